Source: an optimization exercise on an open RTL-to-GDS flow (aim: small area, a short achievable clock period and few clock cycles per item). Production flows keep margins and buffers that such runs may drop.
Where RTL was checked, it was by simulation tests only, not by an equivalence proof against the original.
Runs are listed by start time; runs that overlapped did not see each other's results, and the first one shown may already differ from the original design.
The series may have gaps, and a smaller design here may also do less where the tests do not look.
Only the layout flow was run in run 1; the RTL was not checked for function there.

<file path="flow/config.mk">
export PLATFORM = sky130hd
export DESIGN_NAME = chacha_top
export DESIGN_NICKNAME = chacha_top
export VERILOG_FILES = /design/flow/design.v
export SDC_FILE = /design/flow/constraint.sdc
export NUM_CORES = 4
export LEC_CHECK = 0
export CAP_MARGIN = 20
export CORE_MARGIN = 2
export CORE_UTILIZATION = 60
export PLACE_DENSITY = 0.75
export SLEW_MARGIN = 20
</file>
<file path="flow/constraint.sdc">
create_clock -name core_clock -period 14.0 [get_ports {clk}]
set_input_delay 2.8000 -clock core_clock [delete_from_list [all_inputs] [get_ports {clk}]]
set_output_delay 2.8000 -clock core_clock [all_outputs]
set_load 0.01 [all_outputs]
</file>
<file path="flow/design.v">
package chacha_pkg;
    localparam int CHACHA_ROUNDS    = 20;
    localparam int CHACHA_REQ_DEPTH = 2;
    localparam int CHACHA_BLK_DEPTH = 2;   
    localparam logic [31:0] CHACHA_CONST0 = 32'h61707865;
    localparam logic [31:0] CHACHA_CONST1 = 32'h3320646e;
    localparam logic [31:0] CHACHA_CONST2 = 32'h79622d32;
    localparam logic [31:0] CHACHA_CONST3 = 32'h6b206574;
    typedef logic [31:0] word_t;
    typedef word_t [15:0] chacha_state_t;
    typedef struct packed {
        logic [255:0] key;
        logic [31:0]  counter;
        logic [95:0]  nonce;
    } chacha_req_t;
    typedef logic [511:0] block_t;
endpackage
`timescale 1ns/1ps
module add32 (
    input  logic [31:0] a,
    input  logic [31:0] b,
    output logic [31:0] s
);
  logic [31:0] g [0:5];
  logic [31:0] p [0:5];
  always_comb begin
    g[0] = a & b; p[0] = a ^ b;
    for (int l = 0; l < 5; l++) begin
      for (int i = 0; i < 32; i++) begin
        if (i[l]) begin
          g[l+1][i] = g[l][i] | (p[l][i] & g[l][((i >> l) << l) - 1]);
          p[l+1][i] = p[l][i] & p[l][((i >> l) << l) - 1];
        end else begin
          g[l+1][i] = g[l][i]; p[l+1][i] = p[l][i];
        end
      end
    end
    s[0] = p[0][0];
    for (int i = 1; i < 32; i++) s[i] = p[0][i] ^ g[5][i-1];
  end
endmodule
`timescale 1ns/1ps
import chacha_pkg::*;
module chacha_top (
    input  logic        clk,
    input  logic        rst_n,
    input  logic        req_valid,
    output logic        req_ready,
    input  logic [383:0] req,   
    output logic        ks_valid,
    output logic [31:0]       ks_word,
    input  logic        ks_ready
);
    localparam logic [1:0] M_IDLE = 2'd0, M_RUN = 2'd1, M_REPLAY = 2'd2;
    localparam logic [4:0] LAST = 5'd20;
    localparam logic [4:0] ADMIT = 5'd8;
    function automatic logic [31:0] rotl(input logic [31:0] x, input int n);
        rotl = (x << n) | (x >> (32 - n));
    endfunction
    function automatic logic [31:0] in_word(input logic [383:0] r, input int w);
        if (w < 12)       in_word = r[128 + 32*(w - 4) +: 32];
        else if (w == 12) in_word = r[96 +: 32];
        else              in_word = r[32*(w - 13) +: 32];
    endfunction
    logic [15:0][31:0] r1, r2, s1, s2, init1, ob_in;
    logic [383:0]      i1, i2, i1_d;
    logic [1:0]        m1, m2, m2_d, m1_d;
    logic [4:0]        n1, n2, n1_d;
    logic              ph, older;
    logic              fin1, can_xfer, accept;
    logic [15:0][31:0] ob;        
    logic [383:0]      ib;        
    logic              ob_valid;
    logic [3:0]        ob_idx;
    logic              take;
    for (genvar i = 0; i < 4; i++) begin : g_s1
        logic [31:0] a, b, c, d;
        add32 add_a (.a(r1[i]), .b(r1[4 + i]), .s(a));
        assign d = rotl(r1[12 + i] ^ a, 16);
        add32 add_c (.a(r1[8 + i]), .b(d), .s(c));
        assign b = rotl(r1[4 + i] ^ c, 12);
        assign s1[i] = a;
        assign s1[4 + i] = b;
        assign s1[8 + i] = c;
        assign s1[12 + i] = d;
    end
    for (genvar i = 0; i < 4; i++) begin : g_s2
        logic [31:0] a, b, c, d;
        add32 add_a (.a(r2[i]), .b(r2[4 + i]), .s(a));
        assign d = rotl(r2[12 + i] ^ a, 8);
        add32 add_c (.a(r2[8 + i]), .b(d), .s(c));
        assign b = rotl(r2[4 + i] ^ c, 7);
        assign s2[(4 - i) % 4] = a;
        assign s2[4 + (5 - i) % 4] = b;
        assign s2[8 + (6 - i) % 4] = c;
        assign s2[12 + (7 - i) % 4] = d;
    end
    assign i1_d = (m2 == M_IDLE) ? req : i2;
    always_comb begin
        init1[0] = CHACHA_CONST0;
        init1[1] = CHACHA_CONST1;
        init1[2] = CHACHA_CONST2;
        init1[3] = CHACHA_CONST3;
        for (int w = 4; w < 16; w++) init1[w] = in_word(i1_d, w);
    end
    always_comb begin
        ob_in[0] = CHACHA_CONST0;
        ob_in[1] = CHACHA_CONST1;
        ob_in[2] = CHACHA_CONST2;
        ob_in[3] = CHACHA_CONST3;
        for (int w = 4; w < 16; w++) ob_in[w] = in_word(ib, w);
    end
    assign fin1     = (m1 == M_RUN) && (n1 == LAST);
    assign can_xfer = fin1 && !ob_valid && (m2 == M_IDLE || older == ph);
    assign accept   = req_valid && req_ready;
    always_comb begin
        if (m1 == M_RUN && n1 != LAST) m2_d = M_RUN;
        else if (fin1 && !can_xfer)    m2_d = M_REPLAY;
        else                           m2_d = M_IDLE;
        if (m2 == M_RUN || m2 == M_REPLAY) m1_d = M_RUN;
        else if (accept)                   m1_d = M_RUN;
        else                               m1_d = M_IDLE;
        n1_d = (m2 == M_RUN) ? n2 + 1'b1 : 5'd0;
    end
    always_ff @(posedge clk) begin
        r2 <= s1;
        i2 <= i1;
        n2 <= n1;
        r1 <= (m2 == M_RUN) ? s2 : init1;
        i1 <= i1_d;
        n1 <= n1_d;
    end
    always_ff @(posedge clk or negedge rst_n) begin
        if (!rst_n) begin
            m1        <= M_IDLE;
            m2        <= M_IDLE;
            ph        <= 1'b0;
            older     <= 1'b0;
            req_ready <= 1'b1;
        end else begin
            m1 <= m1_d;
            m2 <= m2_d;
            ph <= !ph;
            if (accept) older <= (m2_d != M_IDLE) ? ph : !ph;
            req_ready <= (m2_d == M_IDLE) && !(m1_d == M_RUN && n1_d < ADMIT);
        end
    end
    assign take = !ks_valid || ks_ready;
    always_ff @(posedge clk) begin
        if (can_xfer) begin
            ob <= r1;
            ib <= i1;
        end
        if (take && ob_valid) ks_word <= ob[ob_idx] + ob_in[ob_idx];   
    end
    always_ff @(posedge clk or negedge rst_n) begin
        if (!rst_n) begin
            ob_valid <= 1'b0;
            ob_idx   <= '0;
            ks_valid <= 1'b0;
        end else begin
            if (can_xfer) begin
                ob_valid <= 1'b1;
                ob_idx   <= '0;
            end else if (take && ob_valid) begin
                ob_idx <= ob_idx + 1'b1;
                if (ob_idx == 4'd15) ob_valid <= 1'b0;
            end
            if (take) ks_valid <= ob_valid;
        end
    end
endmodule
</file>
<file path="flow/flow/run.sh">
#!/bin/bash
set -euo pipefail
bash standard.sh SETUP_SLACK_MARGIN=8 finish > standard.log 2>&1
</file>
<file path="flow/standard.sh">
#!/bin/bash
# synth_recipe.tcl (not shown) runs the flow's synth.tcl, then flattens the netlist and writes it again
# the make line also repeats each setting of config.mk as NAME=value (left out here)
make -C /OpenROAD-flow-scripts/flow DESIGN_CONFIG=/design/flow/config.mk WORK_HOME=/design/flow/orfs CLKGATE_MAP_FILE= SYNTH_SCRIPT=/design/flow/synth_recipe.tcl "${@:-finish}"
</file>
==> impl_metrics.yaml, run 1 <==
critical_path:
  worstPathArrival_ps: 7100
  cp_max_fo: 4
  endpoint_kind: "flip-flop"
  critical_path_class: "reg2reg"
  startpoint_type: "flip-flop"
  cp_data_required_time_ps: 14780
  ff2ff_path_depth: 24
clock_network:
  cts_tree: "built"
  postCtsHoldBufs: 0
  cts.sinks: 2742
  cts_buffers: 289
  clkSlewWorstSetupHoldPaths_ps: 70
  cts_max_level: 5
  cts_root_buffer: "clkbuf_16"
  cts.path.max_buffers: 4
  insertion_delay_ps: 1000
synth:
  syn-num-nets: 8784
  synth.area.top_cells: "dfxtp_1 34%, edfxtp_1 26%, ha_1 6.1%"
  avgSynthCellArea_um2: 13.7
  async_flop_share: 0.00438
  yosysTopAreaCell: "dfxtp_1"
  syn_inst: 7794
  synth_enable_flop_cells: 928
  synth_ff_type: "dfxtp_1"
  yosys_warnings: 4
  synthesis.area_um2: 107000
  synth_cell_types: 91
  ys_ff_latch: 2742
  ys_seq_area_frac: 0.603
  synth_top_area_frac: 0.338
detailed_routing:
  drt_first_iter_violations: 13600
  final_antenna_net_count: 0
  vias_per_cell: 6.93
  drc: 0
  first_pass_iters: 9
  vias: 77700
  postRouteWirelength_mm: 512
  wire_per_inst_um: 45.7
layout:
  register_area_um2: 64300
  drive_gt1_frac: 0.224
  area_growth_pct: 20.8
  layout_commonest_cell: "dfxtp_1"
  fin_nets: 9553
  finalNonFillerCells: 11200
  fillCellCount: 10700
  layout_common_cells: "1774 x dfxtp_1, 928 x edfxtp_1, 655 x nor2_1, 497 x ha_1, 468 x mux2_2"
  multi_input_area_um2: 44400
sta:
  drv_slew: 0
  finalClockSkew_ps: 74.9
  slew_headroom: 0.0489
  setup_tns_ps: 0
  timing.final.crit_period_ps: 6330
  setup_violations: 0
  final-hold-violation-count: 0
  fin_crit_sh: 0.452
  tightest_slew_ps: 1420
  rsz0062_at_grt: "true"
  timing.fmax_mhz: 158
global_route:
  grt_pass1_wl_mm: 648
  grt_use_met3: 0.305
  use_met1: 0.605
  antenna_found_initial: 115
  grt_overflow: 0
  grt_use_met2: 0.756
  grt_max_degree: 174
  grt_pass1_vias: 72700
  busiest_layer: "met2"
  grt_util_all_layers: 0.550
die:
  die_w_um: 425
  io_pins: 422
  core_area_um2: 176000
  start_util: 0.605
  die_h_um: 425
  fp-row-count: 154
  dieArea_um2: 181000
run:
  cap_violations: 0
placed_design:
  io_buffers: 421
  routabilityCongestion: 1.17
  hpwl_mm: 393
  dp.cells: 10400
status:
  status: "timing/DRC/antenna clean"
min_path:
  hold_depth: 0
  hp-class: "reg2reg"
layer usage:
layer  up-vias  share of wire
met3      2306           0.17
met2      7756           0.40
li1      29400              -
met5         -         0.0031
met4        62           0.12
met1     38200           0.31
stage by stage:
step	setup WS [ps]	utilization	cell area, um2	hold slack (ps)
2_1_floorplan	-8630	-	107000	327
3_3_place_gp	5240	0.646	114000	328
3_5_place_dp	5220	0.646	114000	332
4_1_cts	7910	0.719	127000	331
5_1_grt	7810	0.730	129000	337
6_report	7670	0.730	129000	336
cells in the mapped netlist, types with 19 or more instances:
| master | number |
|---|---|
| o21a_1 | 50 |
| xor2_1 | 528 |
| or3_1 | 26 |
| xnor3_1 | 28 |
| nand4_1 | 36 |
| nand2_1 | 204 |
| a211oi_1 | 31 |
| nand2b_1 | 73 |
| o21ai_0 | 106 |
| a21o_1 | 173 |
| nor2b_1 | 25 |
| buf_1 | 27 |
| a31oi_1 | 36 |
| nor3_1 | 58 |
| ha_1 | 521 |
| mux2_2 | 470 |
| inv_1 | 197 |
| nand3_1 | 46 |
| nor2_1 | 669 |
| dfxtp_1 | 1802 |
| o211ai_1 | 19 |
| o21bai_1 | 49 |
| clkbuf_1 | 166 |
| fa_1 | 81 |
| a21oi_1 | 447 |
| edfxtp_1 | 928 |
| xnor2_1 | 383 |
| mux4_2 | 259 |
| and3_1 | 27 |
| and2_1 | 67 |
flip-flops by register name, summed over array words and instances, names as in the netlist, 2 cells and up:
register and count:
ob 512, r1 512, r2 512, i1 384, i2 384, ib 384, ks_word 32, n1 5
n2 5, ob_idx 4, m2 2
what timing repair did:
item | in CTS | in global routing
pin swaps | 121 | 163
gates cloned | 2 | 0
setup endpoints to repair | 401 | 227
gates resized for setup | 424 | 222
setup buffers | 97 | 67
final timing paths:
path,from,to,slack (ps)
worst min-delay path,i1[46],i2[46],340
max in group asynchronous,rst_n,ob_idx[2],11020
worst min register to register,i1[46],i2[46],340
min in group asynchronous,rst_n,ob_valid,2330
worst max-delay path,r2[224],r1[193],7670
worst max register to register,r2[224],r1[193],7670
layout make-up:
cell class              count  area share
clock buffers             394      0.0638
multi-input cells        4646       0.345
clock inverters           116      0.0101
flip-flops and latches   2742       0.499
repair buffers            687      0.0515
well taps                2340      0.0227
diodes                     93     0.00181
inverters                 197     0.00586
cells by family after synthesis:
group,count (synthesis),synth area share
AND/OR/NAND/NOR,1281,0.0540
multiplexers,739,0.105
AO/OA/AOI/OAI,1078,0.0648
adder cells (fa/ha/maj),602,0.0764
buffers and inverters,406,0.0145
XOR/XNOR,946,0.0823
flip-flops,2742,0.603
critical path: stages (launching register included):
cell	delay (ps)
dfxtp_4	560
ha_4	180
inv_2	40
fa_2	380
nor2b_2	150
o31a_2	210
o21ai_4	80
o21a_4	230
or4_4	610
a21oi_4	210
o21ai_2	90
a211oi_2	200
buf_4	190
xor2_4	290
ha_4	270
a211oi_4	260
o21a_1	230
o31ai_4	90
buf_6	150
a31o_4	250
a32oi_4	230
nand2_2	130
xnor2_2	270
xor2_2	550
a21oi_1	260
Power of run 1 is not shown: default switching activity piles up to over one toggle a cycle in this logic, so the estimate is an artifact.
==> run 2, diff against run 1 <==
--- a/flow/design.v
+++ b/flow/design.v
@@ -51,9 +51,8 @@
     output logic [31:0]       ks_word,
     input  logic        ks_ready
 );
-    localparam logic [1:0] M_IDLE = 2'd0, M_RUN = 2'd1, M_REPLAY = 2'd2;
-    localparam logic [4:0] LAST = 5'd20;
-    localparam logic [4:0] ADMIT = 5'd8;
+    localparam logic [4:0] LAST = 5'd19;    
+    localparam logic [4:0] GAP = 5'd17;
     function automatic logic [31:0] rotl(input logic [31:0] x, input int n);
         rotl = (x << n) | (x >> (32 - n));
     endfunction
@@ -64,15 +63,17 @@
     endfunction
     logic [15:0][31:0] r1, r2, s1, s2, init1, ob_in;
     logic [383:0]      i1, i2, i1_d;
-    logic [1:0]        m1, m2, m2_d, m1_d;
-    logic [4:0]        n1, n2, n1_d;
-    logic              ph, older;
-    logic              fin1, can_xfer, accept;
+    logic              b1, b2, b1_d;            
+    logic [4:0]        n1, n2, n1_d;            
+    logic [1:0]        t1, t2, t1_d;            
+    logic [1:0]        next_in, next_out, next_out_d;
+    logic [4:0]        since, since_d;
+    logic              fin2, can_xfer, free2, accept, ob_valid_d;
     logic [15:0][31:0] ob;        
     logic [383:0]      ib;        
     logic              ob_valid;
-    logic [3:0]        ob_idx;
-    logic              take;
+    logic [3:0]        ob_idx, ob_head;
+    logic              take, load;
     for (genvar i = 0; i < 4; i++) begin : g_s1
         logic [31:0] a, b, c, d;
         add32 add_a (.a(r1[i]), .b(r1[4 + i]), .s(a));
@@ -95,7 +96,7 @@
         assign s2[8 + (6 - i) % 4] = c;
         assign s2[12 + (7 - i) % 4] = d;
     end
-    assign i1_d = (m2 == M_IDLE) ? req : i2;
+    assign i1_d = free2 ? req : i2;
     always_comb begin
         init1[0] = CHACHA_CONST0;
         init1[1] = CHACHA_CONST1;
@@ -110,63 +111,69 @@
         ob_in[3] = CHACHA_CONST3;
         for (int w = 4; w < 16; w++) ob_in[w] = in_word(ib, w);
     end
-    assign fin1     = (m1 == M_RUN) && (n1 == LAST);
-    assign can_xfer = fin1 && !ob_valid && (m2 == M_IDLE || older == ph);
+    assign fin2     = b2 && (n2 == LAST);
+    assign can_xfer = fin2 && !ob_valid && (t2 == next_out);
+    assign free2    = !b2 || can_xfer;
     assign accept   = req_valid && req_ready;
     always_comb begin
-        if (m1 == M_RUN && n1 != LAST) m2_d = M_RUN;
-        else if (fin1 && !can_xfer)    m2_d = M_REPLAY;
-        else                           m2_d = M_IDLE;
-        if (m2 == M_RUN || m2 == M_REPLAY) m1_d = M_RUN;
-        else if (accept)                   m1_d = M_RUN;
-        else                               m1_d = M_IDLE;
-        n1_d = (m2 == M_RUN) ? n2 + 1'b1 : 5'd0;
+        b1_d = (b2 && !can_xfer) || accept;
+        n1_d = (b2 && !fin2) ? n2 + 1'b1 : 5'd0;
+        t1_d = free2 ? next_in : t2;
+        next_out_d = next_out + can_xfer;
+        since_d = accept ? 5'd1 : (since == 5'd31) ? since : since + 1'b1;
     end
     always_ff @(posedge clk) begin
         r2 <= s1;
         i2 <= i1;
         n2 <= n1;
-        r1 <= (m2 == M_RUN) ? s2 : init1;
+        t2 <= t1;
+        r1 <= (b2 && !fin2) ? s2 : init1;
         i1 <= i1_d;
         n1 <= n1_d;
+        t1 <= t1_d;
     end
     always_ff @(posedge clk or negedge rst_n) begin
         if (!rst_n) begin
-            m1        <= M_IDLE;
-            m2        <= M_IDLE;
-            ph        <= 1'b0;
-            older     <= 1'b0;
+            b1        <= 1'b0;
+            b2        <= 1'b0;
+            next_in   <= '0;
+            next_out  <= '0;
+            since     <= 5'd31;
             req_ready <= 1'b1;
         end else begin
-            m1 <= m1_d;
-            m2 <= m2_d;
-            ph <= !ph;
-            if (accept) older <= (m2_d != M_IDLE) ? ph : !ph;
-            req_ready <= (m2_d == M_IDLE) && !(m1_d == M_RUN && n1_d < ADMIT);
+            b1 <= b1_d;
+            b2 <= b1;
+            if (accept) next_in <= next_in + 1'b1;
+            next_out <= next_out_d;
+            since <= since_d;
+            req_ready <= (!b1 || (n1 == LAST && !ob_valid_d && t1 == next_out_d))
+                         && (since_d >= GAP);
         end
     end
     assign take = !ks_valid || ks_ready;
+    assign load = take && ob_valid && (ob_head == ob_idx);
+    assign ob_valid_d = can_xfer || (ob_valid && !(load && ob_idx == 4'd15));
     always_ff @(posedge clk) begin
         if (can_xfer) begin
-            ob <= r1;
-            ib <= i1;
+            ob <= s2;
+            ib <= i2;
+        end else begin
+            ob <= {ob[0], ob[15:1]};
         end
-        if (take && ob_valid) ks_word <= ob[ob_idx] + ob_in[ob_idx];   
+        if (load) ks_word <= ob[0] + ob_in[ob_idx];   
     end
     always_ff @(posedge clk or negedge rst_n) begin
         if (!rst_n) begin
             ob_valid <= 1'b0;
             ob_idx   <= '0;
+            ob_head  <= '0;
             ks_valid <= 1'b0;
         end else begin
-            if (can_xfer) begin
-                ob_valid <= 1'b1;
-                ob_idx   <= '0;
-            end else if (take && ob_valid) begin
-                ob_idx <= ob_idx + 1'b1;
-                if (ob_idx == 4'd15) ob_valid <= 1'b0;
-            end
-            if (take) ks_valid <= ob_valid;
+            ob_valid <= ob_valid_d;
+            ob_head  <= can_xfer ? 4'd0 : ob_head + 1'b1;
+            if (can_xfer) ob_idx <= '0;
+            else if (load) ob_idx <= ob_idx + 1'b1;
+            if (take) ks_valid <= load;
         end
     end
 endmodule
==> impl_metrics.yaml, run 2 <==
synth:
  yosys_warnings: 4
  ys_seq_area_frac: 0.573
  synth_enable_flop_cells: 416
  synthTopCellsByCount: "2318 x dfxtp_1, 1081 x nand2_1, 964 x nor2_1"
  synthesis.area_um2: 104000
  syn-num-nets: 10100
  ys_ff_latch: 2756
  synth_ff_type: "dfxtp_1"
  syn_inst: 9106
  async_flop_share: 0.00798
  synth_cell_types: 98
  synth_top_area_frac: 0.447
  avgSynthCellArea_um2: 11.4
  synth.area.top_cells: "dfxtp_1 45%, edfxtp_1 12%, ha_1 6.3%"
  synth.most_common_cell: "dfxtp_1"
  yosysTopAreaCell: "dfxtp_1"
die:
  die_w_um: 420
  core_area_um2: 172000
  start_util: 0.605
  io_pins: 422
  dieArea_um2: 176000
  die_h_um: 420
  fp-row-count: 152
critical_path:
  cp_slowest_cell: "xnor2_1"
  endpoint_kind: "flip-flop"
  r2r_setup_slack_ps: 7730
  worstPathArrival_ps: 6980
  critical_path_class: "reg2reg"
  critPathMostFrequentCell: "xnor2_1"
  startpoint: "r2[166]"
  cp_data_required_time_ps: 14710
  crit_chain: "ha_1 > o21ai_0 > a21oi_1 > o211ai_1 > o211ai_2 > o21ai_2 > nand2_1 > xnor2_2 > xnor2_1 > ha_1 > fa_1 > a211oi_2 > o21bai_1 > a21oi_1 > xnor2_1 > buf_4 > xnor2_1 > o21ai_0"
  ff2ff_path_depth: 18
  rr_endpoint: "ob[141]"
  cp.depth: 18
  cp_max_fo: 3
  crit_path_max_incr_delay_ps: 1060
  critical_path.top_delay_family: "compound AO/OA/AOI/OAI gates"
  path_buf_inv: 1
  r2r_start: "r2[166]"
  cp-endpoint: "ob[141]"
  startpoint_type: "flip-flop"
sta:
  setup_violations: 0
  drv_slew: 16
  rsz0062_at_grt: "true"
  tightest_slew_ps: 1680
  final-hold-violation-count: 0
  fin_crit_sh: 0.448
  setup_tns_ps: 0
  slew_headroom: -0.122
  finalClockSkew_ps: 59.9
  timing.final.crit_period_ps: 6270
  setup_ws_ps: 7730
  timing.fmax_mhz: 159
clock_network:
  cts_root_buffer: "clkbuf_16"
  cts.path.max_buffers: 4
  clkSlewWorstSetupHoldPaths_ps: 60
  cts_max_level: 5
  cts_buffers: 290
  cts.sinks: 2756
  postCtsHoldBufs: 0
  cts_tree: "built"
  insertion_delay_ps: 1000
status:
  status: "finished with violations"
  failed_checks: "antenna rules, capacitance limit, slew limit"
global_route:
  grt_overflow: 0
  grt_max_degree: 204
  grt_pass1_vias: 76000
  antenna_found_initial: 149
  grt_pass1_wl_mm: 669
  grt_util_all_layers: 0.580
detailed_routing:
  drt_first_iter_violations: 16800
  wire_per_inst_um: 42.6
  first_pass_iters: 9
  vias_per_cell: 6.71
  drc: 0
  final_antenna_net_count: 1
  vias: 83600
  postRouteWirelength_mm: 531
layout:
  fin_nets: 10800
  largest_registers: "ob (512), r1 (512), r2 (512)"
  drive_gt1_frac: 0.176
  area_growth_pct: 21.1
  layout_common_cells: "2294 x dfxtp_1, 1076 x nand2_1, 952 x nor2_1, 504 x ha_1, 430 x mux2_2"
  layout_commonest_cell: "dfxtp_1"
placed_design:
  routabilityCongestion: 1.19
  hpwl_mm: 406
  place_ws_ps: 6460
  io_buffers: 421
run:
  cap_violations: 2
min_path:
  hp-class: "reg2reg"
  hold_path_startpoint: "i1[352]"
[run 2: changes by cell type in the layout (fill, tap and decap cells not counted), sizes merged, moves of 29 or more]
cell    previous run  this run
nand2b            73        44
dfxtp           1802      2318
diode             93       154
nor2             670       965
and2              67        23
nand2            204      1082
mux2             471       431
o21ai            117       412
xnor2            384       457
edfxtp           928       416
mux4             259       101
xor2             528       483
[run 2: worst min path at each step]
stage	endpoint	slack (ps)	cells after the start
2_1_floorplan	i2[0]	310	0
3_3_place_gp	i2[347]	310	0
3_5_place_dp	i2[100]	310	0
4_1_cts	i2[352]	300	0
5_1_grt	i2[352]	310	0
6_report	i2[352]	290	0
[run 2: logic make-up (layout without fill, tap and decap cells)]
family	after synthesis	count (layout)	share of synthesized area
multiplexers	553	553	0.0707
other	0	154	0
XOR/XNOR	969	969	0.0861
AND/OR/NAND/NOR	2372	2372	0.0935
AO/OA/AOI/OAI	1348	1348	0.0798
buffers and inverters	505	1393	0.0188
adder cells (fa/ha/maj)	603	603	0.0785
flip-flops	2756	2756	0.573
[run 2: layout make-up]
type                            count  area, um2
Timing Repair Buffer              677       6440
Clock buffer                      397       8410
Fill cell                       11400      46000
Antenna cell                      154        385
Tap cell                         2310       2890
Inverter                          217        822
Multi-Input combinational cell   5845      46000
Sequential cell                  2756      59500
Clock inverter                    102       1300
[run 2: through the flow]
stage	cells	instance area [um2]	hold slack, ps	util
2_1_floorplan	9106	104000	310	-
3_3_place_gp	11700	111000	309	0.646
6_report	12500	126000	289	0.732
4_1_cts	12200	123000	299	0.718
5_1_grt	12400	125000	310	0.731
3_5_place_dp	11700	111000	312	0.646
[run 2: per-layer routing]
metal / track usage / vias to the layer above / wire length, um
li1: - / 32400 / -
met4: 0.536 / 52 / 64900
met3: 0.299 / 2358 / 92600
met2: 0.759 / 8562 / 200000
met1: 0.676 / 40300 / 172000
met5: 0.0153 / - / 440
[run 2: timing repair]
item,CTS,global route
gates cloned,1,0
setup endpoints to repair,523,408
pin swaps,108,132
resized for setup,325,238
hold endpoints to repair,0,0
setup buffers,77,59
Testbench counts for the RTL of run 2, summed over its fixed seeds: cycles 2,700, blocks 128.
Power of run 2 is left out for the same reason.
==> run 3, diff against run 2 <==
==> flow/flow/run.sh (replaced) <==
#!/bin/bash
set -euo pipefail
bash standard.sh SETUP_SLACK_MARGIN=8 \
    "BUFFER_PORTS_ARGS=-buffer_cell sky130_fd_sc_hd__buf_1" \
    finish > standard.log 2>&1
--- a/flow/config.mk
+++ b/flow/config.mk
@@ -8,5 +8,7 @@
 export CAP_MARGIN = 20
 export CORE_MARGIN = 2
 export CORE_UTILIZATION = 60
+export CTS_CLUSTER_DIAMETER = 85
+export CTS_CLUSTER_SIZE = 24
 export PLACE_DENSITY = 0.75
 export SLEW_MARGIN = 20
==> impl_metrics.yaml, run 3 <==
status:
  status: "finished with violations"
  failed_checks: "capacitance limit, slew limit"
die:
  start_util: 0.605
  die_w_um: 420
  die_h_um: 420
  core_area_um2: 172000
  fp-row-count: 152
  dieArea_um2: 176000
  io_pins: 422
sta:
  rsz0062_at_grt: "true"
  setup_tns_ps: 0
  finalClockSkew_ps: 35.4
  timing.final.crit_period_ps: 6270
  slew_headroom: -0.110
  fin_crit_sh: 0.448
  timing.fmax_mhz: 160
  drv_slew: 3
  final-hold-violation-count: 0
  tightest_slew_ps: 1650
  setup_violations: 0
synth:
  ys_seq_area_frac: 0.573
  synth_enable_flop_cells: 416
  synthTopCellsByCount: "2318 x dfxtp_1, 1081 x nand2_1, 964 x nor2_1"
  synth.most_common_cell: "dfxtp_1"
  synth_cell_types: 98
  yosysTopAreaCell: "dfxtp_1"
  ys_ff_latch: 2756
  avgSynthCellArea_um2: 11.4
  async_flop_share: 0.00798
  syn-num-nets: 10100
  synth.area.top_cells: "dfxtp_1 45%, edfxtp_1 12%, ha_1 6.3%"
  syn_inst: 9106
  synth_top_area_frac: 0.447
  synth_ff_type: "dfxtp_1"
  synthesis.area_um2: 104000
  yosys_warnings: 4
critical_path:
  startpoint_type: "flip-flop"
  endpoint_kind: "flip-flop"
  cp-endpoint: "ob[138]"
  worstPathArrival_ps: 6970
  ff2ff_path_depth: 16
  critical_path_class: "reg2reg"
  rr_endpoint: "ob[138]"
  r2r_setup_slack_ps: 7730
  cp_data_required_time_ps: 14700
  cp_max_fo: 4
  startpoint: "r2[170]"
  r2r_start: "r2[170]"
layout:
  utilization: 0.688
  area_growth_pct: 13.8
  layout_common_cells: "2288 x dfxtp_1, 1076 x nand2_1, 942 x nor2_1, 505 x ha_1, 429 x mux2_2"
  largest_registers: "ob (512), r1 (512), r2 (512)"
  fin_nets: 10600
  fillCellCount: 12300
  drive_gt1_frac: 0.159
  layout_commonest_cell: "dfxtp_1"
detailed_routing:
  wl_met3_mm: 85.9
  wire_per_inst_um: 42.3
  vias_per_cell: 6.64
  met2_length_mm: 195
  drt_first_iter_violations: 15200
  first_pass_iters: 9
  top_layer: "met5"
  drc: 0
  vias: 81100
  wl_met1_mm: 173
  final_antenna_net_count: 0
  postRouteWirelength_mm: 516
global_route:
  grt_overflow: 0
  grt_pass1_vias: 73200
  grt_pass1_wl_mm: 653
  antenna_found_initial: 151
  grt_util_all_layers: 0.569
  grt_max_degree: 163
clock_network:
  cts_max_level: 4
  clkSlewWorstSetupHoldPaths_ps: 100
  cts_root_buffer: "clkbuf_16"
  cts.path.max_buffers: 3
  cts_tree: "built"
  postCtsHoldBufs: 0
  cts_buffers: 141
  insertion_delay_ps: 890
  cts.sinks: 2756
placed_design:
  io_buffers: 421
  hpwl_mm: 410
  routabilityCongestion: 1.19
run:
  cap_violations: 2
min_path:
  hp-class: "reg2reg"
  hold_path_startpoint: "i1[292]"
## run 3: worst min path at each step
stage | end | slack [ps] | cells past startpoint
finish | i2[292] | 320 | 0
global route | i2[292] | 320 | 0
CTS | i2[292] | 320 | 0
detailed placement | i2[106] | 310 | 0
global placement | i2[347] | 310 | 0
floorplan | i2[0] | 310 | 0
## run 3: kinds of logic (layout without fill, tap and decap cells)
logic type | after synthesis | count (layout) | share of synthesized area
other cells | 0 | 136 | 0
compound gates | 1348 | 1348 | 0.0798
flops | 2756 | 2756 | 0.573
simple gates | 2372 | 2372 | 0.0935
fa+ha+maj | 603 | 603 | 0.0785
buf+inv | 505 | 1157 | 0.0188
xor+xnor | 969 | 969 | 0.0861
mux | 553 | 553 | 0.0707
## run 3: layout make-up
type	count	area [um2]	area share
Timing Repair Buffer	697	4040	0.0342
Sequential cell	2756	59500	0.504
Antenna cell	136	340	0.00288
Clock buffer	209	3980	0.0337
Inverter	217	822	0.00696
Multi-Input combinational cell	5845	46100	0.390
Clock inverter	34	440	0.00373
Tap cell	2310	2890	0.0245
## run 3: per-stage QoR
| stage | hold slack (ps) | setup WS (ps) | cells | area, um2 |
|---|---|---|---|---|
| after floorplan | 310 | 8030 | 9106 | 104000 |
| after global placement | 310 | 6120 | 11700 | 108000 |
| after detailed placement | 312 | 6040 | 11700 | 109000 |
| after CTS | 317 | 7920 | 12000 | 116000 |
| after global routing | 317 | 7860 | 12100 | 118000 |
| final | 317 | 7730 | 12200 | 118000 |
## run 3: repair_timing
item,in CTS,in global routing
endpoints found under the setup margin,548,361
setup buffers,88,63
pin swaps,117,138
gates cloned,1,0
resized for setup,371,213
## run 3: critical path: stages (launching register included)
cell      delay, ps
dfxtp_1         660
ha_1            370
and2_1          210
o211ai_1        100
buf_4           170
o211ai_4        130
o21ai_4         300
nand2_1         150
xnor2_2         290
xnor2_1         230
ha_1            270
fa_1            510
fa_1            470
xnor2_1         710
buf_4           300
xor2_1         1040
o21ai_0         170
## run 3: routing by layer
layer  vias to the layer above  GRT usage
li1                      32000          -
met1                     39300      0.678
met2                      7783      0.742
met3                      1966      0.266
met4                        60      0.544
met5                         -          0
Power of run 3 is left out for the same reason.
==> run 4, diff against run 3 <==
--- a/flow/config.mk
+++ b/flow/config.mk
@@ -5,10 +5,10 @@
 export SDC_FILE = /design/flow/constraint.sdc
 export NUM_CORES = 4
 export LEC_CHECK = 0
-export CAP_MARGIN = 20
+export CAP_MARGIN = 40
 export CORE_MARGIN = 2
 export CORE_UTILIZATION = 60
 export CTS_CLUSTER_DIAMETER = 85
 export CTS_CLUSTER_SIZE = 24
 export PLACE_DENSITY = 0.75
-export SLEW_MARGIN = 20
+export SLEW_MARGIN = 40
==> impl_metrics.yaml, run 4 <==
layout:
  layout_common_cells: "2295 x dfxtp_1, 1076 x nand2_1, 904 x nor2_1, 513 x ha_1, 429 x mux2_2"
  final_area_um2: 119000
  utilization: 0.690
  largest_registers: "ob (512), r1 (512), r2 (512)"
  fin_nets: 10600
  layout_commonest_cell: "dfxtp_1"
  area_growth_pct: 14.1
  drive_gt1_frac: 0.165
sta:
  tightest_slew_ps: 1240
  timing.final.crit_period_ps: 6340
  setup_tns_ps: 0
  final-hold-violation-count: 0
  fin_crit_sh: 0.453
  drv_slew: 0
  timing.fmax_mhz: 158
  setup_ws_ps: 7660
  rsz0062_at_grt: "true"
  finalClockSkew_ps: 40.9
  slew_headroom: 0.167
  setup_violations: 0
global_route:
  grt_overflow: 0
  grt_util_all_layers: 0.568
  grt_max_degree: 163
  grt_pass1_wl_mm: 652
  antenna_found_initial: 132
  grt_pass1_vias: 73000
detailed_routing:
  drt_first_iter_violations: 14700
  final_antenna_net_count: 0
  vias: 80100
  vias_per_cell: 6.58
  wire_per_inst_um: 42.1
  postRouteWirelength_mm: 513
  drc: 0
  first_pass_iters: 8
clock_network:
  clkSlewWorstSetupHoldPaths_ps: 100
  insertion_delay_ps: 910
  postCtsHoldBufs: 0
  cts_buffers: 141
  cts_max_level: 4
  cts.path.max_buffers: 3
  cts_root_buffer: "clkbuf_16"
  cts.sinks: 2756
  cts_tree: "built"
placed_design:
  placed_area_um2: 109000
  hpwl_mm: 411
  io_buffers: 421
  place_ws_ps: 6420
  routabilityCongestion: 1.19
critical_path:
  worstPathArrival_ps: 7120
  critical_path.top_delay_family: "compound AO/OA/AOI/OAI gates"
  critical_path_class: "reg2reg"
  r2r_setup_slack_ps: 7660
  critPathMostFrequentCell: "buf_4"
  path_buf_inv: 4
  cp_slowest_cell: "xor2_1"
  crit_path_max_incr_delay_ps: 990
  cp_data_required_time_ps: 14780
  startpoint_type: "flip-flop"
  cp_max_fo: 3
  crit_chain: "ha_1 > inv_1 > fa_2 > nor2b_1 > o21ai_0 > a21boi_1 > o211ai_1 > o311ai_2 > buf_4 > a22oi_2 > buf_4 > o21ai_0 > xnor2_1 > xor2_1 > ha_1 > a21oi_2 > a211oi_4 > buf_4 > o21ai_4 > o21ai_1 > o41ai_2 > xnor2_1 > xor2_1"
  endpoint_kind: "flip-flop"
synth:
  synth.most_common_cell: "dfxtp_1"
  synth.area.top_cells: "dfxtp_1 45%, edfxtp_1 12%, ha_1 6.3%"
  yosys_warnings: 4
  synthesis.area_um2: 104000
  synth_top_area_frac: 0.447
  yosysTopAreaCell: "dfxtp_1"
  async_flop_share: 0.00798
  ys_seq_area_frac: 0.573
  syn-num-nets: 10100
  synthTopCellsByCount: "2318 x dfxtp_1, 1081 x nand2_1, 964 x nor2_1"
  synth_cell_types: 98
  syn_inst: 9106
  avgSynthCellArea_um2: 11.4
  ys_ff_latch: 2756
  synth_enable_flop_cells: 416
  synth_ff_type: "dfxtp_1"
die:
  dieArea_um2: 176000
  core_area_um2: 172000
  fp-row-count: 152
  start_util: 0.605
  io_pins: 422
  die_w_um: 420
  die_h_um: 420
run:
  cap_violations: 0
min_path:
  hp-class: "reg2reg"
status:
  status: "timing/DRC/antenna clean"
## run 4: cell counts after synthesis
No cell type changed its count.
## run 4: final cells by class
type	count	area (um2)
diodes	127	318
clock buffers	201	3910
clock inverters	37	537
fillers	12400	53200
inverters	217	822
multi-input cells	5845	46500
flip-flops and latches	2756	59500
well taps	2310	2890
repair buffers	688	4020
## run 4: metal layers
layer	routed length, um	vias up	global-route usage
met4	61800	46	0.537
li1	-	31900	-
met5	373	-	0.00333
met3	86900	1829	0.272
met1	170000	39000	0.674
met2	194000	7375	0.742
## run 4: metrics by stage
step / cells / hold slack [ps]
2_1_floorplan: 9106 / 310
3_3_place_gp: 11700 / 310
3_5_place_dp: 11700 / 312
4_1_cts: 12000 / 324
5_1_grt: 12100 / 329
6_report: 12200 / 323
## run 4: cells by family after synthesis
family,after synthesis,share of synthesized area
xor gates and xnor gates,969,0.0861
buffers and inverters,505,0.0188
adders and majority gates,603,0.0785
and+or+nand+nor,2372,0.0935
DFF,2756,0.573
muxes,553,0.0707
AOI/OAI and AO/OA,1348,0.0798
## run 4: worst paths after layout
path                               from         to  cells after the start
worst min register to register  i1[361]    i2[361]                      0
min in group asynchronous         rst_n  ob_idx[1]                      2
worst min-delay path            i1[361]    i2[361]                      0
worst max register to register  r1[192]    r2[203]                     23
max in group asynchronous         rst_n   since[0]                      2
worst max-delay path            r1[192]    r2[203]                     23
## run 4: repair_timing
action                     4_1_cts  5_1_grt
hold endpoints to repair         0        0
resized for setup              293      192
setup buffers                   86       54
pin swaps                      112      123
setup endpoints to repair      531      318
Power of run 4 is left out for the same reason.
==> run 5, diff against run 4 <==
--- a/flow/config.mk
+++ b/flow/config.mk
@@ -7,8 +7,8 @@
 export LEC_CHECK = 0
 export CAP_MARGIN = 40
 export CORE_MARGIN = 2
-export CORE_UTILIZATION = 60
+export CORE_UTILIZATION = 55
 export CTS_CLUSTER_DIAMETER = 85
 export CTS_CLUSTER_SIZE = 24
-export PLACE_DENSITY = 0.75
+export PLACE_DENSITY = 0.7
 export SLEW_MARGIN = 40
==> impl_metrics.yaml, run 5 <==
sta:
  finalClockSkew_ps: 40.8
  tightest_slew_ps: 1140
  fin_crit_sh: 0.440
  setup_tns_ps: 0
  hold_ws_ps: 322
  setup_violations: 0
  drv_slew: 0
  final-hold-violation-count: 0
  timing.fmax_mhz: 162
  timing.final.crit_period_ps: 6160
  slew_headroom: 0.240
  rsz0062_at_grt: "true"
detailed_routing:
  final_antenna_net_count: 0
  wire_per_inst_um: 44.3
  top_layer: "met5"
  met2_length_mm: 212
  postRouteWirelength_mm: 549
  wl_met1_mm: 183
  drt_first_iter_violations: 14100
  wl_met3_mm: 84.9
  first_pass_iters: 9
  drc: 0
  vias: 81300
  vias_per_cell: 6.56
layout:
  fin_nets: 10700
  register_area_um2: 59500
  area_growth_pct: 14.6
  layout_common_cells: "2295 x dfxtp_1, 1078 x nand2_1, 885 x nor2_1, 508 x ha_1, 430 x mux2_2"
  largest_registers: "ob (512), r1 (512), r2 (512)"
  drive_gt1_frac: 0.170
  layout_commonest_cell: "dfxtp_1"
  fillCellCount: 14600
  multi_input_area_um2: 46700
clock_network:
  cts_root_buffer: "clkbuf_16"
  clkSlewWorstSetupHoldPaths_ps: 100
  cts_tree: "built"
  cts.path.max_buffers: 3
  insertion_delay_ps: 890
  cts_buffers: 144
  cts.sinks: 2756
  cts_max_level: 4
critical_path:
  cp_data_required_time_ps: 14750
  path_buf_inv: 2
  crit_chain: "ha_1 > nand2_1 > nor3_2 > a221oi_1 > o211ai_1 > buf_4 > o31ai_4 > nor2b_2 > o21bai_1 > xnor2_2 > xor2_2 > inv_1 > ha_1 > a21o_1 > a21o_2 > fa_1 > xnor2_4 > xor2_1 > o21ai_0"
  cp_slowest_cell: "xor2_1"
  startpoint: "r2[147]"
  r2r_start: "r2[147]"
  worstPathArrival_ps: 6910
  critical_path.top_delay_family: "XOR/XNOR gates"
  crit_path_max_incr_delay_ps: 800
  critPathMostFrequentCell: "ha_1"
  r2r_setup_slack_ps: 7840
  critical_path_class: "reg2reg"
  cp_max_fo: 4
  endpoint_kind: "flip-flop"
  ff2ff_path_depth: 19
  startpoint_type: "flip-flop"
  rr_endpoint: "ob[172]"
synth:
  synth_comb_area_leader: "simple AND/OR/NAND/NOR gates"
  synthSimpleGateAreaFrac: 0.0935
  synth.most_common_cell: "dfxtp_1"
  synthTopCellsByCount: "2318 x dfxtp_1, 1081 x nand2_1, 964 x nor2_1"
  synth_cell_types: 98
  synth_ff_type: "dfxtp_1"
  ys_ff_latch: 2756
  yosys_warnings: 4
  synth_xor_area_frac: 0.0861
  yosysTopAreaCell: "dfxtp_1"
  avgSynthCellArea_um2: 11.4
  synthMuxAreaShare: 0.0707
  async_flop_share: 0.00798
  synth.area.top_cells: "dfxtp_1 45%, edfxtp_1 12%, ha_1 6.3%"
  syn-num-nets: 10100
  syn_inst: 9106
  synth_top_area_frac: 0.447
  synth_fa_ha_area_frac: 0.0785
  ys_seq_area_frac: 0.573
  synth_enable_flop_cells: 416
  synth_compound_area_frac: 0.0798
  synthesis.area_um2: 104000
die:
  die_h_um: 438
  fp-row-count: 159
  dieArea_um2: 192000
  start_util: 0.553
  die_w_um: 438
  io_pins: 422
  core_area_um2: 188000
global_route:
  antenna_found_initial: 158
  grt_overflow: 0
  grt_max_degree: 171
  grt_pass1_wl_mm: 692
  grt_util_all_layers: 0.556
  grt_pass1_vias: 74400
min_path:
  hp-class: "reg2reg"
  worst_hold_path.endpoint: "i2[382]"
  hold_depth: 0
  hold_path_startpoint: "i1[382]"
status:
  status: "timing/DRC/antenna clean"
run:
  cap_violations: 0
placed_design:
  hpwl_mm: 448
  routabilityCongestion: 1.26
  io_buffers: 421
-- run 5: changes by cell type in the layout (fill, tap and decap cells not counted), moves of 7 or more --
cell      before  now
buf_4        226  255
nor2_1       904  885
xor2_2       105   87
nor2_2        57   73
xor2_4        15   31
fa_1          65   55
fa_2          16   26
buf_6          9   18
a21oi_4       22   14
clkbuf_1      50   57
xnor2_1      313  320
-- run 5: worst max-delay path by stage --
stage,slack [ps],endpoint,cells past startpoint
6_report,7840,ob[172],19
5_1_grt,7880,r1[209],24
4_1_cts,7970,r1[197],23
3_5_place_dp,6480,ob[216],23
3_3_place_gp,6260,ob[229],24
2_1_floorplan,8030,req_ready,8
-- run 5: metal layers --
layer,vias up,global-route usage
met2,7647,0.739
li1,32000,-
met1,39600,0.648
met4,48,0.562
met5,-,0
met3,2085,0.249
-- run 5: repair_timing --
item / 4_1_cts / 5_1_grt
hold buffers: 0 / 0
setup buffers: 93 / 68
setup endpoints to repair: 564 / 311
hold endpoints to repair: 0 / 0
gates cloned: 0 / 1
resized for setup: 303 / 200
pin swaps: 102 / 132
-- run 5: worst register-to-register path, stage by stage, from the launching register on --
cell,delay [ps]
dfxtp_1,520
ha_1,360
nand2_1,160
nor3_2,80
a221oi_1,280
o211ai_1,140
buf_4,180
o31ai_4,280
nor2b_2,270
o21bai_1,130
xnor2_2,290
xor2_2,330
inv_1,130
ha_1,290
a21o_1,160
a21o_2,270
fa_1,520
xnor2_4,640
xor2_1,810
o21ai_0,170
-- run 5: cell families after synthesis --
logic type | count (synthesis)
simple gates | 2372
mux | 553
compound gates | 1348
flops | 2756
fa+ha+maj | 603
xor+xnor | 969
buf+inv | 505
-- run 5: layout make-up --
type | count | area share
clock inverter | 44 | 0.00432
timing repair buffer | 714 | 0.0344
tap | 2495 | 0.0262
inverter | 217 | 0.00691
clock buffer | 207 | 0.0332
sequential | 2756 | 0.500
multi-input combinational | 5846 | 0.392
antenna | 122 | 0.00257
-- run 5: metrics by stage --
stage | cells | instance area (um2) | setup WS, ps | util
finish | 12400 | 119000 | 7840 | 0.634
global route | 12300 | 119000 | 7880 | 0.633
CTS | 12200 | 117000 | 7970 | 0.623
detailed placement | 11900 | 110000 | 6480 | 0.585
global placement | 11900 | 109000 | 6260 | 0.580
floorplan | 9106 | 104000 | 8030 | -
Power of run 5 is left out for the same reason.
==> run 6, diff against run 5 <==
==> flow/flow/run.sh (replaced) <==
#!/bin/bash
set -euo pipefail
bash standard.sh SETUP_SLACK_MARGIN=8.5 \
    "BUFFER_PORTS_ARGS=-buffer_cell sky130_fd_sc_hd__buf_1" \
    finish > standard.log 2>&1
--- a/flow/config.mk
+++ b/flow/config.mk
@@ -7,8 +7,8 @@
 export LEC_CHECK = 0
 export CAP_MARGIN = 40
 export CORE_MARGIN = 2
-export CORE_UTILIZATION = 55
+export CORE_UTILIZATION = 50
 export CTS_CLUSTER_DIAMETER = 85
 export CTS_CLUSTER_SIZE = 24
-export PLACE_DENSITY = 0.7
+export PLACE_DENSITY = 0.65
 export SLEW_MARGIN = 40
==> impl_metrics.yaml, run 6 <==
critical_path:
  endpoint_kind: "flip-flop"
  r2r_start: "r1[169]"
  rr_endpoint: "r2[170]"
  cp_data_required_time_ps: 14800
  critical_path.top_delay_family: "compound AO/OA/AOI/OAI gates"
  crit_chain: "ha_4 > a21o_1 > a21o_1 > a221oi_4 > a21oi_2 > buf_6 > or3_4 > a21o_1 > fa_2 > xor2_4 > ha_4 > fa_2 > a211o_1 > a211oi_2 > o211ai_1 > and3b_2 > o211ai_2 > a21oi_2 > o41a_1 > buf_4 > a21oi_4 > xnor2_2 > xor2_1"
  critPathMostFrequentCell: "a21o_1"
  cp_max_fo: 4
  startpoint_type: "flip-flop"
  ff2ff_path_depth: 23
  r2r_setup_slack_ps: 7850
  crit_path_max_incr_delay_ps: 670
  critical_path_class: "reg2reg"
  path_buf_inv: 2
  cp_slowest_cell: "fa_2"
  worstPathArrival_ps: 6960
placed_design:
  io_buffers: 421
  routabilityCongestion: 1.16
  hpwl_mm: 462
detailed_routing:
  wire_per_inst_um: 44.1
  drt_first_iter_violations: 13500
  vias_per_cell: 6.28
  vias: 80800
  final_antenna_net_count: 0
  drc: 0
  first_pass_iters: 6
  postRouteWirelength_mm: 568
synth:
  syn_inst: 9106
  syn-num-nets: 10100
  synth.area.top_cells: "dfxtp_1 45%, edfxtp_1 12%, ha_1 6.3%"
  synth_ff_type: "dfxtp_1"
  synth_enable_flop_cells: 416
  yosysTopAreaCell: "dfxtp_1"
  synth_cell_types: 98
  ys_seq_area_frac: 0.573
  synth.most_common_cell: "dfxtp_1"
  avgSynthCellArea_um2: 11.4
  synthesis.area_um2: 104000
  ys_ff_latch: 2756
  synthTopCellsByCount: "2318 x dfxtp_1, 1081 x nand2_1, 964 x nor2_1"
  yosys_warnings: 4
  synth_top_area_frac: 0.447
  async_flop_share: 0.00798
global_route:
  antenna_found_initial: 173
  grt_pass1_wl_mm: 712
  grt_max_degree: 205
  busiest_layer: "met2"
  grt_pass1_vias: 73400
  grt_use_met2: 0.702
  grt_use_met3: 0.204
  use_met1: 0.635
  grt_util_all_layers: 0.525
  grt_overflow: 0
layout:
  drive_gt1_frac: 0.231
  area_growth_pct: 20.6
  layout_common_cells: "2268 x dfxtp_1, 1057 x nand2_1, 848 x nor2_1, 472 x ha_1, 425 x mux2_2"
  layout_commonest_cell: "dfxtp_1"
  largest_registers: "ob (512), r1 (512), r2 (512)"
  fillCellCount: 17000
  fin_nets: 10900
sta:
  drv_slew: 0
  slew_headroom: 0.236
  setup_violations: 0
  fin_crit_sh: 0.440
  final-hold-violation-count: 0
  setup_tns_ps: 0
  tightest_slew_ps: 1150
  rsz0062_at_grt: "true"
  finalClockSkew_ps: 35.1
  timing.final.crit_period_ps: 6150
  timing.fmax_mhz: 163
clock_network:
  cts_max_level: 4
  clkSlewWorstSetupHoldPaths_ps: 100
  cts_root_buffer: "clkbuf_16"
  cts_buffers: 148
  cts.sinks: 2756
  cts_tree: "built"
  cts.path.max_buffers: 3
  insertion_delay_ps: 890
die:
  fp-row-count: 167
  dieArea_um2: 211000
  core_area_um2: 207000
  die_w_um: 460
  start_util: 0.502
  die_h_um: 460
  io_pins: 422
status:
  status: "timing/DRC/antenna clean"
min_path:
  hold_depth: 0
  hold_path_startpoint: "i1[369]"
  hp-class: "reg2reg"
  worst_hold_path.endpoint: "i2[369]"
run:
  cap_violations: 0
run 6: layout make-up:
type,count,area [um2],share of cell area
well taps,2704,3380,0.0270
clock buffers,203,4020,0.0321
multi-input cells,5845,49900,0.399
clock inverters,50,674,0.00539
repair buffers,938,6410,0.0512
diodes,149,373,0.00298
inverters,217,827,0.00661
flip-flops and latches,2756,59600,0.476
run 6: timing repair:
action                     4_1_cts  5_1_grt
hold buffers                     0        0
setup endpoints to repair      748      469
setup buffers                  240      133
hold endpoints to repair         0        0
gates resized for setup        823      428
pin swaps                      300      343
run 6: logic make-up after synthesis:
logic type                 synth area share
DFF                                   0.573
muxes                                0.0707
AOI/OAI and AO/OA                    0.0798
xor gates and xnor gates             0.0861
adders and majority gates            0.0785
and+or+nand+nor                      0.0935
buffers and inverters                0.0188
run 6: how the worst max path moves through the flow:
stage | startpoint | end | depth (start not counted)
after floorplan | r1[128] | r2[139] | 23
after global placement | r2[160] | ob[132] | 24
after detailed placement | r2[160] | ob[157] | 24
after CTS | r1[169] | r2[171] | 22
after global routing | r1[160] | r2[171] | 24
final | r1[169] | r2[170] | 23
run 6: stage by stage:
stage,hold slack [ps],cells,util,setup WS (ps),instance area (um2)
after floorplan,310,9106,-,8600,104000
after global placement,310,12100,0.527,5790,109000
after detailed placement,312,12100,0.533,6450,110000
after CTS,318,12600,0.587,7930,121000
after global routing,318,12800,0.604,7820,125000
final,320,12900,0.605,7850,125000
run 6: worst register-to-register path, delay by kind of cell (launching register included):
family                   cells  cell delay [ps]
AO/OA/AOI/OAI               12             2640
adder cells (fa/ha/maj)      4             1460
AND/OR/NAND/NOR              2              660
XOR/XNOR                     3              520
flip-flops                   1              450
buffers and inverters        2              330
run 6: metal layers:
layer | routed length (um) | vias up | share of wire
li1 | - | 32500 | -
met1 | 201000 | 40100 | 0.35
met2 | 221000 | 6436 | 0.39
met3 | 78100 | 1666 | 0.14
met4 | 66500 | 38 | 0.12
met5 | 246 | - | 0.00043
Power of run 6 is left out for the same reason.
==> run 7, diff against run 6 <==
==> flow/flow/run.sh (replaced) <==
#!/bin/bash
set -euo pipefail
bash standard.sh SETUP_SLACK_MARGIN=8 \
    "BUFFER_PORTS_ARGS=-buffer_cell sky130_fd_sc_hd__buf_1" \
    finish > standard.log 2>&1
==> impl_metrics.yaml, run 7 <==
synth:
  synthSimpleGateAreaFrac: 0.0935
  synth_top_area_frac: 0.447
  synth_xor_area_frac: 0.0861
  yosysTopAreaCell: "dfxtp_1"
  synth_fa_ha_area_frac: 0.0785
  synth_enable_flop_cells: 416
  synth_comb_area_leader: "simple AND/OR/NAND/NOR gates"
  synth_cell_types: 98
  synth.area.top_cells: "dfxtp_1 45%, edfxtp_1 12%, ha_1 6.3%"
  synthMuxAreaShare: 0.0707
  async_flop_share: 0.00798
  synthTopCellsByCount: "2318 x dfxtp_1, 1081 x nand2_1, 964 x nor2_1"
  synthesis.area_um2: 104000
  avgSynthCellArea_um2: 11.4
  syn_inst: 9106
  syn-num-nets: 10100
  yosys_warnings: 4
  synth_compound_area_frac: 0.0798
  ys_ff_latch: 2756
  synth_ff_type: "dfxtp_1"
  synth.most_common_cell: "dfxtp_1"
  ys_seq_area_frac: 0.573
min_path:
  hp-class: "reg2reg"
  worst_hold_path.endpoint: "i2[282]"
  hold_path_startpoint: "i1[282]"
  hold_depth: 0
layout:
  fillCellCount: 17400
  fin_nets: 10700
  layout_commonest_cell: "dfxtp_1"
  register_area_um2: 59500
  layout_common_cells: "2295 x dfxtp_1, 1074 x nand2_1, 869 x nor2_1, 504 x ha_1, 430 x mux2_2"
  final_area_um2: 119000
  drive_gt1_frac: 0.168
  largest_registers: "ob (512), r1 (512), r2 (512)"
  area_growth_pct: 14.8
  finalNonFillerCells: 12600
  multi_input_area_um2: 46300
critical_path:
  ff2ff_path_depth: 22
  rr_endpoint: "r2[171]"
  startpoint_type: "flip-flop"
  critical_path_class: "reg2reg"
  cp_data_required_time_ps: 14740
  worstPathArrival_ps: 7060
  r2r_setup_slack_ps: 7690
  cp_max_fo: 3
  endpoint_kind: "flip-flop"
  r2r_start: "r1[166]"
clock_network:
  cts_tree: "built"
  cts.sinks: 2756
  postCtsHoldBufs: 0
  clkSlewWorstSetupHoldPaths_ps: 100
  cts_root_buffer: "clkbuf_16"
  cts_buffers: 148
  insertion_delay_ps: 910
  cts_max_level: 4
  cts.path.max_buffers: 3
status:
  status: "timing/DRC/antenna clean"
global_route:
  antenna_found_initial: 164
  grt_max_degree: 174
  grt_util_all_layers: 0.526
  grt_pass1_wl_mm: 712
  grt_pass1_vias: 72800
  grt_overflow: 0
die:
  fp-row-count: 167
  start_util: 0.502
  die_w_um: 460
  core_area_um2: 207000
  io_pins: 422
  dieArea_um2: 211000
  die_h_um: 460
placed_design:
  routabilityCongestion: 1.17
  hpwl_mm: 470
  dp.cells: 12100
  placed_area_um2: 110000
  io_buffers: 421
sta:
  drv_slew: 0
  tightest_slew_ps: 1130
  slew_headroom: 0.246
  rsz0062_at_grt: "true"
  final-hold-violation-count: 0
  setup_tns_ps: 0
  timing.fmax_mhz: 158
  timing.final.crit_period_ps: 6310
  fin_crit_sh: 0.451
  setup_violations: 0
  finalClockSkew_ps: 52.9
detailed_routing:
  vias: 79000
  wire_per_inst_um: 45.1
  postRouteWirelength_mm: 568
  first_pass_iters: 7
  drt_first_iter_violations: 13100
  final_antenna_net_count: 0
  vias_per_cell: 6.28
  drc: 0
run:
  cap_violations: 0
## run 7: cell counts after synthesis
Identical to the previous run, type by type.
## run 7: logic make-up (layout without fill, tap and decap cells)
group | count (synthesis) | count (layout)
flip-flops | 2756 | 2756
AND/OR/NAND/NOR | 2372 | 2372
AO/OA/AOI/OAI | 1348 | 1348
XOR/XNOR | 969 | 969
adder cells (fa/ha/maj) | 603 | 603
multiplexers | 553 | 553
buffers and inverters | 505 | 1176
other | 0 | 91
## run 7: timing repair
item                                    CTS  global route
gates cloned                              0             1
resized for setup                       251           206
endpoints found under the setup margin  537           343
setup buffers                            67            53
pin swaps                                82           110
hold endpoints to repair                  0             0
## run 7: how the worst max path moves through the flow
stage | startpoint | end | slack [ps] | depth (start not counted)
after global placement | r2[226] | ob[216] | 5800 | 21
after detailed placement | r1[128] | r2[139] | 6470 | 24
final | r1[166] | r2[171] | 7690 | 22
after global routing | r1[160] | r2[171] | 7740 | 24
after floorplan | ks_ready | req_ready | 8030 | 8
after CTS | r1[169] | r2[171] | 7810 | 22
## run 7: worst max-delay path, stage by stage, from the launching register on
cell	delay, ps
dfxtp_1	610
ha_1	340
o21a_1	130
o211a_1	220
o21ai_2	90
a21oi_2	90
or3_4	360
a21o_4	240
fa_2	590
xor2_2	90
ha_2	210
fa_2	460
a211o_1	330
a211oi_4	240
buf_6	170
o211ai_1	180
and3b_2	300
o211ai_4	210
a21oi_2	110
o41a_1	410
a31oi_2	270
xnor2_2	170
xor2_2	350
## run 7: cell type report
class                      count  area share
multi-input combinational   5845       0.388
sequential                  2756       0.499
inverter                     217     0.00690
tap                         2704      0.0284
clock inverter                55     0.00728
antenna                       91     0.00191
timing repair buffer         701      0.0341
clock buffer                 203      0.0335
## run 7: through the flow
stage	hold WS [ps]	worst slack (ps)	utilization
floorplan	310	8030	-
global placement	310	5800	0.528
finish	304	7690	0.576
CTS	310	7810	0.566
detailed placement	312	6470	0.533
global route	324	7740	0.575
## run 7: layer usage
metal	routed length (um)	share of wire	GRT usage	up-vias
li1	-	-	-	32000
met1	200000	0.35	0.627	39100
met2	218000	0.38	0.700	6235
met3	78800	0.14	0.214	1684
met4	69800	0.12	0.519	38
met5	225	0.00040	0	-
Power of run 7 is left out for the same reason.
==> run 8, diff against run 7 <==
--- a/flow/config.mk
+++ b/flow/config.mk
@@ -7,8 +7,8 @@
 export LEC_CHECK = 0
 export CAP_MARGIN = 40
 export CORE_MARGIN = 2
-export CORE_UTILIZATION = 50
-export CTS_CLUSTER_DIAMETER = 85
-export CTS_CLUSTER_SIZE = 24
-export PLACE_DENSITY = 0.65
+export CORE_UTILIZATION = 55
+export CTS_CLUSTER_DIAMETER = 90
+export CTS_CLUSTER_SIZE = 26
+export PLACE_DENSITY = 0.7
 export SLEW_MARGIN = 40
==> impl_metrics.yaml, run 8 <==
synth:
  yosys_warnings: 4
  avgSynthCellArea_um2: 11.4
  synth_enable_flop_cells: 416
  synth_ff_type: "dfxtp_1"
  ys_seq_area_frac: 0.573
  synthesis.area_um2: 104000
  syn_inst: 9106
  synth.area.top_cells: "dfxtp_1 45%, edfxtp_1 12%, ha_1 6.3%"
  async_flop_share: 0.00798
  synthTopCellsByCount: "2318 x dfxtp_1, 1081 x nand2_1, 964 x nor2_1"
  syn-num-nets: 10100
  synth.most_common_cell: "dfxtp_1"
  synth_cell_types: 98
  yosysTopAreaCell: "dfxtp_1"
  synth_top_area_frac: 0.447
  ys_ff_latch: 2756
die:
  io_pins: 422
  dieArea_um2: 192000
  core_area_um2: 188000
  die_w_um: 438
  fp-row-count: 159
  die_h_um: 438
  start_util: 0.553
clock_network:
  insertion_delay_ps: 920
  cts.sinks: 2756
  cts_root_buffer: "clkbuf_16"
  cts_buffers: 132
  clkSlewWorstSetupHoldPaths_ps: 110
  cts_tree: "built"
  postCtsHoldBufs: 0
  cts.path.max_buffers: 3
  cts_max_level: 4
layout:
  final_area_um2: 119000
  layout_commonest_cell: "dfxtp_1"
  fin_nets: 10700
  drive_gt1_frac: 0.172
  multi_input_area_um2: 46800
  area_growth_pct: 14.6
  largest_registers: "ob (512), r1 (512), r2 (512)"
  register_area_um2: 59500
  layout_common_cells: "2291 x dfxtp_1, 1077 x nand2_1, 888 x nor2_1, 501 x ha_1, 430 x mux2_2"
  fillCellCount: 14600
placed_design:
  io_buffers: 421
  place_ws_ps: 6480
  placed_area_um2: 110000
  hpwl_mm: 448
  routabilityCongestion: 1.26
sta:
  fin_crit_sh: 0.445
  timing.final.crit_period_ps: 6230
  tightest_slew_ps: 1090
  final-hold-violation-count: 0
  finalClockSkew_ps: 47.0
  rsz0062_at_grt: "true"
  slew_headroom: 0.272
  drv_slew: 0
  hold_ws_ps: 321
  setup_violations: 0
  setup_tns_ps: 0
  timing.fmax_mhz: 161
  setup_ws_ps: 7770
min_path:
  hold_path_startpoint: "i1[242]"
  hp-class: "reg2reg"
critical_path:
  startpoint: "r2[128]"
  path_buf_inv: 3
  startpoint_type: "flip-flop"
  cp_slowest_cell: "xor2_1"
  crit_chain: "ha_1 > inv_1 > fa_2 > nor2b_4 > buf_4 > o21a_1 > nor2_1 > fa_1 > xor2_1 > xnor2_1 > ha_1 > a21o_1 > a21o_1 > a21oi_1 > nor2_1 > a211oi_1 > o21ai_4 > buf_12 > a221o_1 > xnor2_2 > a21oi_1"
  crit_path_max_incr_delay_ps: 760
  critical_path.top_delay_family: "compound AO/OA/AOI/OAI gates"
  endpoint_kind: "flip-flop"
  cp_data_required_time_ps: 14720
  r2r_start: "r2[128]"
  worstPathArrival_ps: 6950
  critical_path_class: "reg2reg"
  cp_max_fo: 6
detailed_routing:
  wl_met1_mm: 181
  vias_per_cell: 6.50
  postRouteWirelength_mm: 546
  wl_met3_mm: 85.0
  first_pass_iters: 7
  met2_length_mm: 209
  drt_first_iter_violations: 14400
  final_antenna_net_count: 0
  drc: 0
  wire_per_inst_um: 44.0
  vias: 80800
  top_layer: "met5"
global_route:
  grt_max_degree: 171
  grt_pass1_wl_mm: 691
  grt_util_all_layers: 0.556
  grt_overflow: 0
  grt_pass1_vias: 73900
  antenna_found_initial: 144
run:
  cap_violations: 0
status:
  status: "timing/DRC/antenna clean"
run 8: cell counts after synthesis:
No cell type changed its count.
run 8: worst reg2reg max path, stage by stage (launching register included):
cell and delay [ps]:
dfxtp_4 370, ha_1 140, inv_1 60, fa_2 410
nor2b_4 140, buf_4 110, o21a_1 110, nor2_1 60
fa_1 370, xor2_1 760, xnor2_1 380, ha_1 510
a21o_1 200, a21o_1 170, a21oi_1 230, nor2_1 90
a211oi_1 430, o21ai_4 120, buf_12 170, a221o_1 420
xnor2_2 510, a21oi_1 280
run 8: final cells by class:
type	instances	area share
antenna	144	0.00303
clock buffer	192	0.0311
clock inverter	34	0.00408
inverter	217	0.00691
multi-input combinational	5845	0.393
sequential	2756	0.500
tap	2495	0.0262
timing repair buffer	735	0.0357
run 8: path summary, 6_finish.rpt:
kind	endpoint	slack, ps	cells after the start
worst max-delay path	r1[345]	7770	21
worst min-delay path	i2[242]	320	0
worst max register to register	r1[345]	7770	21
worst min register to register	i2[242]	320	0
max in group asynchronous	since[2]	11770	2
min in group asynchronous	ks_valid	1890	2
run 8: per-layer routing:
metal  vias to the layer above  GRT usage
li1                      32000          -
met1                     39300      0.648
met2                      7455      0.732
met3                      1923      0.250
met4                        38      0.573
met5                         -   0.000248
run 8: repair_timing:
item                       CTS  global route
resized for setup          310           220
gates cloned                 0             0
setup buffers               99            83
setup endpoints to repair  564           327
pin swaps                  104           153
run 8: per-stage QoR:
| step | utilization | cells |
|---|---|---|
| finish | 0.634 | 12400 |
| global route | 0.633 | 12300 |
| CTS | 0.621 | 12200 |
| detailed placement | 0.585 | 11900 |
| global placement | 0.580 | 11900 |
| floorplan | - | 9106 |
run 8: cells by family (layout without fill, tap and decap cells):
group / after synthesis / after routing / synth area share
flops: 2756 / 2756 / 0.573
simple gates: 2372 / 2372 / 0.0935
compound gates: 1348 / 1348 / 0.0798
xor+xnor: 969 / 969 / 0.0861
fa+ha+maj: 603 / 603 / 0.0785
mux: 553 / 553 / 0.0707
buf+inv: 505 / 1178 / 0.0188
other cells: 0 / 144 / 0
Power of run 8 is left out for the same reason.
==> run 9, diff against run 8 <==
--- a/flow/config.mk
+++ b/flow/config.mk
@@ -8,7 +8,7 @@
 export CAP_MARGIN = 40
 export CORE_MARGIN = 2
 export CORE_UTILIZATION = 55
-export CTS_CLUSTER_DIAMETER = 90
-export CTS_CLUSTER_SIZE = 26
-export PLACE_DENSITY = 0.7
+export CTS_CLUSTER_DIAMETER = 85
+export CTS_CLUSTER_SIZE = 24
+export PLACE_DENSITY = 0.65
 export SLEW_MARGIN = 40
==> impl_metrics.yaml, run 9 <==
clock_network:
  insertion_delay_ps: 920
  cts.sinks: 2756
  cts_tree: "built"
  cts_max_level: 4
  clkSlewWorstSetupHoldPaths_ps: 100
  cts.path.max_buffers: 3
  cts_root_buffer: "clkbuf_16"
  cts_buffers: 145
layout:
  fillCellCount: 14200
  layout_common_cells: "2291 x dfxtp_1, 1073 x nand2_1, 898 x nor2_1, 506 x ha_1, 430 x mux2_2"
  largest_registers: "ob (512), r1 (512), r2 (512)"
  drive_gt1_frac: 0.175
  area_growth_pct: 15.2
  layout_commonest_cell: "dfxtp_1"
  fin_nets: 10700
global_route:
  antenna_found_initial: 171
  use_met1: 0.649
  grt_use_met2: 0.734
  grt_pass1_vias: 73600
  grt_max_degree: 197
  busiest_layer: "met2"
  grt_use_met3: 0.261
  grt_pass1_wl_mm: 692
  grt_util_all_layers: 0.558
  grt_overflow: 0
critical_path:
  worstPathArrival_ps: 7260
  cp_max_fo: 3
  cp_slowest_cell: "fa_2"
  endpoint_kind: "flip-flop"
  crit_chain: "ha_4 > inv_2 > fa_2 > nor2b_2 > o31a_1 > o21ai_4 > a21oi_2 > or3_4 > a21o_4 > fa_2 > xor2_2 > ha_2 > fa_2 > a211o_1 > a211oi_2 > o211ai_1 > and3b_2 > o211ai_2 > a21oi_4 > o41a_1 > a31oi_2 > xnor2_2 > xor2_2"
  startpoint_type: "flip-flop"
  crit_path_max_incr_delay_ps: 680
  startpoint: "r1[160]"
  critical_path_class: "reg2reg"
  r2r_start: "r1[160]"
  cp_data_required_time_ps: 14760
  critPathMostFrequentCell: "fa_2"
synth:
  ys_ff_latch: 2756
  synth_cell_types: 98
  synthTopCellsByCount: "2318 x dfxtp_1, 1081 x nand2_1, 964 x nor2_1"
  ys_seq_area_frac: 0.573
  synthesis.area_um2: 104000
  yosysTopAreaCell: "dfxtp_1"
  yosys_warnings: 4
  synth_ff_type: "dfxtp_1"
  async_flop_share: 0.00798
  synth.area.top_cells: "dfxtp_1 45%, edfxtp_1 12%, ha_1 6.3%"
  synth_top_area_frac: 0.447
  avgSynthCellArea_um2: 11.4
  synth_enable_flop_cells: 416
  synth.most_common_cell: "dfxtp_1"
  syn-num-nets: 10100
  syn_inst: 9106
die:
  die_h_um: 438
  start_util: 0.553
  core_area_um2: 188000
  die_w_um: 438
  io_pins: 422
  dieArea_um2: 192000
  fp-row-count: 159
min_path:
  hold_path_startpoint: "i1[13]"
  hp-class: "reg2reg"
status:
  status: "timing/DRC/antenna clean"
detailed_routing:
  vias_per_cell: 6.56
  drc: 0
  final_antenna_net_count: 0
  vias: 81500
  wire_per_inst_um: 44.2
  drt_first_iter_violations: 14300
  first_pass_iters: 7
  postRouteWirelength_mm: 549
sta:
  finalClockSkew_ps: 44.9
  fin_crit_sh: 0.464
  slew_headroom: 0.291
  setup_tns_ps: 0
  rsz0062_at_grt: "true"
  tightest_slew_ps: 1060
  timing.final.crit_period_ps: 6500
  setup_violations: 0
  final-hold-violation-count: 0
  timing.fmax_mhz: 154
  drv_slew: 0
placed_design:
  hpwl_mm: 445
  routabilityCongestion: 1.19
  io_buffers: 421
run:
  cap_violations: 0
## run 9: cells by family after synthesis
group	Yosys count	synth area share
muxes	553	0.0707
DFF	2756	0.573
adders and majority gates	603	0.0785
xor gates and xnor gates	969	0.0861
and+or+nand+nor	2372	0.0935
buffers and inverters	505	0.0188
AOI/OAI and AO/OA	1348	0.0798
## run 9: through the flow
| step | utilization | hold slack, ps | cells | setup WS, ps | cell area [um2] |
|---|---|---|---|---|---|
| 4_1_cts | 0.625 | 317 | 12200 | 7650 | 117000 |
| 3_5_place_dp | 0.585 | 312 | 11900 | 6480 | 110000 |
| 5_1_grt | 0.636 | 326 | 12300 | 7700 | 119000 |
| 3_3_place_gp | 0.580 | 309 | 11900 | 5830 | 109000 |
| 6_report | 0.638 | 314 | 12400 | 7500 | 120000 |
| 2_1_floorplan | - | 310 | 9106 | 8030 | 104000 |
## run 9: layout make-up
cell class              instances  area (um2)  share of cell area
clock buffers                 207        3990              0.0333
clock inverters                51         777             0.00650
well taps                    2495        3120              0.0261
repair buffers                725        4280              0.0358
multi-input cells            5845       46800               0.391
diodes                        134         335             0.00280
flip-flops and latches       2756       59500               0.497
inverters                     217         822             0.00687
## run 9: repair_timing
| item | 4_1_cts | 5_1_grt |
|---|---|---|
| hold buffers | 0 | 0 |
| setup endpoints to repair | 539 | 336 |
| gates resized for setup | 358 | 214 |
| pin swaps | 114 | 107 |
| gates cloned | 0 | 0 |
| setup buffers | 83 | 60 |
## run 9: path summary, 6_finish.rpt
kind	cells after the start	endpoint	slack (ps)
max in group asynchronous	2	since[1]	11810
worst max register to register	23	r2[171]	7500
worst min-delay path	0	i2[13]	310
min in group asynchronous	2	ks_valid	1880
worst max-delay path	23	r2[171]	7500
worst min register to register	0	i2[13]	310
## run 9: per-layer routing
metal | part of all wire | wire, um
met1 | 0.33 | 183000
met2 | 0.38 | 210000
met3 | 0.16 | 86200
met4 | 0.13 | 68700
met5 | 0.00097 | 535
## run 9: critical path, delay by kind of cell (launching register included)
family | cells | cell delay (ps)
AO/OA/AOI/OAI | 11 | 2770
adder cells (fa/ha/maj) | 5 | 1740
AND/OR/NAND/NOR | 3 | 720
XOR/XNOR | 3 | 710
flip-flops | 1 | 350
buffers and inverters | 1 | 50
Power of run 9 is left out for the same reason.

[re-timing with driven ports]
No port has a modelled driver above. Below, the same layouts with a new extraction and two added sets of constraints.
Step 1 assumes that a clkbuf_16 drives the clock port and a buf_2 every other input.
Step 2, shift: input delay + t, output delay - t, t = (earliest + latest rising clock arrival at the registers) / 2. This alone moves slack from input paths to output paths.
Three values: no drivers, after step 1, after step 2; two values: the first two.
| run | t, ns | slack for setup (ns) | latest minus earliest clock arrival (ns) | slew at the worst register clock pin (ns) | worst data-port slew with drivers (ns) |
|---|---|---|---|---|---|
| run 1 | 1.058 | 7.673 / 7.673 / 7.673 | 0.077 / 0.077 | 0.07 / 0.07 | 0.27 |
| run 2 | 1.071 | 7.729 / 7.729 / 7.729 | 0.067 / 0.067 | 0.08 / 0.08 | 0.20 |
| run 3 | 0.966 | 7.732 / 7.732 / 7.732 | 0.037 / 0.037 | 0.11 / 0.11 | 0.34 |
| run 4 | 0.988 | 7.661 / 7.661 / 7.661 | 0.044 / 0.043 | 0.11 / 0.11 | 0.32 |
| run 5 | 0.964 | 7.843 / 7.843 / 7.843 | 0.041 / 0.041 | 0.11 / 0.11 | 0.21 |
| run 6 | 0.981 | 7.847 / 7.847 / 7.847 | 0.036 / 0.036 | 0.11 / 0.11 | 0.23 |
| run 7 | 0.985 | 7.686 / 7.686 / 7.686 | 0.055 / 0.055 | 0.11 / 0.11 | 0.27 |
| run 8 | 0.993 | 7.772 / 7.772 / 7.772 | 0.047 / 0.047 | 0.12 / 0.12 | 0.18 |
| run 9 | 0.996 | 7.499 / 7.499 / 7.499 | 0.052 / 0.053 | 0.11 / 0.11 | 0.32 |
